Source: an optimization exercise on an open RTL-to-GDS flow (aim: small area). Production flows keep margins and buffers that such runs may drop. At most, simulation tests tie the RTL to the original design; equivalence was not proved. Runs are listed by start time; runs that overlapped did not see each other's results, and the first one shown may already differ from the original design. The series may have gaps, and a smaller design here may also do less where the tests do not look. No functional check of the RTL was part of runs 4 to 6.

### design/flow/design.v
`timescale 1ns/1ps
package tea_pkg;
	typedef logic [31:0] word_t;
	typedef logic [7:0] scan_code_t;
	typedef logic [2:0] field_idx_t;  
	typedef logic [6:0] seg_t;        
	localparam word_t TEA_DELTA = 32'h9E37_79B9;
	localparam word_t TEA_DEC_SUM = 32'hC6EF_3720;  
	localparam int TEA_ROUNDS = 32;
	localparam int NUM_FIELDS = 6;
	localparam scan_code_t SC_ENTER = 8'h5A;
	localparam scan_code_t SC_SPACE = 8'h29;
	localparam scan_code_t SC_BREAK = 8'hF0;
	localparam scan_code_t SC_ESC = 8'h76;
	localparam scan_code_t SC_ENC = 8'h24;  
	localparam scan_code_t SC_DEC = 8'h23;  
	localparam logic [79:0] SC_DIGIT = {  
		8'h46, 8'h3E, 8'h3D, 8'h36, 8'h2E,
		8'h25, 8'h26, 8'h1E, 8'h16, 8'h45
	};
endpackage
`timescale 1ns/1ps
import tea_pkg::*;
module scan_entry (
	input logic clk,
	input logic resetFlag,
	input logic [7:0] scan_code,
	input logic scan_valid,
	input logic load_en,
	input logic clear,
	output logic [7:0] held_code,
	output logic abort,
	output logic digit_valid,
	output logic [3:0] digit,
	output logic [2:0] field
);
	logic after_break;  
	logic space_down;   
	logic make_strobe;
	logic space_step;
	logic field_last;
	assign make_strobe = scan_valid && scan_code != SC_BREAK && !after_break;
	assign space_step = make_strobe && scan_code == SC_SPACE && !space_down;
	assign field_last = field == 3'(NUM_FIELDS - 1);
	always_ff @(posedge clk) begin
		if (resetFlag) begin
			held_code <= '0;
			abort <= 1'b0;
		end else begin
			abort <= make_strobe && scan_code == SC_ESC;  
			if (scan_valid)
				held_code <= scan_code;
		end
	end
	always_ff @(posedge clk) begin
		if (resetFlag || abort) begin
			after_break <= 1'b0;
			space_down <= 1'b0;
		end else if (scan_valid) begin
			after_break <= scan_code == SC_BREAK;
			if (make_strobe)
				space_down <= scan_code == SC_SPACE;
		end
	end
	always_ff @(posedge clk) begin
		if (resetFlag || clear || abort) begin
			field <= '0;
		end else if (load_en && space_step && !field_last) begin
			field <= field + 3'd1;  
		end
	end
	always_comb begin
		digit_valid = 1'b0;
		digit = '0;
		for (int i = 0; i < 10; i++) begin
			if (held_code == SC_DIGIT[8*i +: 8]) begin
				digit_valid = 1'b1;
				digit = 4'(i);
			end
		end
	end
endmodule
`timescale 1ns/1ps
import tea_pkg::*;
module operand_regs (
	input logic clk,
	input logic resetFlag,
	input logic abort,
	input logic clear,
	input logic load_en,
	input logic digit_valid,
	input logic [3:0] digit,
	input logic [2:0] field,
	output logic [31:0] v0_init,
	output logic [31:0] v1_init,
	output logic [31:0] k0,
	output logic [31:0] k1,
	output logic [31:0] k2,
	output logic [31:0] k3
);
	logic [31:0] words [NUM_FIELDS];  
	logic wr_en;
	assign wr_en = load_en && digit_valid;
	always_ff @(posedge clk) begin
		if (resetFlag || clear || abort) begin
			for (int i = 0; i < NUM_FIELDS; i++)
				words[i] <= '0;
		end else if (wr_en) begin
			words[field] <= 32'(digit);  
		end
	end
	assign v0_init = words[0];
	assign v1_init = words[1];
	assign k0 = words[2];
	assign k1 = words[3];
	assign k2 = words[4];
	assign k3 = words[5];
endmodule
`timescale 1ns/1ps
import tea_pkg::*;
module tea_round_unit (
	input logic clk,
	input logic resetFlag,
	input logic abort,
	input logic clear,
	input logic enc_start,
	input logic enc_sum,
	input logic enc_res1,
	input logic enc_v0,
	input logic enc_res2,
	input logic enc_v1,
	input logic dec_start,
	input logic dec_res1,
	input logic dec_v1,
	input logic dec_res2,
	input logic dec_v0,
	input logic dec_sum,
	input logic [31:0] v0_init,
	input logic [31:0] v1_init,
	input logic [31:0] k0,
	input logic [31:0] k1,
	input logic [31:0] k2,
	input logic [31:0] k3,
	output logic [31:0] v0,
	output logic [31:0] v1
);
	logic [31:0] sum;
	logic [31:0] t_shl, t_add, t_shr;  
	logic [31:0] src, key_a, key_b;
	logic [31:0] mix;
	logic pick_v1;
	logic res_en;
	assign pick_v1 = enc_res1 | dec_res2;
	assign res_en = enc_res1 | enc_res2 | dec_res1 | dec_res2;
	assign src = pick_v1 ? v1 : v0;
	assign key_a = pick_v1 ? k0 : k2;
	assign key_b = pick_v1 ? k1 : k3;
	assign mix = t_shl ^ t_add ^ t_shr;
	always_ff @(posedge clk) begin
		if (resetFlag || clear || abort) begin
			v0 <= '0;
			v1 <= '0;
			sum <= '0;
			t_shl <= '0;
			t_add <= '0;
			t_shr <= '0;
		end else begin
			if (enc_start) begin
				v0 <= v0_init;
				v1 <= v1_init;
				sum <= '0;
			end
			if (dec_start)
				sum <= TEA_DEC_SUM;  
			if (enc_sum)
				sum <= sum + TEA_DELTA;
			if (dec_sum)
				sum <= sum - TEA_DELTA;
			if (res_en) begin
				t_shl <= (src << 4) + key_a;
				t_add <= src + sum;
				t_shr <= (src >> 5) + key_b;
			end
			if (enc_v0)
				v0 <= v0 + mix;
			if (enc_v1)
				v1 <= v1 + mix;
			if (dec_v1)
				v1 <= v1 - mix;
			if (dec_v0)
				v0 <= v0 - mix;
		end
	end
endmodule
`timescale 1ns/1ps
import tea_pkg::*;
module tea_sequencer (
	input logic clk,
	input logic resetFlag,
	input logic abort,
	input logic [7:0] held_code,
	output logic load_en,
	output logic clear,
	output logic enc_start,
	output logic enc_sum,
	output logic enc_res1,
	output logic enc_v0,
	output logic enc_res2,
	output logic enc_v1,
	output logic dec_start,
	output logic dec_res1,
	output logic dec_v1,
	output logic dec_res2,
	output logic dec_v0,
	output logic dec_sum,
	output logic show_v0,
	output logic show_v1
);
	typedef enum logic [4:0] {
		LOAD, LOAD_WAIT,
		WAIT_ENC,
		E_SUM, E_RES1, E_V0, E_RES2, E_V1,
		E_SHOW0, E_SHOW1,
		WAIT_DEC,
		D_RES1, D_V1, D_RES2, D_V0, D_SUM,
		D_SHOW0, D_SHOW1,
		FINAL
	} seq_state_t;
	seq_state_t state, next_state;
	logic [5:0] round_cnt;
	logic last_round;
	assign last_round = round_cnt == 6'(TEA_ROUNDS);
	always_comb begin
		next_state = state;
		case (state)
			LOAD: if (held_code == SC_ENTER) next_state = LOAD_WAIT;
			LOAD_WAIT: if (held_code != SC_ENTER) next_state = WAIT_ENC;  
			WAIT_ENC: if (held_code == SC_ENC) next_state = E_SUM;
			E_SUM: next_state = E_RES1;
			E_RES1: next_state = E_V0;
			E_V0: next_state = E_RES2;
			E_RES2: next_state = E_V1;
			E_V1: next_state = last_round ? E_SHOW0 : E_SUM;
			E_SHOW0: next_state = E_SHOW1;
			E_SHOW1: next_state = WAIT_DEC;
			WAIT_DEC: if (held_code == SC_DEC) next_state = D_RES1;
			D_RES1: next_state = D_V1;
			D_V1: next_state = D_RES2;
			D_RES2: next_state = D_V0;
			D_V0: next_state = D_SUM;
			D_SUM: next_state = last_round ? D_SHOW0 : D_RES1;
			D_SHOW0: next_state = D_SHOW1;
			D_SHOW1: next_state = FINAL;
			FINAL: next_state = LOAD;
			default: next_state = LOAD;
		endcase
	end
	always_ff @(posedge clk) begin
		if (resetFlag || abort) begin
			state <= LOAD;
			round_cnt <= '0;
		end else begin
			state <= next_state;
			if (state == WAIT_ENC || state == WAIT_DEC)
				round_cnt <= '0;
			else if (state == E_SUM || state == D_RES1)
				round_cnt <= round_cnt + 6'd1;  
		end
	end
	assign load_en = state == LOAD;
	assign clear = state == FINAL;
	assign enc_start = state == WAIT_ENC;  
	assign enc_sum = state == E_SUM;
	assign enc_res1 = state == E_RES1;
	assign enc_v0 = state == E_V0;
	assign enc_res2 = state == E_RES2;
	assign enc_v1 = state == E_V1;
	assign dec_start = state == WAIT_DEC;
	assign dec_res1 = state == D_RES1;
	assign dec_v1 = state == D_V1;
	assign dec_res2 = state == D_RES2;
	assign dec_v0 = state == D_V0;
	assign dec_sum = state == D_SUM;
	assign show_v0 = state == E_SHOW0 || state == D_SHOW0;
	assign show_v1 = state == E_SHOW1 || state == D_SHOW1;
endmodule
`timescale 1ns/1ps
import tea_pkg::*;
module result_display (
	input logic clk,
	input logic resetFlag,
	input logic abort,
	input logic show_v0,
	input logic show_v1,
	input logic [31:0] v0,
	input logic [31:0] v1,
	output logic [6:0] hex0,
	output logic [6:0] hex1,
	output logic [6:0] hex2,
	output logic [6:0] hex3,
	output logic [6:0] hex4,
	output logic [6:0] hex5,
	output logic [7:0] ledr
);
	logic [31:0] result;  
	function automatic logic [6:0] hex_seg(input logic [3:0] nib);
		case (nib)
			4'h0: hex_seg = 7'b100_0000;
			4'h1: hex_seg = 7'b111_1001;
			4'h2: hex_seg = 7'b010_0100;
			4'h3: hex_seg = 7'b011_0000;
			4'h4: hex_seg = 7'b001_1001;
			4'h5: hex_seg = 7'b001_0010;
			4'h6: hex_seg = 7'b000_0010;
			4'h7: hex_seg = 7'b111_1000;
			4'h8: hex_seg = 7'b000_0000;
			4'h9: hex_seg = 7'b001_1000;
			4'hA: hex_seg = 7'b000_1000;
			4'hB: hex_seg = 7'b000_0011;
			4'hC: hex_seg = 7'b100_0110;
			4'hD: hex_seg = 7'b010_0001;
			4'hE: hex_seg = 7'b000_0110;
			default: hex_seg = 7'b000_1110;  
		endcase
	endfunction
	always_ff @(posedge clk) begin
		if (resetFlag || abort) begin
			result <= '0;
		end else begin
			if (show_v0)
				result[15:0] <= v0[15:0];
			if (show_v1)
				result[31:16] <= v1[15:0];
		end
	end
	assign hex0 = hex_seg(result[3:0]);
	assign hex1 = hex_seg(result[7:4]);
	assign hex2 = hex_seg(result[11:8]);
	assign hex3 = hex_seg(result[19:16]);
	assign hex4 = hex_seg(result[23:20]);
	assign hex5 = hex_seg(result[27:24]);
	assign ledr = {result[31:28], result[15:12]};
endmodule
`timescale 1ns/1ps
import tea_pkg::*;
module tea_keypad_top (
	input logic clk,
	input logic resetFlag,
	input logic [7:0] scan_code,
	input logic scan_valid,
	output logic [6:0] hex0,
	output logic [6:0] hex1,
	output logic [6:0] hex2,
	output logic [6:0] hex3,
	output logic [6:0] hex4,
	output logic [6:0] hex5,
	output logic [7:0] ledr
);
	logic [7:0] held_code;
	logic abort, load_en, clear;
	logic digit_valid;
	logic [3:0] digit;
	logic [2:0] field;
	logic [31:0] v0_init, v1_init, k0, k1, k2, k3;
	logic [31:0] v0, v1;
	logic enc_start, enc_sum, enc_res1, enc_v0, enc_res2, enc_v1;
	logic dec_start, dec_res1, dec_v1, dec_res2, dec_v0, dec_sum;
	logic show_v0, show_v1;
	scan_entry u_scan_entry (
		.clk(clk), .resetFlag(resetFlag),
		.scan_code(scan_code), .scan_valid(scan_valid),
		.load_en(load_en), .clear(clear),
		.held_code(held_code), .abort(abort),
		.digit_valid(digit_valid), .digit(digit), .field(field)
	);
	operand_regs u_operand_regs (
		.clk(clk), .resetFlag(resetFlag), .abort(abort), .clear(clear),
		.load_en(load_en), .digit_valid(digit_valid), .digit(digit), .field(field),
		.v0_init(v0_init), .v1_init(v1_init),
		.k0(k0), .k1(k1), .k2(k2), .k3(k3)
	);
	tea_sequencer u_tea_sequencer (
		.clk(clk), .resetFlag(resetFlag), .abort(abort), .held_code(held_code),
		.load_en(load_en), .clear(clear),
		.enc_start(enc_start), .enc_sum(enc_sum), .enc_res1(enc_res1),
		.enc_v0(enc_v0), .enc_res2(enc_res2), .enc_v1(enc_v1),
		.dec_start(dec_start), .dec_res1(dec_res1), .dec_v1(dec_v1),
		.dec_res2(dec_res2), .dec_v0(dec_v0), .dec_sum(dec_sum),
		.show_v0(show_v0), .show_v1(show_v1)
	);
	tea_round_unit u_tea_round_unit (
		.clk(clk), .resetFlag(resetFlag), .abort(abort), .clear(clear),
		.enc_start(enc_start), .enc_sum(enc_sum), .enc_res1(enc_res1),
		.enc_v0(enc_v0), .enc_res2(enc_res2), .enc_v1(enc_v1),
		.dec_start(dec_start), .dec_res1(dec_res1), .dec_v1(dec_v1),
		.dec_res2(dec_res2), .dec_v0(dec_v0), .dec_sum(dec_sum),
		.v0_init(v0_init), .v1_init(v1_init),
		.k0(k0), .k1(k1), .k2(k2), .k3(k3),
		.v0(v0), .v1(v1)
	);
	result_display u_result_display (
		.clk(clk), .resetFlag(resetFlag), .abort(abort),
		.show_v0(show_v0), .show_v1(show_v1), .v0(v0), .v1(v1),
		.hex0(hex0), .hex1(hex1), .hex2(hex2),
		.hex3(hex3), .hex4(hex4), .hex5(hex5),
		.ledr(ledr)
	);
endmodule
### design/flow/run.sh
#!/bin/bash
# synth_recipe.tcl (not shown) runs the flow's synth.tcl, then flattens the netlist and writes it again
# the make line also repeats each setting of config.mk as NAME=value (left out here)
make -C /OpenROAD-flow-scripts/flow DESIGN_CONFIG=/design/flow/config.mk WORK_HOME=/design/flow/orfs CLKGATE_MAP_FILE= SYNTH_SCRIPT=/design/flow/synth_recipe.tcl finish
### design/flow/config.mk
export PLATFORM = sky130hd
export DESIGN_NAME = tea_keypad_top
export DESIGN_NICKNAME = tea_keypad_top
export VERILOG_FILES = /design/flow/design.v
export SDC_FILE = /design/flow/constraint.sdc
export NUM_CORES = 4
export LEC_CHECK = 0
export CAP_MARGIN = 20
export CORE_MARGIN = 2
export CORE_UTILIZATION = 40
export SLEW_MARGIN = 20
### design/flow/constraint.sdc
create_clock -name core_clock -period 10.0 [get_ports {clk}]
set_input_delay 2.0000 -clock core_clock [delete_from_list [all_inputs] [get_ports {clk}]]
set_output_delay 2.0000 -clock core_clock [all_outputs]
set_load 0.01 [all_outputs]
==> results.txt, run 1 <==
synthesized area per cell between 7 and 8 sq um; Slowest cell on crit path dfxtp_1; post-synthesis sequential area ratio 0.275; final setup fails 0; Routed Antenna Nets 0; non-filler cells, final 3767; CTS sink cnt 311; Post-synth EDFFs 24; Fin Clk Skew 0.0137 ns; synthesized area around 24000 sq um; max_slew headroom 0.192; vias per cell 5.90; First-pass DRT Iterations 6; Remaining DRCs 0; FF-to-FF End u_tea_round_unit.t_add[25]$_SDFFE_PP0P_; min-delay src u_tea_round_unit.t_add[20]$_SDFFE_PP0P_; Root Buffer clkbuf_16; Layout area overhead 9.99%; status finished clean; vias in the first global route 21100; Hold Violations, Final 0; Initial Util 0.406; initial DRC count 2404; crit path kind flop to flop; Congestion Overflow GR 0; Clock Path Buffers 3; n_diodes 0; crit-path cells nor2b_1, nand3b_1, buf_4, mux2i_1, inv_1, ha_1, a2111oi_0, nand2b_1, o31ai_1, o211ai_1, a31o_2, a21oi_1, xnor2_1, nand2_1, a21oi_1; MaxCap Viol Count 0; ratio of cells with drive above 1 in the final layout 0.0603; post-DP HPWL 52.7 mm; crit-path max cell delay 0.95 ns; worst hold path type flop to flop; vias after detailed routing 22200; initial antenna violation count 0; port buffer count 60; max frequency around 180 MHz; most used cell, CP a21oi_1; Placer Congestion 0.956; Critical Path End u_tea_round_unit.t_add[25]$_SDFFE_PP0P_; Die Wd about 250 um; post-synthesis register bit count 311; Row Count 88; Critical R2R Launch u_tea_sequencer.state[4]$_SDFFE_PP0P_; largest delay contributor family on the critical path compound AO/OA/AOI/OAI gates; RSZ-0062 raised after global routing no; final period utilization 0.541; Startpoint Class flop; die footprint between 60000 and 70000 sq um; WL final 71.8 mm; FILL cells around 5900; largest net degree at the start of global routing roughly 80; Inst Count DP 3697; H-Tree Depth 2; Top FF cell, synth dfxtp_1; CTS Hold Buffers Added 0; synth warn 5; die height ~250 um; Ports 61; Worst Tran Pin Value 1.18 ns; critical path depth 15; ys async rst share 0; flop2flop setup slack 4.59 ns; global-route usage over all layers 0.232; Post-CTS Setup Repair Bufs 0; Max Slew Vio Count 0; drt wl/cell 19.1 um; Worst-path clk slew ~0.06 ns; CTS tree built; Critical Path AT 5.90 ns; Setup crit start u_tea_sequencer.state[4]$_SDFFE_PP0P_; R2R cell count 15; Net Count, Synth ~3300; synthesized instance count a little over 3000; later-pin clock latency in the skew report just under 0.6 ns; cts bufs inserted 39; Distinct cells, synth between 90 and 100; Crit. End Element flop; total negative slack 0 ns; Worst Path Required 10.49 ns; cts repair resizes 0; Core ar. 57900 sq um; first-pass GRT wire length 114 mm; Final nets 3187; Max FO, Critical Path 52; critical path buffer and inverter count 2; minimum clock period 5.41 ns
-- cell type report --
type | count | area [sq um] | share of cell area
Tap cell | 765 | 957 | 0.0370
Timing Repair Buffer | 86 | 796 | 0.0307
Clock buffer | 52 | 1080 | 0.0419
Inverter | 168 | 631 | 0.0244
Sequential cell | 311 | 6470 | 0.250
Clock inverter | 18 | 218 | 0.00841
Multi-Input combinational cell | 2367 | 15700 | 0.608
-- sequential cells by signal (all words and copies together), names as in the netlist, 3 cells and up --
signal / cells
hex0: 7
hex1: 7
hex2: 7
hex3: 7
hex4: 7
hex5: 7
u_operand_regs.words: 24
u_result_display.result: 32
u_scan_entry.field: 3
u_scan_entry.held_code: 8
u_tea_round_unit.sum: 32
u_tea_round_unit.t_add: 32
u_tea_round_unit.t_shl: 32
u_tea_round_unit.t_shr: 28
u_tea_round_unit.v0: 32
u_tea_round_unit.v1: 32
u_tea_sequencer.round_cnt: 6
u_tea_sequencer.state: 5
-- cells by family (layout without fill, tap and decap cells) --
kind of cell    count (synthesis)  count (layout)  share of synthesized area
simple gates                  955             955                      0.185
fa+ha+maj                     203             203                      0.110
xor+xnor                      175             175                     0.0651
mux                            92              92                     0.0408
compound gates                942             942                      0.264
buf+inv                       359             324                     0.0597
flops                         311             311                      0.275
-- worst min-delay path by stage --
| stage | slack (ns) | cells past startpoint | to |
|---|---|---|---|
| detailed placement | 0.46 | 2 | u_tea_round_unit.t_add[10]$_SDFFE_PP0P_ |
| floorplan | 0.44 | 2 | u_tea_round_unit.t_add[10]$_SDFFE_PP0P_ |
| CTS | 0.47 | 2 | u_tea_round_unit.t_add[27]$_SDFFE_PP0P_ |
| global placement | 0.45 | 2 | u_tea_round_unit.t_add[4]$_SDFFE_PP0P_ |
| finish | 0.46 | 2 | u_tea_round_unit.t_add[20]$_SDFFE_PP0P_ |
| global route | 0.48 | 2 | u_tea_round_unit.t_add[5]$_SDFFE_PP0P_ |
-- cell usage after synthesis (all sizes together), types with 51 or more instances --
cell type | number | area (sq um)
nor2 | 318 | 1190
a21oi | 290 | 1460
dfxtp | 287 | 5750
nand2 | 275 | 1030
ha | 197 | 2460
inv | 167 | 627
o21ai | 157 | 793
clkbuf | 153 | 576
xnor2 | 130 | 1140
nor3 | 84 | 425
mux2i | 69 | 691
nand3 | 68 | 340
o22ai | 60 | 375
a211oi | 51 | 393
-- worst register-to-register path, delay by kind of cell, from the launching register on --
| kind | cells | cell delay [ns] |
|---|---|---|
| AOI/OAI and AO/OA | 6 | 1.99 |
| DFF | 1 | 0.95 |
| and+or+nand+nor | 4 | 0.67 |
| xor gates and xnor gates | 1 | 0.14 |
| muxes | 1 | 0.49 |
| buffers and inverters | 2 | 0.74 |
| adders and majority gates | 1 | 0.35 |
-- routing by layer --
layer,share of wire,vias to the layer above,GRT usage
li1,-,10800,-
met2,0.44,716,0.368
met5,0,-,0
met1,0.48,10600,0.328
met4,0.023,0,0.0663
met3,0.060,106,0.0295
-- metrics by stage --
stage                     instance area, sq um  setup slack, ns  hold slack, ns   util
after floorplan                          23500             5.43           0.444      -
after global routing                     25900             4.09           0.483  0.447
after global placement                   24600             4.43           0.452  0.424
after CTS                                25900             4.62           0.466  0.447
final                                    25900             4.59           0.462  0.447
after detailed placement                 24600             4.31           0.460  0.424
-- cell usage in the layout, fill, tap and decap left out, types with 23 or more instances in the layout --
master | synthesis | layout
o21bai_1 | 29 | 29
xnor2_1 | 130 | 130
buf_4 | 9 | 26
or3_1 | 27 | 27
xor2_1 | 45 | 45
o31ai_1 | 27 | 27
nor2_1 | 318 | 315
clkbuf_16 | 0 | 39
o211ai_1 | 26 | 26
a221o_1 | 23 | 23
o22ai_1 | 60 | 60
nor2b_1 | 39 | 38
a31oi_1 | 36 | 35
inv_1 | 165 | 165
clkdlybuf4s50_1 | 0 | 60
nand2_1 | 275 | 275
edfxtp_1 | 24 | 24
dfxtp_1 | 287 | 287
ha_1 | 197 | 197
a221oi_1 | 24 | 24
a21oi_1 | 288 | 288
a22oi_1 | 28 | 28
nand2b_1 | 40 | 39
a211oi_1 | 49 | 49
nand3_1 | 68 | 68
o21ai_0 | 150 | 150
a21o_1 | 40 | 40
mux2i_1 | 69 | 69
nor3_1 | 83 | 80
Power of run 1 is not shown: the default activity estimate is doubtful for this run.
==> inputs of run 2 (changes only) <==
==> design/flow/design.v (replaced) <==
`timescale 1ns/1ps
package tea_pkg;
	typedef logic [31:0] word_t;
	typedef logic [7:0] scan_code_t;
	typedef logic [2:0] field_idx_t;  
	typedef logic [6:0] seg_t;        
	localparam word_t TEA_DELTA = 32'h9E37_79B9;
	localparam word_t TEA_DEC_SUM = 32'hC6EF_3720;  
	localparam int TEA_ROUNDS = 32;
	localparam int NUM_FIELDS = 6;
	localparam scan_code_t SC_ENTER = 8'h5A;
	localparam scan_code_t SC_SPACE = 8'h29;
	localparam scan_code_t SC_BREAK = 8'hF0;
	localparam scan_code_t SC_ESC = 8'h76;
	localparam scan_code_t SC_ENC = 8'h24;  
	localparam scan_code_t SC_DEC = 8'h23;  
	localparam logic [79:0] SC_DIGIT = {  
		8'h46, 8'h3E, 8'h3D, 8'h36, 8'h2E,
		8'h25, 8'h26, 8'h1E, 8'h16, 8'h45
	};
endpackage
`timescale 1ns/1ps
`timescale 1ns/1ps
`timescale 1ns/1ps
`timescale 1ns/1ps
`timescale 1ns/1ps
`timescale 1ns/1ps
import tea_pkg::*;
module tea_keypad_top (
	input logic clk,
	input logic resetFlag,
	input logic [7:0] scan_code,
	input logic scan_valid,
	output logic [6:0] hex0,
	output logic [6:0] hex1,
	output logic [6:0] hex2,
	output logic [6:0] hex3,
	output logic [6:0] hex4,
	output logic [6:0] hex5,
	output logic [7:0] ledr
);
	localparam logic [31:0] DELTA = 32'h9E37_79B9;
	localparam logic [2:0] ST_ENTRY = 3'd0, ST_LWAIT = 3'd1, ST_WAITE = 3'd2,
		ST_WAITD = 3'd3, ST_ENC = 3'd4, ST_DEC = 3'd5;
	logic after_break, space_down;
	logic [2:0] field;
	logic [2:0] state;
	logic [3:0] op_v0, op_v1, k0, k1, k2, k3;
	logic make, esc, kill;
	logic dig_valid;
	logic [3:0] dig;
	assign make = scan_valid && scan_code != SC_BREAK && !after_break;
	assign esc = make && scan_code == SC_ESC;
	assign kill = resetFlag || esc;
	always_comb begin
		dig_valid = 1'b0;
		dig = '0;
		for (int i = 0; i < 10; i++) begin
			if (scan_code == SC_DIGIT[8*i +: 8]) begin
				dig_valid = 1'b1;
				dig = 4'(i);
			end
		end
	end
	logic [3:0] bitcnt;
	logic [6:0] pass;
	logic go;
	logic busy, dec, last_bit, done;
	logic disp_zero;
	assign busy = state == ST_ENC || state == ST_DEC;
	assign dec = state == ST_DEC;
	assign last_bit = bitcnt == 4'd15;
	assign done = go && last_bit && pass == 7'd64;
	logic wr;
	assign wr = scan_valid && state == ST_ENTRY && dig_valid;
	always_ff @(posedge clk) begin
		if (resetFlag)
			bitcnt <= '0;
		else
			bitcnt <= bitcnt + 4'd1;
	end
	always_ff @(posedge clk) begin
		if (kill) begin
			after_break <= 1'b0;
			space_down <= 1'b0;
		end else if (scan_valid) begin
			after_break <= scan_code == SC_BREAK;
			if (make)
				space_down <= scan_code == SC_SPACE;
		end
	end
	always_ff @(posedge clk) begin
		if (kill || (done && dec)) begin
			field <= '0;
			op_v0 <= '0;
			op_v1 <= '0;
			k0 <= '0;
			k1 <= '0;
			k2 <= '0;
			k3 <= '0;
		end else begin
			if (wr) begin
				case (field)
					3'd0: op_v0 <= dig;
					3'd1: op_v1 <= dig;
					3'd2: k0 <= dig;
					3'd3: k1 <= dig;
					3'd4: k2 <= dig;
					default: k3 <= dig;
				endcase
			end
			if (scan_valid && state == ST_ENTRY && make && scan_code == SC_SPACE &&
			    !space_down && field != 3'd5)
				field <= field + 3'd1;
		end
	end
	always_ff @(posedge clk) begin
		if (kill) begin
			state <= ST_ENTRY;
			go <= 1'b0;
			disp_zero <= 1'b1;
		end else begin
			if (scan_valid) begin
				case (state)
					ST_ENTRY: if (scan_code == SC_ENTER) state <= ST_LWAIT;
					ST_LWAIT: if (scan_code != SC_ENTER) state <= scan_code == SC_ENC ? ST_ENC : ST_WAITE;
					ST_WAITE: if (scan_code == SC_ENC) state <= ST_ENC;
					ST_WAITD: if (scan_code == SC_DEC) state <= ST_DEC;
					default: ;
				endcase
				if ((state == ST_LWAIT || state == ST_WAITE) && scan_code == SC_ENC) begin
					pass <= 7'd0;
					disp_zero <= 1'b0;
				end
				if (state == ST_WAITD && scan_code == SC_DEC)
					pass <= 7'd1;
			end
			if (busy && last_bit) begin
				if (!go)
					go <= 1'b1;
				else if (pass == 7'd64) begin
					go <= 1'b0;
					state <= dec ? ST_ENTRY : ST_WAITD;
				end else
					pass <= pass + 7'd1;
			end
		end
	end
	logic [31:0] v0q, v1q, sq;
	logic init, tv0, upd;
	assign init = pass == 7'd0;
	assign tv0 = pass[0] ^ dec;    
	assign upd = go && !init && tv0;
	logic [31:0] s_reg;
	logic [1:0] t_bits;
	logic [3:0] ka, kb;
	assign s_reg = tv0 ? v1q : v0q;
	assign t_bits = tv0 ? v0q[1:0] : v1q[1:0];
	assign ka = tv0 ? k0 : k2;
	assign kb = tv0 ? k1 : k3;
	logic first;
	assign first = bitcnt == 4'd0;
	logic cs_q, ca_q, cb_q, ct_q;
	logic cs, ca, cb, ct;
	logic [1:0] t_new, s_new;
	localparam logic [15:0] DELTA_EV = 16'b0110011111010101;
	localparam logic [15:0] DELTA_OD = 16'b1011010101101110;
	localparam logic [15:0] SHR_OK_EV = 16'b0011111111111111;  
	localparam logic [15:0] SHR_OK_OD = 16'b0001111111111111;
	logic lowc;  
	assign lowc = bitcnt[3:1] == 3'd0;
	always_comb begin
		logic dbit, sb, shl, shr_s, kbb, abit, mix;
		cs = first ? dec : cs_q;
		ca = first ? 1'b0 : ca_q;
		cb = first ? 1'b0 : cb_q;
		ct = first ? dec : ct_q;
		for (int l = 0; l < 2; l++) begin
			dbit = (l == 0 ? DELTA_EV[bitcnt] : DELTA_OD[bitcnt]) ^ dec;
			s_new[l] = sq[l] ^ dbit ^ cs;
			cs = (sq[l] & dbit) | (sq[l] & cs) | (dbit & cs);
			sb = (upd && !dec) ? s_new[l] : sq[l];
			shl = lowc ? ka[{bitcnt[0], 1'(l)}] : s_reg[28 + l];
			abit = s_reg[l] ^ sb ^ ca;
			ca = (s_reg[l] & sb) | (s_reg[l] & ca) | (sb & ca);
			shr_s = (l == 0 ? SHR_OK_EV[bitcnt] : SHR_OK_OD[bitcnt]) & s_reg[5 + l];
			kbb = lowc & kb[{bitcnt[0], 1'(l)}];
			mix = shl ^ abit ^ shr_s ^ kbb ^ cb;
			cb = (shr_s & kbb) | (shr_s & cb) | (kbb & cb);
			mix = mix ^ dec;
			t_new[l] = t_bits[l] ^ mix ^ ct;
			ct = (t_bits[l] & mix) | (t_bits[l] & ct) | (mix & ct);
		end
	end
	always_ff @(posedge clk) begin
		cs_q <= cs;
		ca_q <= ca;
		cb_q <= cb;
		ct_q <= ct;
	end
	logic [1:0] v0_in, v1_in, s_in;
	always_comb begin
		if (init) begin
			v0_in = bitcnt == 4'd0 ? op_v0[1:0] : bitcnt == 4'd1 ? op_v0[3:2] : 2'b00;
			v1_in = bitcnt == 4'd0 ? op_v1[1:0] : bitcnt == 4'd1 ? op_v1[3:2] : 2'b00;
		end else begin
			v0_in = tv0 ? t_new : v0q[1:0];
			v1_in = tv0 ? v1q[1:0] : t_new;
		end
		if (go && init)
			s_in = 2'b00;
		else if (upd)
			s_in = s_new;
		else
			s_in = sq[1:0];
	end
	logic en_lo;
	assign en_lo = go || disp_zero;
	always_ff @(posedge clk) begin
		sq <= {s_in, sq[31:2]};
		if (go) begin
			v0q <= {v0_in, v0q[31:2]};
			v1q <= {v1_in, v1q[31:2]};
		end else begin
			v0q[31:16] <= {v0q[17:16], v0q[31:18]};
			v1q[31:16] <= {v1q[17:16], v1q[31:18]};
			if (en_lo) begin
				v0q[15:0] <= {2'b00, v0q[15:2]};
				v1q[15:0] <= {2'b00, v1q[15:2]};
			end
		end
	end
	localparam logic [15:0] SEG0 = 16'b0010100000010010;
	localparam logic [15:0] SEG1 = 16'b1101100001100000;
	localparam logic [15:0] SEG2 = 16'b1101000000000100;
	localparam logic [15:0] SEG3 = 16'b1000011010010010;
	localparam logic [15:0] SEG4 = 16'b0000001010111010;
	localparam logic [15:0] SEG5 = 16'b0010000010001110;
	localparam logic [15:0] SEG6 = 16'b0001000010000011;
	function automatic logic [6:0] hex_seg(input logic [3:0] nib);
		hex_seg = {SEG6[nib], SEG5[nib], SEG4[nib], SEG3[nib], SEG2[nib], SEG1[nib], SEG0[nib]};
	endfunction
	assign hex0 = hex_seg(v0q[3:0]);
	assign hex1 = hex_seg(v0q[7:4]);
	assign hex2 = hex_seg(v0q[11:8]);
	assign hex3 = hex_seg(v1q[3:0]);
	assign hex4 = hex_seg(v1q[7:4]);
	assign hex5 = hex_seg(v1q[11:8]);
	assign ledr = {v1q[15:12], v0q[15:12]};
endmodule
==> results.txt, run 2 <==
Max FO, Critical Path 13; top flop regs sq (32), v0q (32), v1q (32); max_slew headroom 0.342; Clock Path Buffers 2; Distinct cells, synth 62; H-Tree Depth 4; port buffer count 60; cts repair resizes 0; hold path cells 0; Crit. End Element flop; MaxCap Viol Count 0; most common cell after layout, fill and taps aside dfxtp_1; most frequent cells in the layout dfxtp_1, nor2_1, clkdlybuf4s50_1; n_diodes 0; largest area contributor in the netlist dfxtp_1; die footprint 18900 sq um; FILL cells 1564; final period utilization 0.550; CTS Hold Buffers Added 0; Startpoint Class flop; top cells by area, synth dfxtp_1, edfxtp_1, mux2i_1, ha_1, nor2_1; Worst Tran Pin Value slightly below 1 ns; WL final between 10 and 15 mm; status finished clean; Reg area approximately 3300 sq um; Worst-path clk slew ~0.060 ns; synthesized area per cell 10.3 sq um; die height 138 um; ratio of cells with drive above 1 in the final layout 0.0802; initial DRC count between 150 and 200; Root Buffer clkbuf_16; Critical Path AT about 5.8 ns; Ports just over 60; global-route usage over all layers 0.158; cts bufs inserted 17; Die Wd ~140 um; Final nets 795; RSZ-0062 raised after global routing no; first-pass GRT wire length roughly 23 mm; worst hold path type flop to flop; Initial Util 0.411; Hold Violations, Final 0; First-pass DRT Iterations 5; R2R cell count 18; multi-input logic area between 3000 and 4000 sq um; initial antenna violation count 0; minimum clock period 5.50 ns; Remaining DRCs 0; CTS tree built; Fin Clk Skew ~0.0070 ns; synthesized instance count 695; Congestion Overflow GR 0; post-synthesis sequential area ratio 0.461; top cells by count, synth dfxtp_1, nor2_1, mux2i_1, nand2_1, o21ai_0; vias in the first global route 4844; Max Slew Vio Count 0; Worst Path Required 10.31 ns; Post-synth EDFFs 39; later-pin clock latency in the skew report 0.42 ns; Layout area overhead 17.7%; vias after detailed routing 4941; Routed Antenna Nets 0; synth warn 1; max frequency 182 MHz; largest net degree at the start of global routing 33; total negative slack 0 ns; drt wl/cell 14.4 um; Net Count, Synth 755; Row Count 48; ys async rst share 0; most common cell in the netlist dfxtp_1; synthesized area 7140 sq um; Top FF cell, synth dfxtp_1; vias per cell 5.08; post-synthesis register bit count 145; Yosys top cell area share 0.297; flop2flop setup slack 4.50 ns; final setup fails 0; crit path kind flop to flop; CTS sink cnt 145; Core ar. 17400 sq um; Post-CTS Setup Repair Bufs 0; Placer Congestion 0.846; post-DP HPWL 10.4 mm
run 2: changes by cell type after synthesis, sizes merged, moves of 60 or more:
cell | previous run | this run
a21oi | 290 | 35
ha | 197 | 43
o22ai | 60 | 0
xnor2 | 130 | 11
inv | 167 | 35
nor3 | 84 | 10
clkbuf | 153 | 16
nand2 | 275 | 46
o21ai | 157 | 45
nor2 | 318 | 84
dfxtp | 287 | 106
run 2: cells by family after synthesis:
group	synth area share
flip-flops	0.461
adder cells (fa/ha/maj)	0.0953
buffers and inverters	0.0487
AO/OA/AOI/OAI	0.0988
XOR/XNOR	0.0328
AND/OR/NAND/NOR	0.157
multiplexers	0.106
run 2: final timing paths:
| kind | end | from |
|---|---|---|
| worst max-delay path | v1q[31]$_DFF_P_ | bitcnt[0]$_SDFF_PP0_ |
| worst min-delay path | v0q[22]$_DFF_P_ | v0q[24]$_DFF_P_ |
| worst max register to register | v1q[31]$_DFF_P_ | bitcnt[0]$_SDFF_PP0_ |
| worst min register to register | v0q[22]$_DFF_P_ | v0q[24]$_DFF_P_ |
run 2: cell type report:
type	instances	share of cell area
multi-input combinational	476	0.417
sequential	145	0.392
timing repair buffer	60	0.0715
clock buffer	22	0.0591
tap	225	0.0335
inverter	35	0.0156
clock inverter	10	0.0115
run 2: per-layer routing:
| layer | share of wire | vias to the layer above | global-route usage |
|---|---|---|---|
| met5 | 0 | - | 0 |
| met4 | 0.021 | 0 | 0.0636 |
| met3 | 0.044 | 25 | 0.0350 |
| met2 | 0.47 | 128 | 0.263 |
| met1 | 0.47 | 2295 | 0.199 |
| li1 | - | 2493 | - |
run 2: critical path, cell delays in order (launching register included):
cell and delay (ns):
dfxtp_1 0.67, inv_1 0.19, ha_1 0.35, nor3_1 0.29, a211oi_1 0.09, a21oi_1 0.17
xor2_1 0.21, fa_1 0.46, mux2_2 0.29, fa_1 0.41, fa_1 0.46, xnor2_1 0.20
xnor2_1 0.15, xnor3_1 0.25, xor2_1 0.22, fa_1 0.47, a21oi_1 0.14, a21oi_1 0.08
mux2_2 0.28
run 2: per-stage QoR:
step                       util  instance area, sq um  worst slack [ns]  hold slack [ns]  std cells
after detailed placement  0.450                  7800              4.49            0.312        941
after global placement    0.450                  7800              4.66            0.312        941
after CTS                 0.484                  8400              4.49            0.324        973
after global routing      0.484                  8400              4.05            0.326        973
final                     0.484                  8400              4.50            0.322        973
after floorplan               -                  7140              4.72            0.310        695
Power of run 2 is not shown: the default activity estimate is doubtful for this run.
==> inputs of run 3 (changes only) <==
--- a/design/flow/config.mk
+++ b/design/flow/config.mk
@@ -8,4 +8,6 @@
 export CAP_MARGIN = 20
 export CORE_MARGIN = 2
 export CORE_UTILIZATION = 40
+export CTS_BUF_LIST = sky130_fd_sc_hd__clkbuf_8
+export CTS_CLUSTER_SIZE = 30
 export SLEW_MARGIN = 20
==> results.txt, run 3 <==
Worst Path Required 10.34 ns; Worst Tran Pin Value about 1.0 ns; top cells by count, synth dfxtp_1, nor2_1, mux2i_1, nand2_1, o21ai_0; Startpoint Class flop; MaxCap Viol Count 0; CTS Hold Buffers Added 0; post-synthesis register bit count 145; later-pin clock latency in the skew report 0.44 ns; Initial Util 0.411; initial DRC count between 200 and 250; hold_ws 0.323 ns; Final Core Density 0.474; most common cell after layout, fill and taps aside dfxtp_1; Crit. End Element flop; top cells by area, synth dfxtp_1, edfxtp_1, mux2i_1, ha_1, nor2_1; Congestion Overflow GR 0; R2R cell count 18; Fin Clk Skew 0.0124 ns; worst hold path type flop to flop; fin area between 8000 and 9000 sq um; n_diodes 0; global-route usage over all layers 0.156; Net Count, Synth 755; max_slew headroom 0.323; Max FO, Critical Path 13; Remaining DRCs 0; largest area contributor in the netlist dfxtp_1; Critical Path AT 5.81 ns; Critical R2R Launch bitcnt[0]$_SDFF_PP0_; Final nets 795; crit-path max cell delay between 0.6 and 0.7 ns; final period utilization 0.547; Slowest cell on crit path dfxtp_1; initial antenna violation count 0; die height 138 um; cts repair resizes 0; Layout area overhead 15.2%; most common cell in the netlist dfxtp_1; CTS tree built; hold path cells 0; crit path kind flop to flop; total negative slack 0 ns; Post-synth EDFFs 39; vias per cell 5.04; cts bufs inserted 17; vias in the first global route ~5000; Yosys top cell area share 0.297; die footprint 18900 sq um; FILL cells about 1600; max frequency 183 MHz; Worst-path clk slew 0.08 ns; post-synthesis sequential area ratio 0.461; H-Tree Depth 4; Placer Congestion about 0.85; largest net degree at the start of global routing 33; RSZ-0062 raised after global routing no; First-pass DRT Iterations 5; multi-input logic area 3500 sq um; top flop regs sq (32), v0q (32), v1q (32); status finished clean; ratio of cells with drive above 1 in the final layout 0.0802; Die Wd roughly 140 um; Max Slew Vio Count 0; min-delay src v0q[24]$_DFF_P_; synth warn 1; ys async rst share 0; port buffer count 60; Root Buffer clkbuf_8; crit-path cells inv_1, ha_1, nor3_1, a211oi_1, a21oi_1, xor2_1, fa_1, mux2_2, fa_1, fa_1, xnor2_1, xnor2_1, xnor3_1, xor2_1, fa_1, a21oi_1, a21oi_1, mux2_2; Setup crit start bitcnt[0]$_SDFF_PP0_; synthesized area 7140 sq um; Ports 61; final setup fails 0; drt wl/cell around 14 um; WL final 13.9 mm; Reg area 3290 sq um; synthesized instance count 695; Row Count 48; Top FF cell, synth dfxtp_1; most used cell, CP fa_1; first-pass GRT wire length 23.2 mm; Core ar. 17400 sq um; Distinct cells, synth 62; post-DP HPWL around 10 mm; Post-CTS Setup Repair Bufs 0; Hold Violations, Final 0; Placed Area 7800 sq um; CTS sink cnt 145; Clock Path Buffers 2; critical path depth 18; minimum clock period 5.47 ns; vias after detailed routing 4902; most frequent cells in the layout dfxtp_1, nor2_1, clkdlybuf4s50_1; Routed Antenna Nets 0; largest delay contributor family on the critical path adder cells; critical path buffer and inverter count 1; synthesized area per cell 10.3 sq um
[run 3: cell counts after synthesis]
No cell type changed its count.
[run 3: kinds of logic (layout without fill, tap and decap cells)]
logic type               after synthesis  after routing  synth area share
multiplexers                          72             72             0.106
AND/OR/NAND/NOR                      215            215             0.157
AO/OA/AOI/OAI                        115            115            0.0988
flip-flops                           145            145             0.461
XOR/XNOR                              23             23            0.0328
buffers and inverters                 74            127            0.0487
adder cells (fa/ha/maj)               51             51            0.0953
[run 3: final timing paths]
| kind | slack (ns) | endpoint |
|---|---|---|
| min reg2reg | 0.32 | v0q[22]$_DFF_P_ |
| max | 4.53 | v1q[31]$_DFF_P_ |
| max reg2reg | 4.53 | v1q[31]$_DFF_P_ |
| min | 0.32 | v0q[22]$_DFF_P_ |
[run 3: area by class of cell]
| type | instances | share of cell area |
|---|---|---|
| timing repair buffer | 60 | 0.0730 |
| tap | 225 | 0.0342 |
| inverter | 35 | 0.0160 |
| multi-input combinational | 476 | 0.426 |
| clock buffer | 18 | 0.0301 |
| sequential | 145 | 0.400 |
| clock inverter | 14 | 0.0199 |
[run 3: metrics by stage]
stage,setup slack [ns],std cells
2_1_floorplan,4.72,695
3_3_place_gp,4.66,941
3_5_place_dp,4.49,941
4_1_cts,4.49,973
5_1_grt,4.05,973
6_report,4.53,973
[run 3: worst reg2reg max path, delay by kind of cell (launching register included)]
family / cells / cell delay (ns)
adders and majority gates: 5 / 2.15
xor gates and xnor gates: 5 / 1.03
DFF: 1 / 0.68
muxes: 2 / 0.57
AOI/OAI and AO/OA: 4 / 0.49
and+or+nand+nor: 1 / 0.26
buffers and inverters: 1 / 0.19
[run 3: routing by layer]
| layer | vias up | track usage | wire, um |
|---|---|---|---|
| li1 | 2484 | - | - |
| met1 | 2276 | 0.199 | 6620 |
| met2 | 123 | 0.263 | 6480 |
| met3 | 19 | 0.0357 | 601 |
| met4 | 0 | 0.0504 | 237 |
| met5 | - | 0 | 0 |
Power of run 3 is not shown: the default activity estimate is doubtful for this run.
==> inputs of run 4 (changes only) <==
--- a/design/flow/design.v
+++ b/design/flow/design.v
@@ -39,7 +39,6 @@
 	output logic [6:0] hex5,
 	output logic [7:0] ledr
 );
-	localparam logic [31:0] DELTA = 32'h9E37_79B9;
 	localparam logic [2:0] ST_ENTRY = 3'd0, ST_LWAIT = 3'd1, ST_WAITE = 3'd2,
 		ST_WAITD = 3'd3, ST_ENC = 3'd4, ST_DEC = 3'd5;
 	logic after_break, space_down;
@@ -63,14 +62,16 @@
 		end
 	end
 	logic [3:0] bitcnt;
-	logic [6:0] pass;
+	logic [5:0] rnd;
+	logic half;
 	logic go;
-	logic busy, dec, last_bit, done;
+	logic busy, dec, last_bit, end_rnd, done;
 	logic disp_zero;
 	assign busy = state == ST_ENC || state == ST_DEC;
 	assign dec = state == ST_DEC;
 	assign last_bit = bitcnt == 4'd15;
-	assign done = go && last_bit && pass == 7'd64;
+	assign end_rnd = dec ? rnd == 6'd1 : rnd == 6'd32;
+	assign done = go && last_bit && half && end_rnd;
 	logic wr;
 	assign wr = scan_valid && state == ST_ENTRY && dig_valid;
 	always_ff @(posedge clk) begin
@@ -129,28 +130,33 @@
 					default: ;
 				endcase
 				if ((state == ST_LWAIT || state == ST_WAITE) && scan_code == SC_ENC) begin
-					pass <= 7'd0;
+					rnd <= 6'd0;
+					half <= 1'b1;
 					disp_zero <= 1'b0;
 				end
-				if (state == ST_WAITD && scan_code == SC_DEC)
-					pass <= 7'd1;
+				if (state == ST_WAITD && scan_code == SC_DEC) begin
+					rnd <= 6'd32;
+					half <= 1'b0;
+				end
 			end
 			if (busy && last_bit) begin
 				if (!go)
 					go <= 1'b1;
-				else if (pass == 7'd64) begin
+				else if (half && end_rnd) begin
 					go <= 1'b0;
 					state <= dec ? ST_ENTRY : ST_WAITD;
-				end else
-					pass <= pass + 7'd1;
-			end
-		end
-	end
-	logic [31:0] v0q, v1q, sq;
-	logic init, tv0, upd;
-	assign init = pass == 7'd0;
-	assign tv0 = pass[0] ^ dec;    
-	assign upd = go && !init && tv0;
+				end else begin
+					half <= !half;
+					if (half)
+						rnd <= dec ? rnd - 6'd1 : rnd + 6'd1;
+				end
+			end
+		end
+	end
+	logic [31:0] v0q, v1q;
+	logic init, tv0;
+	assign init = rnd == 6'd0;
+	assign tv0 = !(half ^ dec);    
 	logic [31:0] s_reg;
 	logic [1:0] t_bits;
 	logic [3:0] ka, kb;
@@ -160,32 +166,35 @@
 	assign kb = tv0 ? k1 : k3;
 	logic first;
 	assign first = bitcnt == 4'd0;
-	logic cs_q, ca_q, cb_q, ct_q;
-	logic cs, ca, cb, ct;
-	logic [1:0] t_new, s_new;
 	localparam logic [15:0] DELTA_EV = 16'b0110011111010101;
 	localparam logic [15:0] DELTA_OD = 16'b1011010101101110;
 	localparam logic [15:0] SHR_OK_EV = 16'b0011111111111111;  
 	localparam logic [15:0] SHR_OK_OD = 16'b0001111111111111;
 	logic lowc;  
 	assign lowc = bitcnt[3:1] == 3'd0;
-	always_comb begin
-		logic dbit, sb, shl, shr_s, kbb, abit, mix;
-		cs = first ? dec : cs_q;
-		ca = first ? 1'b0 : ca_q;
+	logic [5:0] acc_q, acc;
+	logic [7:0] xsum;
+	logic [1:0] t_add;
+	always_comb begin
+		acc = first ? 6'd0 : acc_q;
+		xsum = {2'b00, acc}
+			+ (DELTA_EV[bitcnt] ? {2'b00, rnd} : 8'd0)
+			+ (DELTA_OD[bitcnt] ? {1'b0, rnd, 1'b0} : 8'd0)
+			+ {6'd0, s_reg[1:0]};
+		t_add = xsum[1:0];
+	end
+	logic cb_q, ct_q;
+	logic cb, ct;
+	logic [1:0] t_new;
+	always_comb begin
+		logic shl, shr_s, kbb, mix;
 		cb = first ? 1'b0 : cb_q;
 		ct = first ? dec : ct_q;
 		for (int l = 0; l < 2; l++) begin
-			dbit = (l == 0 ? DELTA_EV[bitcnt] : DELTA_OD[bitcnt]) ^ dec;
-			s_new[l] = sq[l] ^ dbit ^ cs;
-			cs = (sq[l] & dbit) | (sq[l] & cs) | (dbit & cs);
-			sb = (upd && !dec) ? s_new[l] : sq[l];
 			shl = lowc ? ka[{bitcnt[0], 1'(l)}] : s_reg[28 + l];
-			abit = s_reg[l] ^ sb ^ ca;
-			ca = (s_reg[l] & sb) | (s_reg[l] & ca) | (sb & ca);
 			shr_s = (l == 0 ? SHR_OK_EV[bitcnt] : SHR_OK_OD[bitcnt]) & s_reg[5 + l];
 			kbb = lowc & kb[{bitcnt[0], 1'(l)}];
-			mix = shl ^ abit ^ shr_s ^ kbb ^ cb;
+			mix = shl ^ t_add[l] ^ shr_s ^ kbb ^ cb;
 			cb = (shr_s & kbb) | (shr_s & cb) | (kbb & cb);
 			mix = mix ^ dec;
 			t_new[l] = t_bits[l] ^ mix ^ ct;
@@ -193,12 +202,11 @@
 		end
 	end
 	always_ff @(posedge clk) begin
-		cs_q <= cs;
-		ca_q <= ca;
+		acc_q <= xsum[7:2];
 		cb_q <= cb;
 		ct_q <= ct;
 	end
-	logic [1:0] v0_in, v1_in, s_in;
+	logic [1:0] v0_in, v1_in;
 	always_comb begin
 		if (init) begin
 			v0_in = bitcnt == 4'd0 ? op_v0[1:0] : bitcnt == 4'd1 ? op_v0[3:2] : 2'b00;
@@ -207,17 +215,10 @@
 			v0_in = tv0 ? t_new : v0q[1:0];
 			v1_in = tv0 ? v1q[1:0] : t_new;
 		end
-		if (go && init)
-			s_in = 2'b00;
-		else if (upd)
-			s_in = s_new;
-		else
-			s_in = sq[1:0];
 	end
 	logic en_lo;
 	assign en_lo = go || disp_zero;
 	always_ff @(posedge clk) begin
-		sq <= {s_in, sq[31:2]};
 		if (go) begin
 			v0q <= {v0_in, v0q[31:2]};
 			v1q <= {v1_in, v1q[31:2]};
@@ -230,15 +231,16 @@
 			end
 		end
 	end
-	localparam logic [15:0] SEG0 = 16'b0010100000010010;
-	localparam logic [15:0] SEG1 = 16'b1101100001100000;
-	localparam logic [15:0] SEG2 = 16'b1101000000000100;
-	localparam logic [15:0] SEG3 = 16'b1000011010010010;
-	localparam logic [15:0] SEG4 = 16'b0000001010111010;
-	localparam logic [15:0] SEG5 = 16'b0010000010001110;
-	localparam logic [15:0] SEG6 = 16'b0001000010000011;
-	function automatic logic [6:0] hex_seg(input logic [3:0] nib);
-		hex_seg = {SEG6[nib], SEG5[nib], SEG4[nib], SEG3[nib], SEG2[nib], SEG1[nib], SEG0[nib]};
+	function automatic logic [6:0] hex_seg(input logic [3:0] n);
+		logic d, c, b, a;
+		{d, c, b, a} = n;
+		hex_seg[0] = (~d & ~c & ~b & a) | (~d & c & ~b & ~a) | (d & ~c & b & a) | (d & c & ~b & a);
+		hex_seg[1] = (c & b & ~a) | (d & b & a) | (d & c & ~a) | (~d & c & ~b & a);
+		hex_seg[2] = (d & c & ~a) | (d & c & b) | (~d & ~c & b & ~a);
+		hex_seg[3] = (~c & ~b & a) | (~d & c & ~b & ~a) | (c & b & a) | (d & ~c & b & ~a);
+		hex_seg[4] = (~d & a) | (~d & c & ~b) | (~c & ~b & a);
+		hex_seg[5] = (~d & ~c & a) | (~d & ~c & b) | (~d & b & a) | (d & c & ~b & a);
+		hex_seg[6] = (~d & ~c & ~b) | (~d & c & b & a) | (d & c & ~b & ~a);
 	endfunction
 	assign hex0 = hex_seg(v0q[3:0]);
 	assign hex1 = hex_seg(v0q[7:4]);
--- a/design/flow/config.mk
+++ b/design/flow/config.mk
@@ -8,6 +8,4 @@
 export CAP_MARGIN = 20
 export CORE_MARGIN = 2
 export CORE_UTILIZATION = 40
-export CTS_BUF_LIST = sky130_fd_sc_hd__clkbuf_8
-export CTS_CLUSTER_SIZE = 30
 export SLEW_MARGIN = 20
==> results.txt, run 4 <==
Startpoint Class flop; crit-path cells inv_1, ha_1, or2_2, o21ai_0, o21ai_0, nand2_1, fa_1, xor2_1, xnor2_1, xnor3_1, xnor2_1, fa_1, fa_1, mux2i_1, nor2_1, a31oi_1, a21oi_1; Final nets 799; max frequency 203 MHz; M2 GR Usage 0.278; die footprint 17400 sq um; cts repair resizes 0; global-route usage over all layers 0.166; Core ar. 15900 sq um; top cells by count, synth dfxtp_1, nand2_1, nor2_1, o21ai_0, a21oi_1; later-pin clock latency in the skew report 0.42 ns; Fin Clk Skew between 0.009 and 0.01 ns; post-synthesis sequential area ratio 0.417; GR Layer Usage met3 0.0388; Ports 61; worst hold path type flop to flop; top cells by area, synth dfxtp_1, edfxtp_1, mux2i_1, o21ai_0, nand2_1; Routed Antenna Nets 0; CTS tree built; first-pass GRT wire length 23.5 mm; drt wl/cell 14.3 um; Hold Violations, Final 0; synth warn 1; initial DRC count 337; Crit. End Element flop; cts bufs inserted 17; Placer Congestion 0.835; most used cell, CP fa_1; Post-synth EDFFs 39; Row Count 46; Initial Util 0.411; Yosys top cell area share 0.238; crit path kind flop to flop; initial antenna violation count 0; n_diodes 0; ratio of cells with drive above 1 in the final layout 0.0622; synthesized area 6550 sq um; Net Count, Synth 763; vias per cell 5.25; Top FF cell, synth dfxtp_1; most common cell in the netlist dfxtp_1; Distinct cells, synth 68; crit-path max cell delay 0.60 ns; Worst Path Required 10.28 ns; total negative slack 0 ns; Layout area overhead 19.1%; WL final 14.2 mm; top flop regs v0q (32), v1q (32); minimum clock period around 4.9 ns; post-DP HPWL 10.4 mm; Slowest cell on crit path fa_1; vias in the first global route 4776; Post-CTS Setup Repair Bufs 0; final period utilization 0.492; Congestion Overflow GR 0; CTS sink cnt 117; die height 132 um; largest net degree at the start of global routing 33; First-pass DRT Iterations 5; port buffer count 60; Max FO, Critical Path 11; RSZ-0062 raised after global routing no; most frequent cells in the layout dfxtp_1, nand2_1, nor2_1; GR Util met1 0.209; Clock Path Buffers 2; global route hottest layer met2; Worst Tran Pin Value 0.888 ns; MaxCap Viol Count 0; critical path buffer and inverter count 1; synthesized instance count a little over 700; final setup fails 0; post-synthesis register bit count 117; max_slew headroom 0.407; Die Wd approximately 130 um; largest delay contributor family on the critical path adder cells; H-Tree Depth 4; vias after detailed routing 5185; hold_ws 0.322 ns; status finished clean; most common cell after layout, fill and taps aside dfxtp_1; largest area contributor in the netlist dfxtp_1; Worst-path clk slew 0.05 ns; CTS Hold Buffers Added 0; ys async rst share 0; synthesized area per cell around 9.1 sq um; Critical Path AT 5.19 ns; Root Buffer clkbuf_16; Max Slew Vio Count 0; Remaining DRCs 0
[run 4: cell count changes in the layout (fill, tap and decap cells not counted), moves of 9 or more]
cell,delta
mux2i_1,-24
a21oi_1,+13
nor3_1,+11
o21ai_0,+9
dfxtp_1,-28
clkbuf_8,-18
o22ai_1,+12
clkbuf_16,+17
nor2_1,-11
ha_1,-23
nand2_1,+27
[run 4: through the flow]
step | cell area, sq um | setup WS [ns] | util | instances
after floorplan | 6550 | 5.27 | - | 723
after global placement | 7230 | 5.21 | 0.453 | 956
after detailed placement | 7230 | 5.12 | 0.453 | 956
after CTS | 7800 | 5.08 | 0.489 | 988
after global routing | 7800 | 4.74 | 0.489 | 988
final | 7800 | 5.08 | 0.489 | 988
[run 4: final cells by class]
cell class	count	area, sq um
clock inverters	11	134
clock buffers	21	440
repair buffers	62	616
flip-flops and latches	117	2730
multi-input cells	524	3470
well taps	216	270
inverters	37	139
fillers	1501	8140
[run 4: metal layers]
metal	vias to the layer above	part of all wire
met4	0	0.013
met3	17	0.039
met5	-	0
met2	106	0.48
li1	2626	-
met1	2436	0.47
[run 4: final timing paths]
kind | start | endpoint | slack [ns] | cells past startpoint
max | bitcnt[0]$_SDFF_PP0_ | v0q[31]$_DFF_P_ | 5.08 | 17
min | v1q[20]$_DFF_P_ | v1q[18]$_DFF_P_ | 0.32 | 0
max reg2reg | bitcnt[0]$_SDFF_PP0_ | v0q[31]$_DFF_P_ | 5.08 | 17
min reg2reg | v1q[20]$_DFF_P_ | v1q[18]$_DFF_P_ | 0.32 | 0
[run 4: worst reg2reg max path, delay by kind of cell (launching register included)]
kind	cells	cell delay, ns
buf+inv	1	0.18
compound gates	4	0.83
fa+ha+maj	4	1.83
mux	1	0.17
xor+xnor	4	0.96
simple gates	3	0.40
flops	1	0.42
[run 4: kinds of logic (layout without fill, tap and decap cells)]
family                   count (synthesis)  count (layout)  synth area share
AND/OR/NAND/NOR                        262             262             0.199
AO/OA/AOI/OAI                          168             168             0.154
flip-flops                             117             117             0.417
buffers and inverters                   82             131            0.0533
multiplexers                            43              43            0.0741
adder cells (fa/ha/maj)                 31              31            0.0691
XOR/XNOR                                20              20            0.0338
Power of run 4 is not shown: the default activity estimate is doubtful for this run.
==> inputs of run 5 (changes only) <==
--- a/design/flow/config.mk
+++ b/design/flow/config.mk
@@ -8,4 +8,7 @@
 export CAP_MARGIN = 20
 export CORE_MARGIN = 2
 export CORE_UTILIZATION = 40
+export CTS_BUF_LIST = sky130_fd_sc_hd__clkbuf_8
+export CTS_CLUSTER_DIAMETER = 500
+export CTS_CLUSTER_SIZE = 50
 export SLEW_MARGIN = 20
==> results.txt, run 5 <==
max_slew headroom 0.403; Yosys top cell area share 0.238; Ports between 60 and 70; hold_ws 0.326 ns; Placer Congestion approximately 0.84; Die Wd roughly 130 um; MaxCap Viol Count 0; crit-path max cell delay 0.55 ns; First-pass DRT Iterations 4; met2 wire length between 6 and 7 mm; Layout area overhead 16.2%; Max FO, Critical Path 11; Initial Util 0.411; Congestion Overflow GR 0; Remaining DRCs 0; total negative slack 0 ns; CTS Hold Buffers Added 0; drt wl/cell about 14 um; CTS sink cnt 117; Critical Path AT 5.18 ns; Routed Antenna Nets 0; initial antenna violation count 0; largest net degree at the start of global routing 33; Worst Path Required 10.30 ns; Core ar. around 16000 sq um; min-delay src v1q[20]$_DFF_P_; global-route usage over all layers 0.163; Critical R2R Launch bitcnt[0]$_SDFF_PP0_; Net Count, Synth 763; Top FF cell, synth dfxtp_1; Final nets 799; Post-synth EDFFs 39; Post-CTS Setup Repair Bufs 0; final setup fails 0; ys async rst share 0; vias in the first global route 4749; die footprint 17400 sq um; top cells by area, synth dfxtp_1, edfxtp_1, mux2i_1, o21ai_0, nand2_1; Top Metal Used met4; synth warn 1; Startpoint Class flop; largest delay contributor family on the critical path adder cells; Slowest cell on crit path dfxtp_1; H-Tree Depth 4; CTS tree built; later-pin clock latency in the skew report 0.43 ns; status finished clean; Distinct cells, synth 68; Worst-path clk slew roughly 0.07 ns; top cells by count, synth dfxtp_1, nand2_1, nor2_1, o21ai_0, a21oi_1; Crit. End Element flop; die height 132 um; most common cell in the netlist dfxtp_1; initial DRC count 318; synthesized area per cell between 9 and 10 sq um; top flop regs v0q (32), v1q (32); Setup crit start bitcnt[0]$_SDFF_PP0_; final period utilization 0.488; post-DP HPWL 10.4 mm; synthesized area 6550 sq um; WL final 14.0 mm; Hold Violations, Final 0; cts repair resizes 0; port buffer count 60; critical path buffer and inverter count 1; flop2flop setup slack 5.12 ns; crit-path cells inv_1, ha_1, or2_2, mux4_2, nand2_1, fa_1, fa_1, xnor2_1, xnor2_1, xnor3_1, xnor2_1, fa_1, mux2i_1, nor2_1, a31oi_1, a21oi_1; max frequency 205 MHz; synthesized instance count 723; cts bufs inserted 17; worst hold path type flop to flop; Clock Path Buffers 2; RSZ-0062 raised after global routing no; crit path kind flop to flop; met3 routed WL 580 um; Max Slew Vio Count 0; Worst Tran Pin Value 0.894 ns; first-pass GRT wire length 23.2 mm; Root Buffer clkbuf_8; most common cell after layout, fill and taps aside dfxtp_1; most frequent cells in the layout dfxtp_1, nand2_1, nor2_1; ratio of cells with drive above 1 in the final layout 0.0622; post-synthesis register bit count ~120; n_diodes 0; largest area contributor in the netlist dfxtp_1; Metal-1 WL 6.58 mm; vias per cell approximately 5.2; FILL cells between 1500 and 2000; Fin Clk Skew ~0.011 ns; Row Count 46; minimum clock period 4.88 ns; post-synthesis sequential area ratio 0.417; vias after detailed routing 5163
## run 5: changes by cell type in the layout (fill, tap and decap cells not counted)
cell       before  now
clkbuf_1        4    0
clkbuf_8        0   17
clkbuf_16      17    0
inv_1          37   41
## run 5: cell families after synthesis
family | synth area share
AO/OA/AOI/OAI | 0.154
XOR/XNOR | 0.0338
adder cells (fa/ha/maj) | 0.0691
buffers and inverters | 0.0533
flip-flops | 0.417
multiplexers | 0.0741
AND/OR/NAND/NOR | 0.199
## run 5: layout make-up
class / count / area, sq um / area share
Multi-Input combinational cell: 524 / 3470 / 0.456
Sequential cell: 117 / 2730 / 0.359
Timing Repair Buffer: 62 / 616 / 0.0809
Tap cell: 216 / 270 / 0.0355
Clock buffer: 17 / 234 / 0.0307
Clock inverter: 15 / 149 / 0.0196
Inverter: 37 / 139 / 0.0183
## run 5: stage by stage
stage | util | setup WS (ns) | std cells | cell area [sq um]
2_1_floorplan | - | 5.27 | 723 | 6550
3_3_place_gp | 0.453 | 5.21 | 956 | 7230
3_5_place_dp | 0.453 | 5.12 | 956 | 7230
4_1_cts | 0.477 | 5.09 | 988 | 7610
5_1_grt | 0.477 | 4.78 | 988 | 7610
6_report | 0.477 | 5.12 | 988 | 7610
## run 5: worst paths after layout
kind | endpoint | cells past startpoint
worst min register to register | v1q[18]$_DFF_P_ | 0
worst max-delay path | v0q[31]$_DFF_P_ | 16
worst min-delay path | v1q[18]$_DFF_P_ | 0
worst max register to register | v0q[31]$_DFF_P_ | 16
## run 5: layer usage
metal,vias up,global-route usage
met1,2419,0.207
met4,0,0.0543
met3,14,0.0384
li1,2619,-
met5,-,0
met2,111,0.274
Power of run 5 is not shown: the default activity estimate is doubtful for this run.
==> inputs of run 6 (changes only) <==
==> design/flow/flow/run.sh (new file) <==
#!/bin/bash
# The standard flow, with smaller port buffers and a lighter clock tree
# (no dummy loads). Make output goes to standard.log; each ORFS step keeps
# its own log under orfs/logs/.
set -uo pipefail
bash standard.sh \
  "BUFFER_PORTS_ARGS=-buffer_cell sky130_fd_sc_hd__buf_1" \
  "CTS_ARGS=-sink_clustering_enable -repair_clock_nets -dont_use_dummy_load -buf_list sky130_fd_sc_hd__clkbuf_8 -sink_clustering_size 30 -sink_clustering_max_diameter 500" \
  finish > standard.log 2>&1
==> design/flow/standard.sh (new file) <==
#!/bin/bash
# synth_recipe.tcl (not shown) runs the flow's synth.tcl, then flattens the netlist and writes it again
# the make line also repeats each setting of config.mk as NAME=value (left out here)
make -C /OpenROAD-flow-scripts/flow DESIGN_CONFIG=/design/flow/config.mk WORK_HOME=/design/flow/orfs CLKGATE_MAP_FILE= SYNTH_SCRIPT=/design/flow/synth_recipe.tcl "${@:-finish}"
--- a/design/flow/config.mk
+++ b/design/flow/config.mk
@@ -8,7 +8,4 @@
 export CAP_MARGIN = 20
 export CORE_MARGIN = 2
 export CORE_UTILIZATION = 40
-export CTS_BUF_LIST = sky130_fd_sc_hd__clkbuf_8
-export CTS_CLUSTER_DIAMETER = 500
-export CTS_CLUSTER_SIZE = 50
 export SLEW_MARGIN = 20
removed: design/flow/run.sh
==> results.txt, run 6 <==
status finished clean; post-synthesis register bit count 117; most common cell in the netlist dfxtp_1; WL final 13.6 mm; largest area contributor in the netlist dfxtp_1; post-synthesis sequential area ratio 0.417; max_slew headroom 0.375; synthesized area 6550 sq um; RSZ-0062 raised after global routing no; Max Slew Vio Count 0; Worst Tran Pin Value 0.935 ns; CTS sink cnt 117; Fin Clk Skew 0.0174 ns; Hold Violations, Final 0; Layout area overhead 8.16%; die height 132 um; Distinct cells, synth 68; final period utilization 0.492; CTS Hold Buffers Added 0; top cells by area, synth dfxtp_1, edfxtp_1, mux2i_1, o21ai_0, nand2_1; Core ar. approximately 16000 sq um; ratio of cells with drive above 1 in the final layout 0.0542; Routed Antenna Nets 0; later-pin clock latency in the skew report 0.43 ns; synth warn 1; total negative slack 0 ns; cts repair resizes 0; Post-CTS Setup Repair Bufs 0; Remaining DRCs 0; Startpoint Class flop; Final nets 799; vias in the first global route ~4700; vias after detailed routing 5112; Critical Path AT between 5 and 6 ns; Ports 61; final worst slack 5.08 ns; post-DP HPWL 9.99 mm; largest net degree at the start of global routing 33; Yosys top cell area share 0.238; most frequent cells in the layout dfxtp_1, nand2_1, nor2_1; First-pass DRT Iterations 4; Worst Path Required 10.29 ns; Clock Path Buffers 2; Net Count, Synth 763; vias per cell 5.25; synthesized area per cell 9.06 sq um; first-pass GRT wire length between 20 and 25 mm; MaxCap Viol Count 0; max frequency just over 200 MHz; n_diodes 0; ys async rst share 0; hold_ws around 0.32 ns; Crit. End Element flop; die footprint roughly 17000 sq um; initial antenna violation count 0; Die Wd 132 um; worst hold path type flop to flop; final setup fails 0; port buffer count 60; top cells by count, synth dfxtp_1, nand2_1, nor2_1, o21ai_0, a21oi_1; initial DRC count 357; cts bufs inserted 17; dpl ws 5.09 ns; CTS tree built; FILL cells 1590; Post-synth EDFFs 39; Final Core Density 0.444; crit path kind flop to flop; Placer Congestion 0.846; Initial Util 0.411; Max FO, Critical Path 11; drt wl/cell between 10 and 15 um; top flop regs v0q (32), v1q (32); Worst-path clk slew 0.07 ns; minimum clock period 4.92 ns; most common cell after layout, fill and taps aside dfxtp_1; Row Count 46; Root Buffer clkbuf_8; Congestion Overflow GR 0; H-Tree Depth 4; Top FF cell, synth dfxtp_1; synthesized instance count 723; global-route usage over all layers 0.159
[run 6: cell counts after synthesis]
Identical to the previous run, type by type.
[run 6: logic make-up after synthesis]
group | count (synthesis) | share of synthesized area
xor+xnor | 20 | 0.0338
flops | 117 | 0.417
compound gates | 168 | 0.154
mux | 43 | 0.0741
simple gates | 262 | 0.199
buf+inv | 82 | 0.0533
fa+ha+maj | 31 | 0.0691
[run 6: per-layer routing]
metal	up-vias	routed length (um)	GRT usage
li1	2606	-	-
met2	94	6420	0.258
met4	0	146	0.0471
met1	2402	6580	0.211
met3	10	487	0.0396
met5	-	0	0
[run 6: worst max-delay path: stages (launching register included)]
cell,delay (ns)
dfxtp_1,0.55
inv_1,0.18
ha_1,0.35
or2_2,0.32
mux4_2,0.54
nand2_1,0.13
fa_1,0.46
fa_1,0.51
xnor2_1,0.20
xnor2_1,0.16
xnor3_1,0.26
xnor2_1,0.21
fa_1,0.46
mux2i_1,0.14
nor2_1,0.06
a31oi_1,0.19
a21oi_1,0.08
[run 6: through the flow]
| stage | cells | cell area [sq um] |
|---|---|---|
| 5_1_grt | 973 | 7090 |
| 2_1_floorplan | 723 | 6550 |
| 6_report | 973 | 7090 |
| 3_5_place_dp | 956 | 6850 |
| 4_1_cts | 973 | 7090 |
| 3_3_place_gp | 956 | 6850 |
[run 6: path summary, 6_finish.rpt]
path / startpoint / end / slack (ns) / cells past startpoint
max: bitcnt[0]$_SDFF_PP0_ / v1q[31]$_DFF_P_ / 5.08 / 16
min: v1q[19]$_DFF_P_ / v1q[17]$_DFF_P_ / 0.32 / 0
max reg2reg: bitcnt[0]$_SDFF_PP0_ / v1q[31]$_DFF_P_ / 5.08 / 16
min reg2reg: v1q[19]$_DFF_P_ / v1q[17]$_DFF_P_ / 0.32 / 0
[run 6: cell type report]
class                      count  area [sq um]  area share
inverter                      37           139      0.0196
tap                          216           270      0.0381
multi-input combinational    524          3470       0.490
timing repair buffer          62           240      0.0339
clock buffer                  17           234      0.0330
sequential                   117          2730       0.386
Power of run 6 is not shown: the default activity estimate is doubtful for this run.
==> inputs of run 7 (changes only) <==
--- a/design/flow/design.v
+++ b/design/flow/design.v
@@ -70,8 +70,8 @@
 	assign busy = state == ST_ENC || state == ST_DEC;
 	assign dec = state == ST_DEC;
 	assign last_bit = bitcnt == 4'd15;
-	assign end_rnd = dec ? rnd == 6'd1 : rnd == 6'd32;
-	assign done = go && last_bit && half && end_rnd;
+	assign end_rnd = dec ? rnd == 6'd0 && !half : rnd == 6'd32 && half;
+	assign done = go && last_bit && end_rnd;
 	logic wr;
 	assign wr = scan_valid && state == ST_ENTRY && dig_valid;
 	always_ff @(posedge clk) begin
@@ -90,30 +90,29 @@
 				space_down <= scan_code == SC_SPACE;
 		end
 	end
-	always_ff @(posedge clk) begin
-		if (kill || (done && dec)) begin
+	logic clr;
+	logic [3:0] wdata;
+	logic [5:0] fld_we;
+	assign clr = kill || (done && dec);
+	assign wdata = clr ? 4'd0 : dig;
+	always_comb begin
+		for (int f = 0; f < 6; f++)
+			fld_we[f] = clr || (wr && field == 3'(f));
+	end
+	always_ff @(posedge clk) begin
+		if (fld_we[0]) op_v0 <= wdata;
+		if (fld_we[1]) op_v1 <= wdata;
+		if (fld_we[2]) k0 <= wdata;
+		if (fld_we[3]) k1 <= wdata;
+		if (fld_we[4]) k2 <= wdata;
+		if (fld_we[5]) k3 <= wdata;
+	end
+	always_ff @(posedge clk) begin
+		if (clr)
 			field <= '0;
-			op_v0 <= '0;
-			op_v1 <= '0;
-			k0 <= '0;
-			k1 <= '0;
-			k2 <= '0;
-			k3 <= '0;
-		end else begin
-			if (wr) begin
-				case (field)
-					3'd0: op_v0 <= dig;
-					3'd1: op_v1 <= dig;
-					3'd2: k0 <= dig;
-					3'd3: k1 <= dig;
-					3'd4: k2 <= dig;
-					default: k3 <= dig;
-				endcase
-			end
-			if (scan_valid && state == ST_ENTRY && make && scan_code == SC_SPACE &&
-			    !space_down && field != 3'd5)
-				field <= field + 3'd1;
-		end
+		else if (scan_valid && state == ST_ENTRY && make && scan_code == SC_SPACE &&
+		         !space_down && field != 3'd5)
+			field <= field + 3'd1;
 	end
 	always_ff @(posedge clk) begin
 		if (kill) begin
@@ -131,18 +130,18 @@
 				endcase
 				if ((state == ST_LWAIT || state == ST_WAITE) && scan_code == SC_ENC) begin
 					rnd <= 6'd0;
-					half <= 1'b1;
+					half <= 1'b0;
 					disp_zero <= 1'b0;
 				end
 				if (state == ST_WAITD && scan_code == SC_DEC) begin
-					rnd <= 6'd32;
-					half <= 1'b0;
+					rnd <= 6'd33;
+					half <= 1'b1;
 				end
 			end
 			if (busy && last_bit) begin
 				if (!go)
 					go <= 1'b1;
-				else if (half && end_rnd) begin
+				else if (end_rnd) begin
 					go <= 1'b0;
 					state <= dec ? ST_ENTRY : ST_WAITD;
 				end else begin
@@ -154,16 +153,17 @@
 		end
 	end
 	logic [31:0] v0q, v1q;
-	logic init, tv0;
-	assign init = rnd == 6'd0;
-	assign tv0 = !(half ^ dec);    
+	logic init, nullp, khi;
+	assign init = !dec && rnd == 6'd0;           
+	assign nullp = dec && (rnd == 6'd0 || rnd == 6'd33);
+	assign khi = half ^ dec;                      
 	logic [31:0] s_reg;
 	logic [1:0] t_bits;
 	logic [3:0] ka, kb;
-	assign s_reg = tv0 ? v1q : v0q;
-	assign t_bits = tv0 ? v0q[1:0] : v1q[1:0];
-	assign ka = tv0 ? k0 : k2;
-	assign kb = tv0 ? k1 : k3;
+	assign s_reg = v1q;
+	assign t_bits = v0q[1:0];
+	assign ka = khi ? k2 : k0;
+	assign kb = khi ? k3 : k1;
 	logic first;
 	assign first = bitcnt == 4'd0;
 	localparam logic [15:0] DELTA_EV = 16'b0110011111010101;
@@ -191,10 +191,10 @@
 		cb = first ? 1'b0 : cb_q;
 		ct = first ? dec : ct_q;
 		for (int l = 0; l < 2; l++) begin
-			shl = lowc ? ka[{bitcnt[0], 1'(l)}] : s_reg[28 + l];
+			shl = lowc ? ka[{bitcnt[0], 1'(l)}] : v0q[28 + l];  
 			shr_s = (l == 0 ? SHR_OK_EV[bitcnt] : SHR_OK_OD[bitcnt]) & s_reg[5 + l];
 			kbb = lowc & kb[{bitcnt[0], 1'(l)}];
-			mix = shl ^ t_add[l] ^ shr_s ^ kbb ^ cb;
+			mix = (shl ^ t_add[l] ^ shr_s ^ kbb ^ cb) & !nullp;
 			cb = (shr_s & kbb) | (shr_s & cb) | (kbb & cb);
 			mix = mix ^ dec;
 			t_new[l] = t_bits[l] ^ mix ^ ct;
@@ -206,16 +206,11 @@
 		cb_q <= cb;
 		ct_q <= ct;
 	end
+	logic [3:0] op;
 	logic [1:0] v0_in, v1_in;
-	always_comb begin
-		if (init) begin
-			v0_in = bitcnt == 4'd0 ? op_v0[1:0] : bitcnt == 4'd1 ? op_v0[3:2] : 2'b00;
-			v1_in = bitcnt == 4'd0 ? op_v1[1:0] : bitcnt == 4'd1 ? op_v1[3:2] : 2'b00;
-		end else begin
-			v0_in = tv0 ? t_new : v0q[1:0];
-			v1_in = tv0 ? v1q[1:0] : t_new;
-		end
-	end
+	assign op = half ? op_v1 : op_v0;
+	assign v0_in = v1q[1:0];
+	assign v1_in = !init ? t_new : bitcnt == 4'd0 ? op[1:0] : bitcnt == 4'd1 ? op[3:2] : 2'b00;
 	logic en_lo;
 	assign en_lo = go || disp_zero;
 	always_ff @(posedge clk) begin
==> design/flow/flow/run.sh (replaced) <==
#!/bin/bash
# The standard flow with small port buffers and custom clock tree options.
set -uo pipefail
bash standard.sh \
  "BUFFER_PORTS_ARGS=-buffer_cell sky130_fd_sc_hd__buf_1" \
  "CTS_ARGS=-sink_clustering_enable -sink_clustering_levels 1 -sink_clustering_size 40 -sink_clustering_max_diameter 1000 -repair_clock_nets -dont_use_dummy_load -buf_list sky130_fd_sc_hd__clkbuf_8" \
  finish > standard.log 2>&1
==> results.txt, run 7 <==
cts bufs inserted 17; largest net degree at the start of global routing 33; most common cell after layout, fill and taps aside edfxtp_1; WL final 11.8 mm; final period utilization 0.450; Max Slew Vio Count 0; Critical Path AT 4.77 ns; Remaining DRCs 0; top flop regs v0q (32), v1q (32); Hold Violations, Final 0; global-route usage over all layers 0.144; global route hottest layer met2; Post-CTS Setup Repair Bufs 0; Net Count, Synth between 600 and 700; ratio of cells with drive above 1 in the final layout 0.0508; final setup fails 0; Distinct cells, synth approximately 70; Congestion Overflow GR 0; die footprint 16900 sq um; post-DP HPWL roughly 8.8 mm; min-delay src v1q[20]$_DFF_P_; Max FO, Critical Path 10; Row Count 46; crit-path cells inv_1, ha_1, nor3_1, a21oi_1, mux2_2, nand2_1, fa_1, fa_1, xnor2_1, xnor2_2, xnor2_1, mux2_1, fa_1, o211ai_1, o21ai_1; max frequency around 220 MHz; port buffer count 60; Final nets 732; worst hold path type flop to flop; synthesized area 6350 sq um; CTS Hold Buffers Added 0; MaxCap Viol Count 0; Layout area overhead 8.34%; Initial Util 0.404; Fin Clk Skew 0.0266 ns; Yosys top cell area share 0.298; cts repair resizes 0; synth warn 1; RSZ-0062 raised after global routing no; crit path kind flop to flop; Core ar. 15700 sq um; CTS tree built; GR Layer Usage met3 0.0312; top cells by count, synth edfxtp_1, nand2_1, dfxtp_1, o21ai_0, nor2_1; initial antenna violation count 0; Slowest cell on crit path dfxtp_1; Root Buffer clkbuf_8; synthesized instance count 651; Clock Path Buffers 2; H-Tree Depth 4; Worst Tran Pin Value 0.765 ns; later-pin clock latency in the skew report 0.41 ns; CTS sink cnt 117; most common cell in the netlist edfxtp_1; Top FF cell, synth edfxtp_1; vias per cell approximately 5; ys async rst share 0; die height around 130 um; most used cell, CP fa_1; minimum clock period 4.50 ns; Ports 61; First-pass DRT Iterations 5; status finished clean; largest area contributor in the netlist edfxtp_1; Routed Antenna Nets 0; Critical R2R Launch bitcnt[0]$_SDFF_PP0_; most frequent cells in the layout edfxtp_1, nand2_1, buf_1; M2 GR Usage 0.233; max_slew headroom 0.490; synthesized area per cell 9.75 sq um; drt wl/cell 13.1 um; post-synthesis register bit count 117; Crit. End Element flop; Setup crit start bitcnt[0]$_SDFF_PP0_; vias in the first global route 3987; GR Util met1 0.192; n_diodes 0; initial DRC count 245; crit-path max cell delay 0.57 ns; Worst-path clk slew ~0.070 ns; post-synthesis sequential area ratio 0.468; Die Wd 130 um; Worst Path Required between 10 and 15 ns; total negative slack 0 ns; FILL cells around 1500; Startpoint Class flop; vias after detailed routing 4542; Placer Congestion 0.866; top cells by area, synth edfxtp_1, dfxtp_1, ha_1, o21ai_0, nand2_1; Post-synth EDFFs 63; first-pass GRT wire length 19.3 mm
run 7: cell count changes in the layout (fill, tap and decap cells not counted), moves of 4 or more:
cell       delta
a21oi_1       -8
a31oi_1       -6
and3_1        -4
dfxtp_1      -24
edfxtp_1     +24
inv_1         +7
mux2i_1      -21
nand2_1      -11
nand2b_1      -4
nor2_1       -26
o2111ai_1     -6
o21ai_0       -6
o21ai_1      +10
xor2_1        +5
run 7: layer usage:
layer / vias to the layer above / wire length [um]
li1: 2350 / -
met3: 4 / 506
met1: 2106 / 5690
met5: - / 0
met2: 82 / 5590
met4: 0 / 55
run 7: area by class of cell:
cell class	instances	area, sq um	share of cell area
Tap cell	216	270	0.0393
Inverter	46	186	0.0271
Multi-Input combinational cell	449	2990	0.435
Sequential cell	117	2970	0.432
Clock buffer	17	234	0.0340
Timing Repair Buffer	60	225	0.0327
run 7: cells by family after synthesis:
family / synth area share
compound gates: 0.146
mux: 0.0439
flops: 0.468
simple gates: 0.169
xor+xnor: 0.0400
buf+inv: 0.0609
fa+ha+maj: 0.0725
run 7: worst max-delay path, delay by kind of cell, from the launching register on:
family	cells	cell delay, ns
DFF	1	0.57
and+or+nand+nor	2	0.36
adders and majority gates	4	1.70
AOI/OAI and AO/OA	3	0.33
xor gates and xnor gates	3	0.57
muxes	2	0.69
buffers and inverters	1	0.15
run 7: path summary, 6_finish.rpt:
| path | depth (start not counted) | end | slack (ns) |
|---|---|---|---|
| setup / recovery | 15 | v1q[31]$_DFF_P_ | 5.50 |
| hold / removal | 0 | v1q[18]$_DFF_P_ | 0.30 |
| setup reg to reg | 15 | v1q[31]$_DFF_P_ | 5.50 |
| hold reg to reg | 0 | v1q[18]$_DFF_P_ | 0.30 |
run 7: through the flow:
step           hold slack [ns]  utilization  std cells  worst slack, ns  cell area, sq um
6_report                 0.299        0.438        905             5.50              6880
3_5_place_dp             0.312        0.423        888             5.53              6650
5_1_grt                  0.311        0.438        905             5.15              6880
3_3_place_gp             0.310        0.423        888             5.64              6650
4_1_cts                  0.303        0.438        905             5.47              6880
2_1_floorplan            0.310            -        651             5.94              6350
Power of run 7 is not shown: the default activity estimate is doubtful for this run.
==> inputs of run 8 (changes only) <==
==> design/flow/flow/run.sh (replaced) <==
#!/bin/bash
# The standard flow with small port buffers and custom clock tree options.
set -uo pipefail
bash standard.sh \
  "BUFFER_PORTS_ARGS=-buffer_cell sky130_fd_sc_hd__buf_1" \
  "CTS_ARGS=-repair_clock_nets -dont_use_dummy_load -buf_list sky130_fd_sc_hd__clkbuf_8" \
  finish > standard.log 2>&1
==> results.txt, run 8 <==
CTS tree built; endpoint of the worst hold path v1q[18]$_DFF_P_; vias per cell approximately 5; cts repair resizes 0; Final nets 732; Congestion Overflow GR 0; Routed Antenna Nets 0; first-pass GRT wire length 19.3 mm; Worst Path Required 10.27 ns; post-synthesis register bit count 117; initial antenna violation count 0; synth warn 1; n_diodes 0; cts bufs inserted 17; Max Slew Vio Count 0; minimum clock period around 4.5 ns; CTS Hold Buffers Added 0; Critical R2R Launch bitcnt[0]$_SDFF_PP0_; later-pin clock latency in the skew report approximately 0.41 ns; status finished clean; Post-synth EDFFs between 60 and 70; synthesized area per cell 9.75 sq um; RSZ-0062 raised after global routing no; R2R cell count 15; Worst Tran Pin Value about 0.76 ns; Core ar. 15700 sq um; hold path cells 0; Layout area overhead 8.34%; drt wl/cell 13.1 um; Root Buffer clkbuf_8; Initial Util 0.404; Hold Violations, Final 0; crit path kind flop to flop; top cells by area, synth edfxtp_1, dfxtp_1, ha_1, o21ai_0, nand2_1; final setup fails 0; vias in the first global route 3987; final period utilization 0.450; post-DP HPWL ~9 mm; global-route usage over all layers 0.144; FF-to-FF End v1q[31]$_DFF_P_; ys async rst share 0; Post-CTS Setup Repair Bufs 0; worst hold path type flop to flop; Max FO, Critical Path 10; initial DRC count about 250; synthesized area 6350 sq um; Ports 61; Worst-path clk slew 0.07 ns; synthesized instance count ~650; Startpoint Class flop; max_slew headroom 0.490; Placer Congestion roughly 0.87; top flop regs v0q (32), v1q (32); largest net degree at the start of global routing 33; Crit. End Element flop; MaxCap Viol Count 0; WL final 11.8 mm; Net Count, Synth 692; die height 130 um; total negative slack 0 ns; top cells by count, synth edfxtp_1, nand2_1, dfxtp_1, o21ai_0, nor2_1; die footprint 16900 sq um; min-delay src v1q[20]$_DFF_P_; Remaining DRCs 0; hold_ws approximately 0.30 ns; Fin Clk Skew 0.0266 ns; Critical Path AT 4.77 ns; Yosys top cell area share 0.298; flop2flop setup slack 5.50 ns; Setup crit start bitcnt[0]$_SDFF_PP0_; most frequent cells in the layout edfxtp_1, nand2_1, buf_1; largest area contributor in the netlist edfxtp_1; vias after detailed routing 4542; Row Count 46; port buffer count 60; ratio of cells with drive above 1 in the final layout 0.0508; First-pass DRT Iterations 5; Distinct cells, synth between 60 and 70; post-synthesis sequential area ratio 0.468; most common cell after layout, fill and taps aside edfxtp_1; Top FF cell, synth edfxtp_1; H-Tree Depth 4; max frequency 222 MHz; most common cell in the netlist edfxtp_1; CTS sink cnt 117; Die Wd 130 um; Clock Path Buffers 2
[run 8: cell counts after synthesis]
No cell type changed its count.
[run 8: how the worst max path moves through the flow]
stage / end / slack [ns]
after floorplan: v1q[31]$_DFF_P_ / 5.94
after global placement: v1q[31]$_DFF_P_ / 5.64
after detailed placement: v1q[31]$_DFF_P_ / 5.53
after CTS: v1q[31]$_DFF_P_ / 5.47
after global routing: v1q[31]$_DFF_P_ / 5.15
final: v1q[31]$_DFF_P_ / 5.50
[run 8: stage by stage]
step	setup WS (ns)	instances	utilization	area [sq um]
2_1_floorplan	5.94	651	-	6350
3_3_place_gp	5.64	888	0.423	6650
3_5_place_dp	5.53	888	0.423	6650
4_1_cts	5.47	905	0.438	6880
5_1_grt	5.15	905	0.438	6880
6_report	5.50	905	0.438	6880
[run 8: layer usage]
| metal | track usage | wire length (um) | vias up | share of wire |
|---|---|---|---|---|
| met5 | 0 | 0 | - | 0 |
| met4 | 0.0500 | 55 | 0 | 0.0046 |
| met3 | 0.0312 | 506 | 4 | 0.043 |
| met2 | 0.233 | 5590 | 82 | 0.47 |
| met1 | 0.192 | 5690 | 2106 | 0.48 |
| li1 | - | - | 2350 | - |
[run 8: worst max-delay path, cell delays in order, from the launching register on]
cell	delay [ns]
dfxtp_1	0.57
inv_1	0.15
ha_1	0.27
nor3_1	0.26
a21oi_1	0.07
mux2_2	0.33
nand2_1	0.10
fa_1	0.46
fa_1	0.51
xnor2_1	0.28
xnor2_2	0.15
xnor2_1	0.14
mux2_1	0.36
fa_1	0.46
o211ai_1	0.18
o21ai_1	0.08
[run 8: cell type report]
type	count	area, sq um
clock buffers	17	234
inverters	46	186
flip-flops and latches	117	2970
well taps	216	270
repair buffers	60	225
multi-input cells	449	2990
fillers	1510	8830
[run 8: logic make-up after synthesis]
family / after synthesis / synth area share
fa+ha+maj: 31 / 0.0725
buf+inv: 85 / 0.0609
compound gates: 155 / 0.146
simple gates: 214 / 0.169
flops: 117 / 0.468
xor+xnor: 26 / 0.0400
mux: 23 / 0.0439
Power of run 8 is not shown: the default activity estimate is doubtful for this run.
==> inputs of run 9 (changes only) <==
==> design/flow/flow/run.sh (replaced) <==
#!/bin/bash
# The standard flow with small port buffers and custom clock tree options.
set -uo pipefail
bash standard.sh \
  "BUFFER_PORTS_ARGS=-buffer_cell sky130_fd_sc_hd__buf_1" \
  "CTS_ARGS=-sink_clustering_enable -repair_clock_nets -dont_use_dummy_load -buf_list sky130_fd_sc_hd__clkbuf_4" \
  finish > standard.log 2>&1
==> results.txt, run 9 <==
Post-CTS Setup Repair Bufs 0; max_slew headroom 0.504; FILL cells 1528; post-synthesis sequential area ratio 0.468; vias per cell between 5 and 6; hold path cells 0; vias after detailed routing 4572; final period utilization 0.454; Congestion Overflow GR 0; initial DRC count roughly 230; Worst Path Required 10.36 ns; die footprint 16900 sq um; endpoint of the worst hold path v1q[18]$_DFF_P_; CTS Hold Buffers Added 0; later-pin clock latency in the skew report between 0.5 and 0.6 ns; CTS sink cnt 117; ys async rst share 0; MaxCap Viol Count 0; Worst-path clk slew 0.11 ns; crit path kind flop to flop; Die Wd 130 um; Distinct cells, synth 68; Crit. End Element flop; ratio of cells with drive above 1 in the final layout 0.0508; total negative slack 0 ns; top cells by area, synth edfxtp_1, dfxtp_1, ha_1, o21ai_0, nand2_1; most common cell in the netlist edfxtp_1; first-pass GRT wire length slightly below 20 mm; fin area 6770 sq um; First-pass DRT Iterations 4; n_diodes 0; port buffer count 60; RSZ-0062 raised after global routing no; Max Slew Vio Count 0; vias in the first global route between 3000 and 4000; Ports 61; status finished clean; minimum clock period 4.54 ns; WL final 11.9 mm; Setup crit start bitcnt[0]$_SDFF_PP0_; synthesized instance count 651; post-synthesis register bit count 117; flop2flop setup slack roughly 5.5 ns; H-Tree Depth 4; Routed Antenna Nets 0; Layout area overhead 6.66%; Placer Congestion 0.866; drt wl/cell ~13 um; Placed Area 6650 sq um; R2R cell count 15; final setup fails 0; Worst Tran Pin Value 0.743 ns; min-delay src v1q[20]$_DFF_P_; Initial Util 0.404; most frequent cells in the layout edfxtp_1, nand2_1, buf_1; Max FO, Critical Path 10; Row Count 46; Hold Violations, Final 0; Critical R2R Launch bitcnt[0]$_SDFF_PP0_; Fin Clk Skew 0.0477 ns; largest net degree at the start of global routing 33; synth warn 1; global-route usage over all layers 0.146; top flop regs v0q (32), v1q (32); worst hold path type flop to flop; Startpoint Class flop; synthesized area per cell 9.75 sq um; cts bufs inserted 17; Root Buffer clkbuf_4; post-DP HPWL between 8 and 9 mm; cts repair resizes 0; Net Count, Synth around 690; Remaining DRCs 0; Final nets 732; Core ar. 15700 sq um; Post-synth EDFFs between 60 and 70; Yosys top cell area share 0.298; max frequency 220 MHz; top cells by count, synth edfxtp_1, nand2_1, dfxtp_1, o21ai_0, nor2_1; most common cell after layout, fill and taps aside edfxtp_1; largest area contributor in the netlist edfxtp_1; die height 130 um; Critical Path AT 4.90 ns; CTS tree built; initial antenna violation count 0; Top FF cell, synth edfxtp_1; synthesized area 6350 sq um; Clock Path Buffers 2; FF-to-FF End v1q[31]$_DFF_P_
==> run 9: cell counts after synthesis <==
Identical to the previous run, type by type.
==> run 9: kinds of logic (layout without fill, tap and decap cells) <==
| logic type | after synthesis | in the layout | synth area share |
|---|---|---|---|
| fa+ha+maj | 31 | 31 | 0.0725 |
| simple gates | 214 | 214 | 0.169 |
| mux | 23 | 23 | 0.0439 |
| flops | 117 | 117 | 0.468 |
| xor+xnor | 26 | 26 | 0.0400 |
| compound gates | 155 | 155 | 0.146 |
| buf+inv | 85 | 123 | 0.0609 |
==> run 9: metal layers <==
metal / up-vias / global-route usage / routed length, um
met1: 2114 / 0.192 / 5760
li1: 2356 / - / -
met2: 90 / 0.232 / 5500
met3: 12 / 0.0447 / 537
met5: - / 0 / 0
met4: 0 / 0.0424 / 136
==> run 9: stage by stage <==
step | instances | util | setup WS [ns] | hold WS (ns)
after floorplan | 651 | - | 5.94 | 0.310
after global placement | 888 | 0.423 | 5.64 | 0.310
after detailed placement | 888 | 0.423 | 5.53 | 0.312
after CTS | 905 | 0.431 | 5.45 | 0.291
after global routing | 905 | 0.431 | 5.12 | 0.297
final | 905 | 0.431 | 5.46 | 0.287
==> run 9: worst max path at each step <==
stage,end,cells past startpoint
floorplan,v1q[31]$_DFF_P_,16
global placement,v1q[31]$_DFF_P_,15
detailed placement,v1q[31]$_DFF_P_,15
CTS,v1q[31]$_DFF_P_,15
global route,v1q[31]$_DFF_P_,15
finish,v1q[31]$_DFF_P_,15
==> run 9: critical path, stage by stage (launching register included) <==
cell	delay, ns
dfxtp_1	0.59
inv_1	0.15
ha_1	0.27
nor3_1	0.26
a21oi_1	0.07
mux2_2	0.33
nand2_1	0.10
fa_1	0.46
fa_1	0.51
xnor2_1	0.29
xnor2_2	0.15
xnor2_1	0.14
mux2_1	0.36
fa_1	0.46
o211ai_1	0.18
o21ai_1	0.08
==> run 9: final cells by class <==
class,instances,area [sq um],area share
Clock buffer,17,128,0.0188
Inverter,46,186,0.0275
Multi-Input combinational cell,449,2990,0.442
Sequential cell,117,2970,0.439
Tap cell,216,270,0.0399
Timing Repair Buffer,60,225,0.0333
Power of run 9 is not shown: the default activity estimate is doubtful for this run.
==> inputs of run 10 (changes only) <==
==> design/flow/flow/run.sh (replaced) <==
#!/bin/bash
# Layout flow: the standard synthesis, then an area-oriented re-mapping of
# the combinational logic (registers kept as they are), then the standard
# floorplan-to-finish with small port buffers and a clock tree without dummy
# loads. Every tool writes its own log in this folder (ORFS steps also keep
# theirs under orfs/logs/).
set -uo pipefail
R=orfs/results/$FLOW_PLATFORM/tea_keypad_top/base
LIB=$FLOW_HOME/platforms/$FLOW_PLATFORM/lib/sky130_fd_sc_hd__tt_025C_1v80.lib

# 1. standard synthesis
bash standard.sh synth > synth.log 2>&1 || { echo "synthesis failed"; exit 1; }
cp $R/1_2_yosys.v std_netlist.v

# 2. re-map combinational logic for area; flip-flops stay black boxes
DONT_USE=$(sed -n '/DONT_USE_CELLS += /,/^$/p' $FLOW_HOME/platforms/$FLOW_PLATFORM/config.mk \
  | grep -o 'sky130_fd_sc_hd__[a-z0-9_]*' | sed 's/^/-dont_use /' | tr '\n' ' ')
sed -e "s#@LIB@#$LIB#g" -e "s#@DONT_USE@#$DONT_USE#g" flow/remap.ys.in > remap.ys
yosys -s remap.ys > remap.log 2>&1
ok=$?

# 3. prove the re-mapped netlist equal to the standard one; else keep the standard one
if [[ $ok -eq 0 ]]; then
  sed -e "s#@LIB@#$LIB#g" flow/equiv.ys.in > equiv.ys
  yosys -s equiv.ys > equiv.log 2>&1
  ok=$?
fi
if [[ $ok -eq 0 ]]; then
  grep -o 'sky130_fd_sc_hd__[a-z0-9_]*df[a-z0-9_]* [^ ]*' std_netlist.v | sort > regs_std.log
  grep -o 'sky130_fd_sc_hd__[a-z0-9_]*df[a-z0-9_]* [^ ]*' remap.v | sort > regs_remap.log
  cmp -s regs_std.log regs_remap.log || ok=1
fi
if [[ $ok -eq 0 ]]; then
  echo "using re-mapped netlist" > choice.log
  cp remap.v $R/1_2_yosys.v
  rm -f $R/1_synth.odb $R/1_synth.sdc
else
  echo "using standard netlist" > choice.log
fi

# 4. floorplan to finish
bash standard.sh \
  "BUFFER_PORTS_ARGS=-buffer_cell sky130_fd_sc_hd__buf_1" \
  "CTS_ARGS=-sink_clustering_enable -repair_clock_nets -dont_use_dummy_load -buf_list sky130_fd_sc_hd__clkbuf_4" \
  finish > standard.log 2>&1
==> design/flow/flow/area.abc (new file) <==
strash
&get -n
&deepsyn -T 30
&put
dch -f
amap
==> design/flow/flow/equiv.ys.in (new file) <==
# combinational equivalence of the two netlists, registers matched by name
read_liberty -ignore_miss_func @LIB@
read_verilog std_netlist.v
rename tea_keypad_top gold
read_verilog remap.v
rename tea_keypad_top gate
hierarchy -check
flatten gold gate
rename -hide w:_*
rename -hide c:_*
opt_clean
equiv_make gold gate eq
hierarchy -top eq
equiv_simple -seq 2
equiv_induct
equiv_status -assert
==> design/flow/flow/remap.ys.in (new file) <==
# cells as logic, except the sequential ones, which stay black boxes
read_liberty -ignore_miss_func @LIB@
blackbox sky130_fd_sc_hd__df* sky130_fd_sc_hd__edf* sky130_fd_sc_hd__sdf* sky130_fd_sc_hd__sedf* sky130_fd_sc_hd__dl*
read_verilog std_netlist.v
hierarchy -top tea_keypad_top
flatten
opt -purge
abc -script flow/area.abc -liberty @LIB@ @DONT_USE@
opt_clean -purge
hilomap -singleton -hicell sky130_fd_sc_hd__conb_1 HI -locell sky130_fd_sc_hd__conb_1 LO
insbuf -buf sky130_fd_sc_hd__buf_4 A X
splitnets
opt_clean -purge
tee -o remap_stat.log stat -liberty @LIB@
select tea_keypad_top
write_verilog -noattr -noexpr -nohex -nodec -selected remap.v
==> results.txt, run 10 <==
Ports 61; synthesized instance count between 600 and 700; post-DP HPWL approximately 8.9 mm; most common cell after layout, fill and taps aside nor2_1; Layout area overhead 9.86%; Worst Tran Pin Value between 0.9 and 1 ns; final setup fails 0; die footprint about 15000 sq um; First-pass DRT Iterations 5; Placed Area 5840 sq um; Worst-path clk slew 0.10 ns; hold_ws 0.314 ns; fin area 5970 sq um; Clock Path Buffers 2; Congestion Overflow GR 0; first-pass GRT wire length 19.2 mm; Initial Util 0.410; CTS sink cnt 117; Crit. End Element flop; MaxCap Viol Count 0; top flop regs v0q (32), v1q (32); initial DRC count 328; WL final 11.9 mm; initial antenna violation count 0; Net Count, Synth ~630; Root Buffer clkbuf_4; Final nets 700; vias per cell approximately 5.3; final period utilization 0.621; H-Tree Depth 4; later-pin clock latency in the skew report 0.51 ns; port buffer count 60; CTS tree built; Hold Violations, Final 0; synth warn 1; worst hold path type flop to flop; Fin Clk Skew 0.0334 ns; die height around 120 um; Routed Antenna Nets 0; Startpoint Class input port; crit path kind input port to flop; n_diodes 0; CTS Hold Buffers Added 0; ratio of cells with drive above 1 in the final layout 0.0291; Worst Path Required approximately 10 ns; cts bufs inserted 17; Max FO, Critical Path 9; cts repair resizes 0; Max Slew Vio Count 0; RSZ-0062 raised after global routing no; minimum clock period 6.21 ns; Row Count 42; Critical Path AT around 6.4 ns; vias after detailed routing 4551; Placer Congestion 0.917; total negative slack 0 ns; synthesized area per cell 8.84 sq um; status finished clean; most frequent cells in the layout nor2_1, clkinv_1, edfxtp_1; Post-CTS Setup Repair Bufs 0; Die Wd 121 um; drt wl/cell 13.8 um; vias in the first global route 4151; synthesized area about 5400 sq um; Remaining DRCs 0; max_slew headroom 0.347; global-route usage over all layers 0.169; max frequency roughly 160 MHz; largest net degree at the start of global routing 33; Core ar. 13200 sq um
run 10: cell type report:
cell class                 instances  area, sq um
clock buffer                      17          128
inverter                          76          285
multi-input combinational        414         2120
sequential                       117         2970
timing repair buffer              63          248
tap                              176          220
fill                            1308         7270
run 10: worst paths after layout:
kind	start	end	slack, ns	depth (start not counted)
max	scan_code[4]	k1[3]$_DFFE_PP_	3.79	12
max reg2reg	bitcnt[3]$_SDFF_PP0_	v1q[31]$_DFF_P_	5.58	20
min reg2reg	v1q[31]$_DFF_P_	v1q[29]$_DFF_P_	0.31	0
min	v1q[31]$_DFF_P_	v1q[29]$_DFF_P_	0.31	0
run 10: metal layers:
layer | global-route usage | part of all wire | vias up
li1 | - | - | 2343
met1 | 0.211 | 0.47 | 2059
met2 | 0.275 | 0.46 | 130
met3 | 0.0552 | 0.051 | 19
met4 | 0.0567 | 0.020 | 0
met5 | 0 | 0 | -
run 10: worst max-delay path: stages:
cell and delay, ns:
buf_1 0.14, clkinv_1 0.18, nor3_1 0.40, clkinv_1 0.12
o41ai_1 0.48, nor2_1 0.12, a31oi_1 0.81, clkinv_1 0.35
a21oi_1 0.46, clkinv_1 0.28, or2_0 0.33, nor4_1 0.70
run 10: through the flow:
step / cells / setup WS, ns / util
floorplan: 615 / 4.59 / -
global placement: 846 / 3.62 / 0.441
detailed placement: 846 / 3.30 / 0.441
CTS: 863 / 3.82 / 0.451
global route: 863 / 3.20 / 0.451
finish: 863 / 3.79 / 0.451
Power of run 10 is not shown: the default activity estimate is doubtful for this run.
==> inputs of run 11 (changes only) <==
--- a/design/flow/design.v
+++ b/design/flow/design.v
@@ -40,7 +40,7 @@
 	output logic [7:0] ledr
 );
 	localparam logic [2:0] ST_ENTRY = 3'd0, ST_LWAIT = 3'd1, ST_WAITE = 3'd2,
-		ST_WAITD = 3'd3, ST_ENC = 3'd4, ST_DEC = 3'd5;
+		ST_WAITD = 3'd3, ST_ENC = 3'd4, ST_ENC_GO = 3'd5, ST_DEC = 3'd6, ST_DEC_GO = 3'd7;
 	logic after_break, space_down;
 	logic [2:0] field;
 	logic [2:0] state;
@@ -66,9 +66,10 @@
 	logic half;
 	logic go;
 	logic busy, dec, last_bit, end_rnd, done;
+	assign go = state[2] && state[0];
 	logic disp_zero;
-	assign busy = state == ST_ENC || state == ST_DEC;
-	assign dec = state == ST_DEC;
+	assign busy = state[2];
+	assign dec = state[2] && state[1];
 	assign last_bit = bitcnt == 4'd15;
 	assign end_rnd = dec ? rnd == 6'd0 && !half : rnd == 6'd32 && half;
 	assign done = go && last_bit && end_rnd;
@@ -117,7 +118,6 @@
 	always_ff @(posedge clk) begin
 		if (kill) begin
 			state <= ST_ENTRY;
-			go <= 1'b0;
 			disp_zero <= 1'b1;
 		end else begin
 			if (scan_valid) begin
@@ -140,9 +140,8 @@
 			end
 			if (busy && last_bit) begin
 				if (!go)
-					go <= 1'b1;
+					state[0] <= 1'b1;
 				else if (end_rnd) begin
-					go <= 1'b0;
 					state <= dec ? ST_ENTRY : ST_WAITD;
 				end else begin
 					half <= !half;
==> results.txt, run 11 <==
total negative slack 0 ns; critical path buffer and inverter count 4; non-filler cells, final between 800 and 900; vias per cell 5.28; first-pass GRT wire length about 19 mm; vias after detailed routing between 4000 and 5000; WL final approximately 11 mm; Core ar. 13100 sq um; Initial Util 0.406; CTS Hold Buffers Added 0; H-Tree Depth 4; Max Slew Vio Count 0; multi-input logic area between 2000 and 2500 sq um; Startpoint Class flop; cts bufs inserted 17; crit path kind flop to flop; RSZ-0062 raised after global routing no; top flop regs v0q (32), v1q (32); Worst Tran Pin Value around 0.9 ns; Hold Violations, Final 0; Inst Count DP 827; die footprint 14300 sq um; GR Util met1 0.210; later-pin clock latency in the skew report 0.52 ns; Crit. End Element flop; Clock Path Buffers 2; Post-CTS Setup Repair Bufs 0; n_diodes 0; synthesized instance count approximately 600; Slowest cell on crit path dfxtp_1; crit-path cells clkinv_1, nor2_1, clkinv_1, o22ai_1, clkinv_1, nand2_1, clkinv_1, a22oi_1, nand2_1, o21ai_0, nor2_1, a21oi_1, nor2_1, a21oi_1, nor2_1, a21oi_1, o21ai_0, nand2_1, o21ai_0, nor2_1, a21oi_1, or2_0, a31oi_1; Reg area 2950 sq um; final period utilization 0.471; final setup fails 0; most frequent cells in the layout nor2_1, clkinv_1, edfxtp_1; FILL cells 1287; dpl ws 4.94 ns; largest net degree at the start of global routing 33; flop2flop setup slack 5.29 ns; largest delay contributor family on the critical path compound AO/OA/AOI/OAI gates; Die Wd 119 um; vias in the first global route 4060; Remaining DRCs 0; die height 119 um; initial DRC count around 280; minimum clock period 4.71 ns; Root Buffer clkbuf_4; most common cell after layout, fill and taps aside nor2_1; CTS sink cnt 116; global-route usage over all layers 0.167; ratio of cells with drive above 1 in the final layout 0.0284; MaxCap Viol Count 0; status finished clean; drt wl/cell 13.4 um; Final nets 681; Layout area overhead 9.90%; cts repair resizes 0; Placer Congestion between 0.9 and 1; final worst slack 5.29 ns; M2 GR Usage 0.264; worst hold path type flop to flop; Routed Antenna Nets 0; max_slew headroom 0.396; most used cell, CP nor2_1; global route hottest layer met2; GR Layer Usage met3 0.0426; Max FO, Critical Path 8; max frequency 212 MHz; Worst Path Required 10.45 ns; post-DP HPWL 8.54 mm; Ports 61; Net Count, Synth 608; Row Count 42; Worst-path clk slew 0.12 ns; crit-path max cell delay roughly 0.55 ns; First-pass DRT Iterations 6; Fin Clk Skew between 0.05 and 0.06 ns; Congestion Overflow GR 0; initial antenna violation count 0; Critical Path AT 5.16 ns; synth warn 1; synthesized area approximately 5300 sq um; synthesized area per cell 8.93 sq um; CTS tree built; port buffer count 60
-- run 11: path summary, 6_finish.rpt --
check / start / to / depth (start not counted)
setup / recovery: state[1]$_SDFF_PP0_ / v1q[31]$_DFF_P_ / 23
hold / removal: v0q[26]$_DFF_P_ / v0q[24]$_DFF_P_ / 0
setup reg to reg: state[1]$_SDFF_PP0_ / v1q[31]$_DFF_P_ / 23
hold reg to reg: v0q[26]$_DFF_P_ / v0q[24]$_DFF_P_ / 0
-- run 11: cell type report --
type,instances,share of cell area
Tap cell,176,0.0376
Clock buffer,17,0.0218
Inverter,66,0.0423
Multi-Input combinational cell,407,0.354
Sequential cell,116,0.504
Timing Repair Buffer,62,0.0410
-- run 11: routing by layer --
layer / part of all wire / up-vias
met4: 0.023 / 0
met5: 0 / -
met3: 0.049 / 27
met1: 0.48 / 2019
met2: 0.45 / 141
li1: - / 2266
-- run 11: worst reg2reg max path: stages, from the launching register on --
cell and delay (ns):
dfxtp_1 0.55, clkinv_1 0.32, nor2_1 0.51, clkinv_1 0.34
o22ai_1 0.27, clkinv_1 0.19, nand2_1 0.12, clkinv_1 0.11
a22oi_1 0.32, nand2_1 0.12, o21ai_0 0.14, nor2_1 0.06
a21oi_1 0.16, nor2_1 0.07, a21oi_1 0.17, nor2_1 0.06
a21oi_1 0.18, o21ai_0 0.14, nand2_1 0.10, o21ai_0 0.11
nor2_1 0.15, a21oi_1 0.09, or2_0 0.23, a31oi_1 0.19
-- run 11: metrics by stage --
| stage | utilization | hold WS, ns | area [sq um] |
|---|---|---|---|
| 6_report | 0.446 | 0.300 | 5860 |
| 3_5_place_dp | 0.436 | 0.312 | 5730 |
| 3_3_place_gp | 0.436 | 0.310 | 5730 |
| 5_1_grt | 0.446 | 0.294 | 5860 |
| 4_1_cts | 0.446 | 0.301 | 5860 |
| 2_1_floorplan | - | 0.310 | 5330 |
Power of run 11 is not shown: the default activity estimate is doubtful for this run.
==> inputs of run 12 (changes only) <==
--- a/design/flow/design.v
+++ b/design/flow/design.v
@@ -42,9 +42,8 @@
 	localparam logic [2:0] ST_ENTRY = 3'd0, ST_LWAIT = 3'd1, ST_WAITE = 3'd2,
 		ST_WAITD = 3'd3, ST_ENC = 3'd4, ST_ENC_GO = 3'd5, ST_DEC = 3'd6, ST_DEC_GO = 3'd7;
 	logic after_break, space_down;
-	logic [2:0] field;
 	logic [2:0] state;
-	logic [3:0] op_v0, op_v1, k0, k1, k2, k3;
+	logic [3:0] op_v0, op_v1, k0, k1, k2, k3;  
 	logic make, esc, kill;
 	logic dig_valid;
 	logic [3:0] dig;
@@ -62,16 +61,22 @@
 		end
 	end
 	logic [3:0] bitcnt;
+	logic [6:0] cnt;
 	logic [5:0] rnd;
 	logic half;
+	logic [2:0] field;
+	assign rnd = cnt[6:1];
+	assign half = cnt[0] ^ dec;
+	assign field = cnt[2:0];
 	logic go;
 	logic busy, dec, last_bit, end_rnd, done;
 	assign go = state[2] && state[0];
-	logic disp_zero;
+	logic disp_zero;  
+	assign disp_zero = cnt[3];
 	assign busy = state[2];
 	assign dec = state[2] && state[1];
 	assign last_bit = bitcnt == 4'd15;
-	assign end_rnd = dec ? rnd == 6'd0 && !half : rnd == 6'd32 && half;
+	assign end_rnd = dec ? cnt == 7'd1 : cnt == 7'd65;
 	assign done = go && last_bit && end_rnd;
 	logic wr;
 	assign wr = scan_valid && state == ST_ENTRY && dig_valid;
@@ -101,25 +106,21 @@
 			fld_we[f] = clr || (wr && field == 3'(f));
 	end
 	always_ff @(posedge clk) begin
-		if (fld_we[0]) op_v0 <= wdata;
-		if (fld_we[1]) op_v1 <= wdata;
 		if (fld_we[2]) k0 <= wdata;
 		if (fld_we[3]) k1 <= wdata;
 		if (fld_we[4]) k2 <= wdata;
 		if (fld_we[5]) k3 <= wdata;
 	end
-	always_ff @(posedge clk) begin
-		if (clr)
-			field <= '0;
-		else if (scan_valid && state == ST_ENTRY && make && scan_code == SC_SPACE &&
-		         !space_down && field != 3'd5)
-			field <= field + 3'd1;
-	end
+	logic fld_step;
+	assign fld_step = scan_valid && state == ST_ENTRY && make && scan_code == SC_SPACE &&
+		!space_down && field != 3'd5;
 	always_ff @(posedge clk) begin
 		if (kill) begin
 			state <= ST_ENTRY;
-			disp_zero <= 1'b1;
+			cnt <= 7'd8;  
 		end else begin
+			if (fld_step)
+				cnt <= cnt + 7'd1;
 			if (scan_valid) begin
 				case (state)
 					ST_ENTRY: if (scan_code == SC_ENTER) state <= ST_LWAIT;
@@ -129,13 +130,10 @@
 					default: ;
 				endcase
 				if ((state == ST_LWAIT || state == ST_WAITE) && scan_code == SC_ENC) begin
-					rnd <= 6'd0;
-					half <= 1'b0;
-					disp_zero <= 1'b0;
+					cnt <= 7'd0;
 				end
 				if (state == ST_WAITD && scan_code == SC_DEC) begin
-					rnd <= 6'd33;
-					half <= 1'b1;
+					cnt <= 7'd66;
 				end
 			end
 			if (busy && last_bit) begin
@@ -143,10 +141,10 @@
 					state[0] <= 1'b1;
 				else if (end_rnd) begin
 					state <= dec ? ST_ENTRY : ST_WAITD;
+					if (dec)
+						cnt <= 7'd0;
 				end else begin
-					half <= !half;
-					if (half)
-						rnd <= dec ? rnd - 6'd1 : rnd + 6'd1;
+					cnt <= dec ? cnt - 7'd1 : cnt + 7'd1;
 				end
 			end
 		end
@@ -155,7 +153,7 @@
 	logic init, nullp, khi;
 	assign init = !dec && rnd == 6'd0;           
 	assign nullp = dec && (rnd == 6'd0 || rnd == 6'd33);
-	assign khi = half ^ dec;                      
+	assign khi = cnt[0];                          
 	logic [31:0] s_reg;
 	logic [1:0] t_bits;
 	logic [3:0] ka, kb;
@@ -200,11 +198,20 @@
 			ct = (t_bits[l] & mix) | (t_bits[l] & ct) | (mix & ct);
 		end
 	end
-	always_ff @(posedge clk) begin
-		acc_q <= xsum[7:2];
-		cb_q <= cb;
-		ct_q <= ct;
-	end
+	logic dp_run;
+	assign dp_run = go && !init;
+	always_ff @(posedge clk) begin
+		if (fld_we[0])
+			acc_q[3:0] <= wdata;
+		else if (dp_run)
+			acc_q[3:0] <= xsum[5:2];
+		if (fld_we[1])
+			{acc_q[5:4], cb_q, ct_q} <= wdata;
+		else if (dp_run)
+			{acc_q[5:4], cb_q, ct_q} <= {xsum[7:6], cb, ct};
+	end
+	assign op_v0 = acc_q[3:0];
+	assign op_v1 = {acc_q[5:4], cb_q, ct_q};
 	logic [3:0] op;
 	logic [1:0] v0_in, v1_in;
 	assign op = half ? op_v1 : op_v0;
--- a/design/flow/flow/run.sh
+++ b/design/flow/flow/run.sh
@@ -41,5 +41,5 @@
 # 4. floorplan to finish
 bash standard.sh \
   "BUFFER_PORTS_ARGS=-buffer_cell sky130_fd_sc_hd__buf_1" \
-  "CTS_ARGS=-sink_clustering_enable -repair_clock_nets -dont_use_dummy_load -buf_list sky130_fd_sc_hd__clkbuf_4" \
+  "CTS_ARGS=-sink_clustering_enable -repair_clock_nets -dont_use_dummy_load -root_buf sky130_fd_sc_hd__clkbuf_16 -buf_list sky130_fd_sc_hd__clkbuf_4" \
   finish > standard.log 2>&1
==> results.txt, run 12 <==
status finished clean; RSZ-0062 raised after global routing no; Layout area overhead 11.8%; Ports 61; First-pass DRT Iterations 5; FILL cells 1290; vias in the first global route around 4300; Net Count, Synth around 640; vias per cell roughly 5.4; Hold Violations, Final 0; port buffer count 60; Slowest cell on crit path nor3_1; drt wl/cell 15.0 um; CTS tree built; Initial Util 0.412; final period utilization 0.533; Placed Area 5610 sq um; synthesized area between 5000 and 6000 sq um; Clock Path Buffers 2; die height about 120 um; Placer Congestion 0.890; crit-path cells buf_1, clkinv_1, nor4_1, a31oi_1, nor2b_1, a31oi_1, clkinv_1, a31oi_1, clkinv_1, nor3_1, o41ai_1, o32a_1; Critical Path AT 5.43 ns; Row Count 41; Post-CTS Setup Repair Bufs 0; Core ar. 12700 sq um; ratio of cells with drive above 1 in the final layout 0.0146; MaxCap Viol Count 0; crit-path max cell delay ~0.71 ns; Worst Path Required 10.10 ns; minimum clock period about 5.3 ns; Crit. End Element flop; post-DP HPWL 10.0 mm; initial antenna violation count 0; worst hold path type flop to flop; top flop regs v0q (32), v1q (32), cnt (7); n_diodes 0; Root Buffer clkbuf_16; initial DRC count 346; synthesized area per cell 8.37 sq um; fin area 5840 sq um; later-pin clock latency in the skew report 0.35 ns; H-Tree Depth 3; Worst Tran Pin Value approximately 0.94 ns; most frequent cells in the layout nor2_1, clkinv_1, buf_1; largest delay contributor family on the critical path simple AND/OR/NAND/NOR gates; Routed Antenna Nets 0; synth warn 1; largest net degree at the start of global routing 33; Startpoint Class input port; CTS sink cnt 104; Max Slew Vio Count 0; cts bufs inserted 9; max frequency roughly 190 MHz; WL final around 13 mm; final setup fails 0; total negative slack 0 ns; critical path buffer and inverter count 4; Final nets 699; cts repair resizes 0; Fin Clk Skew around 0.017 ns; min-delay src v1q[26]$_DFF_P_; Die Wd 118 um; max_slew headroom 0.364; CTS Hold Buffers Added 0; Congestion Overflow GR 0; crit path kind input port to flop; first-pass GRT wire length 20.4 mm; vias after detailed routing 4665; global-route usage over all layers 0.182; synthesized instance count 624; die footprint 14000 sq um; Setup crit start scan_code[5]; Remaining DRCs 0; most common cell after layout, fill and taps aside nor2_1; Max FO, Critical Path 8; Critical R2R Launch bitcnt[0]$_SDFF_PP0_; Worst-path clk slew 0.07 ns
## run 12: final timing paths
check,slack [ns],to,cells after the start
setup / recovery,4.67,acc_q[0]$_DFFE_PP_,12
hold / removal,0.31,v1q[24]$_DFF_P_,0
setup reg to reg,5.09,acc_q[4]$_DFFE_PP_,18
hold reg to reg,0.31,v1q[24]$_DFF_P_,0
## run 12: metrics by stage
step	instances	worst slack (ns)	util	hold slack, ns
final	858	4.67	0.461	0.312
after global routing	858	4.07	0.461	0.320
after detailed placement	849	4.05	0.443	0.312
after global placement	849	4.33	0.443	0.311
after CTS	858	4.43	0.460	0.315
after floorplan	624	5.16	-	0.310
## run 12: cell type report
type	instances	area, sq um	share of cell area
clock buffer	9	225	0.0386
multi-input combinational	419	2170	0.372
sequential	104	2640	0.453
timing repair buffer	61	233	0.0399
tap	172	215	0.0369
inverter	93	349	0.0598
## run 12: routing by layer
| metal | vias up | global-route usage | wire length (um) |
|---|---|---|---|
| li1 | 2342 | - | - |
| met1 | 2122 | 0.230 | 5860 |
| met2 | 175 | 0.305 | 5970 |
| met3 | 26 | 0.0270 | 672 |
| met4 | 0 | 0.0843 | 331 |
| met5 | - | 0 | 0 |
## run 12: worst reg2reg max path, stage by stage (launching register included)
cell      delay [ns]
dfxtp_1         0.58
clkinv_1        0.45
nor3_1          0.42
nand2_1         0.12
o21a_1          0.14
o32ai_1         0.69
nor2_1          0.16
a21oi_1         0.22
nand2_1         0.09
o21a_1          0.14
o21ai_0         0.22
nor2_1          0.11
a21oi_1         0.23
o21ai_0         0.18
o21ai_0         0.38
a21oi_1         0.15
a21oi_1         0.20
o21ai_0         0.11
o21a_1          0.11
Power of run 12 is not shown: the default activity estimate is doubtful for this run.
==> inputs of run 13 (changes only) <==
--- a/design/flow/flow/run.sh
+++ b/design/flow/flow/run.sh
@@ -41,5 +41,5 @@
 # 4. floorplan to finish
 bash standard.sh \
   "BUFFER_PORTS_ARGS=-buffer_cell sky130_fd_sc_hd__buf_1" \
-  "CTS_ARGS=-sink_clustering_enable -repair_clock_nets -dont_use_dummy_load -root_buf sky130_fd_sc_hd__clkbuf_16 -buf_list sky130_fd_sc_hd__clkbuf_4" \
+  "CTS_ARGS=-sink_clustering_enable -repair_clock_nets -dont_use_dummy_load -buf_list {sky130_fd_sc_hd__clkbuf_4 sky130_fd_sc_hd__clkbuf_8}" \
   finish > standard.log 2>&1
==> results.txt, run 13 <==
status finished clean; most common cell after layout, fill and taps aside nor2_1; multi-input logic area between 2000 and 2500 sq um; synth warn 1; synthesized instance count 624; Ports approximately 60; total negative slack 0 ns; Die Wd 118 um; Layout area overhead 9.83%; largest delay contributor family on the critical path simple AND/OR/NAND/NOR gates; largest net degree at the start of global routing 33; crit path kind input port to flop; Startpoint Class input port; Fin Clk Skew 0.0283 ns; Worst-path clk slew 0.10 ns; die height 118 um; worst hold path type flop to flop; vias after detailed routing about 4600; post-DP HPWL 10.0 mm; Worst Path Required around 10 ns; critical path depth 12; max frequency 189 MHz; vias per cell 5.37; global-route usage over all layers 0.182; CTS Hold Buffers Added 0; initial DRC count 357; final setup fails 0; Max Slew Vio Count 0; crit-path max cell delay 0.71 ns; die footprint between 10000 and 15000 sq um; critical path buffer and inverter count 4; ratio of cells with drive above 1 in the final layout 0.0146; Slowest cell on crit path nor3_1; Reg area 2640 sq um; Final nets 699; Remaining DRCs 0; max_slew headroom 0.355; R2R cell count 20; Clock Path Buffers 2; top flop regs v0q (32), v1q (32), cnt (7); MaxCap Viol Count 0; hold path cells 0; most frequent cells in the layout nor2_1, clkinv_1, buf_1; CTS tree built; initial antenna violation count 0; synthesized area per cell ~8.4 sq um; synthesized area 5220 sq um; Net Count, Synth roughly 640; Post-CTS Setup Repair Bufs 0; drt wl/cell 14.9 um; Initial Util 0.412; crit-path cells buf_1, clkinv_1, nor4_1, a31oi_1, nor2b_1, a31oi_1, clkinv_1, a31oi_1, clkinv_1, nor3_1, o41ai_1, o32a_1; Placer Congestion 0.890; RSZ-0062 raised after global routing no; Core ar. 12700 sq um; minimum clock period around 5.3 ns; Critical Path AT ~5.4 ns; first-pass GRT wire length 20.4 mm; FILL cells ~1300; Worst Tran Pin Value 0.954 ns; cts bufs inserted 9; CTS sink cnt 104; Row Count 41; Root Buffer clkbuf_8; Max FO, Critical Path 8; port buffer count 60; n_diodes 0; later-pin clock latency in the skew report about 0.38 ns; cts repair resizes 0; Crit. End Element flop; Routed Antenna Nets 0; vias in the first global route 4278; H-Tree Depth 3; First-pass DRT Iterations 5; Congestion Overflow GR 0; WL final 12.8 mm; Hold Violations, Final 0; final period utilization 0.529
[run 13: layout make-up]
type                    instances  area share
flip-flops and latches        104       0.461
multi-input cells             419       0.379
inverters                      93      0.0609
repair buffers                 61      0.0406
clock buffers                   9      0.0216
well taps                     172      0.0375
[run 13: through the flow]
| stage | worst slack, ns | std cells | hold WS (ns) | utilization | cell area, sq um |
|---|---|---|---|---|---|
| final | 4.71 | 858 | 0.308 | 0.453 | 5730 |
| after floorplan | 5.16 | 624 | 0.310 | - | 5220 |
| after CTS | 4.47 | 858 | 0.312 | 0.452 | 5730 |
| after global placement | 4.33 | 849 | 0.311 | 0.443 | 5610 |
| after detailed placement | 4.05 | 849 | 0.312 | 0.443 | 5610 |
| after global routing | 4.11 | 858 | 0.314 | 0.453 | 5730 |
[run 13: path summary, 6_finish.rpt]
path,slack [ns],end,start
max,4.71,acc_q[0]$_DFFE_PP_,scan_code[5]
min,0.31,v1q[24]$_DFF_P_,v1q[26]$_DFF_P_
max reg2reg,5.08,acc_q[4]$_DFFE_PP_,bitcnt[0]$_SDFF_PP0_
min reg2reg,0.31,v1q[24]$_DFF_P_,v1q[26]$_DFF_P_
[run 13: per-layer routing]
metal  global-route usage  wire, um  vias to the layer above  part of all wire
met5                    0         0                        -                 0
met4               0.0843       333                        0             0.026
met3               0.0285       709                       27             0.056
met2                0.306      5980                      166              0.47
met1                0.229      5740                     2085              0.45
li1                     -         -                     2332                 -
Power of run 13 is not shown: the default activity estimate is doubtful for this run.
==> inputs of run 14 (changes only) <==
==> design/flow/flow/area.abc (replaced) <==
strash
&get -n
&deepsyn -T 30
&put
dch -f
amap -m
==> results.txt, run 14 <==
post-DP HPWL 9.36 mm; Root Buffer clkbuf_8; cts repair resizes 0; First-pass DRT Iterations 5; Worst Path Required 10.08 ns; Hold Violations, Final 0; Worst-path clk slew 0.11 ns; most frequent cells in the layout nor2_1, clkinv_1, buf_1; RSZ-0062 raised after global routing no; die footprint 13900 sq um; ratio of cells with drive above 1 in the final layout 0.0174; synthesized area per cell approximately 8.3 sq um; max frequency 189 MHz; H-Tree Depth 3; vias per cell between 5 and 6; worst hold path type flop to flop; top flop regs v0q (32), v1q (32), cnt (7); drt wl/cell 14.0 um; total negative slack 0 ns; WL final roughly 12 mm; Placer Congestion 0.867; final setup fails 0; synthesized area 5200 sq um; Core ar. 12700 sq um; final period utilization 0.528; minimum clock period 5.28 ns; Max FO, Critical Path 8; Congestion Overflow GR 0; first-pass GRT wire length a little under 20 mm; CTS tree built; synthesized instance count approximately 630; Post-CTS Setup Repair Bufs 0; Initial Util 0.410; flop2flop setup slack approximately 5.2 ns; Ports 61; Setup crit start scan_code[4]; largest net degree at the start of global routing 33; Die Wd 118 um; max_slew headroom 0.400; min-delay src v0q[20]$_DFF_P_; Startpoint Class input port; Critical R2R Launch bitcnt[0]$_SDFF_PP0_; most used cell, CP clkinv_1; Critical Path AT 5.36 ns; later-pin clock latency in the skew report 0.38 ns; Routed Antenna Nets 0; Slowest cell on crit path nor3_2; Worst Tran Pin Value between 0.8 and 0.9 ns; Net Count, Synth 637; MaxCap Viol Count 0; status finished clean; crit-path cells buf_1, clkinv_1, nor4_1, a31oi_1, nor2b_1, a31oi_1, clkinv_1, a31oi_1, clkinv_1, nor3_2, nor3_1, o22ai_1, clkinv_1; R2R cell count 24; vias in the first global route 4254; FF-to-FF End v1q[31]$_DFF_P_; initial DRC count 304; Remaining DRCs 0; Fin Clk Skew 0.0339 ns; Row Count 41; vias after detailed routing 4606; Max Slew Vio Count 0; crit path kind input port to flop; die height 118 um; synth warn 1; crit-path max cell delay between 0.5 and 0.6 ns; Crit. End Element flop; Final nets 702; CTS sink cnt 104; CTS Hold Buffers Added 0; Layout area overhead 10.1%; port buffer count 60; cts bufs inserted 9; global-route usage over all layers 0.175; Clock Path Buffers 2; most common cell after layout, fill and taps aside nor2_1; initial antenna violation count 0; n_diodes 0; Critical Path End k0[0]$_DFFE_PP_
==> run 14: worst min-delay path by stage <==
stage / endpoint / cells past startpoint
final: v0q[18]$_DFF_P_ / 0
after global routing: v0q[18]$_DFF_P_ / 0
after global placement: v1q[21]$_DFF_P_ / 0
after CTS: v1q[19]$_DFF_P_ / 0
after floorplan: v0q[16]$_DFF_P_ / 0
after detailed placement: v0q[18]$_DFF_P_ / 0
==> run 14: layout make-up <==
class | count | area (sq um)
Inverter | 95 | 357
Tap cell | 172 | 215
Multi-Input combinational cell | 419 | 2140
Sequential cell | 104 | 2640
Fill cell | 1243 | 6950
Clock buffer | 9 | 124
Timing Repair Buffer | 62 | 238
==> run 14: critical path: cells and delay by family <==
| kind | cells | cell delay, ns |
|---|---|---|
| buffers and inverters | 5 | 0.97 |
| AO/OA/AOI/OAI | 4 | 1.10 |
| AND/OR/NAND/NOR | 4 | 1.28 |
==> run 14: routing by layer <==
metal / vias to the layer above / wire [um] / GRT usage
met4: 0 / 276 / 0.0685
met2: 151 / 5610 / 0.295
li1: 2341 / - / -
met5: - / 0 / 0
met3: 22 / 650 / 0.0305
met1: 2092 / 5500 / 0.224
==> run 14: per-stage QoR <==
| stage | hold WS [ns] | std cells | setup slack, ns | cell area (sq um) | utilization |
|---|---|---|---|---|---|
| finish | 0.310 | 861 | 4.72 | 5720 | 0.451 |
| global route | 0.312 | 861 | 4.15 | 5720 | 0.451 |
| CTS | 0.310 | 860 | 4.41 | 5710 | 0.450 |
| detailed placement | 0.312 | 851 | 4.03 | 5580 | 0.441 |
| global placement | 0.311 | 851 | 4.37 | 5580 | 0.441 |
| floorplan | 0.310 | 626 | 5.16 | 5200 | - |
Power of run 14 is not shown: the default activity estimate is doubtful for this run.
==> inputs of run 15 (changes only) <==
--- a/design/flow/config.mk
+++ b/design/flow/config.mk
@@ -7,5 +7,5 @@
 export LEC_CHECK = 0
 export CAP_MARGIN = 20
 export CORE_MARGIN = 2
-export CORE_UTILIZATION = 40
+export CORE_UTILIZATION = 60
 export SLEW_MARGIN = 20
==> results.txt, run 15 <==
Placer Congestion 0.969; vias in the first global route 4188; final setup fails 0; First-pass DRT Iterations 5; Crit. End Element flop; CTS Hold Buffers Added 0; Hold Violations, Final 0; global-route usage over all layers 0.260; R2R cell count 20; most common cell after layout, fill and taps aside nor2_1; vias after detailed routing 4601; Critical Path End k1[0]$_DFFE_PP_; H-Tree Depth 3; crit path kind input port to flop; cts bufs inserted 9; Ports 61; global route hottest layer met2; minimum clock period 5.46 ns; MaxCap Viol Count 0; synthesized area per cell 8.30 sq um; Critical R2R Launch bitcnt[0]$_SDFF_PP0_; Fin Clk Skew roughly 0.021 ns; Setup crit start scan_code[5]; most frequent cells in the layout nor2_1, clkinv_1, buf_1; WL final around 12 mm; post-DP HPWL between 9 and 10 mm; drt wl/cell 15.1 um; Routed Antenna Nets 0; Remaining DRCs 0; Post-CTS Setup Repair Bufs 0; synthesized area 5200 sq um; first-pass GRT wire length 19.7 mm; cts repair resizes 0; GR Layer Usage met3 0.0489; Clock Path Buffers 2; top flop regs v0q (32), v1q (32), cnt (7); Worst-path clk slew 0.09 ns; flop2flop setup slack just under 5 ns; initial DRC count 368; synthesized instance count about 630; max frequency 183 MHz; port buffer count 60; Worst Path Required 10.09 ns; Max Slew Vio Count 0; Die Wd between 90 and 100 um; CTS sink cnt 104; later-pin clock latency in the skew report 0.36 ns; Reg area 2640 sq um; M2 GR Usage 0.412; initial antenna violation count 0; multi-input logic area 2140 sq um; die footprint 9420 sq um; die height 97.1 um; final period utilization 0.546; worst hold path type flop to flop; FF-to-FF End acc_q[4]$_DFFE_PP_; Row Count 33; FILL cells a little under 700; Max FO, Critical Path 8; vias per cell 5.80; Initial Util 0.626; CTS tree built; Final Core Density 0.678; RSZ-0062 raised after global routing no; Worst Tran Pin Value approximately 0.85 ns; Core ar. 8300 sq um; total negative slack 0 ns; Congestion Overflow GR 0; n_diodes 0; largest net degree at the start of global routing 33; synth warn 1; GR Util met1 0.366; Final nets 701; max_slew headroom 0.431; status finished clean; ratio of cells with drive above 1 in the final layout 0.0145; Layout area overhead 8.26%; Startpoint Class input port; Net Count, Synth approximately 640; Root Buffer clkbuf_8; Critical Path AT approximately 5.6 ns
[run 15: cell type report]
| type | instances | area share |
|---|---|---|
| Inverter | 95 | 0.0634 |
| Clock buffer | 9 | 0.0220 |
| Sequential cell | 104 | 0.470 |
| Timing Repair Buffer | 61 | 0.0414 |
| Tap cell | 105 | 0.0234 |
| Multi-Input combinational cell | 419 | 0.380 |
[run 15: worst max-delay path: stages]
cell and delay [ns]:
buf_1 0.14, clkinv_1 0.15, nor4_1 0.45, a31oi_1 0.19, nor2b_1 0.19, a31oi_1 0.21
clkinv_1 0.17, a31oi_1 0.38, clkinv_1 0.33, nor3_1 0.72, nor3_1 0.09, o22ai_1 0.33
clkinv_1 0.18
[run 15: worst min path at each step]
stage	endpoint	slack, ns	start	cells after the start
floorplan	v0q[16]$_DFF_P_	0.31	v0q[18]$_DFF_P_	0
global placement	v1q[22]$_DFF_P_	0.31	v1q[24]$_DFF_P_	0
detailed placement	v1q[18]$_DFF_P_	0.31	v1q[20]$_DFF_P_	0
CTS	v1q[29]$_DFF_P_	0.31	v1q[31]$_DFF_P_	0
global route	v1q[29]$_DFF_P_	0.31	v1q[31]$_DFF_P_	0
finish	v1q[29]$_DFF_P_	0.31	v1q[31]$_DFF_P_	0
[run 15: through the flow]
stage	cell area (sq um)	worst slack, ns	instances	hold slack (ns)
after floorplan	5200	5.16	626	0.310
after global placement	5500	4.43	784	0.311
after detailed placement	5500	4.20	784	0.312
after CTS	5620	4.60	793	0.308
after global routing	5630	4.04	793	0.308
final	5630	4.54	793	0.308
[run 15: routing by layer]
metal | wire, um | vias to the layer above
met5 | 0 | -
met4 | 193 | 0
met3 | 667 | 18
met2 | 5480 | 134
met1 | 5600 | 2116
li1 | - | 2333
Power of run 15 is not shown: the default activity estimate is doubtful for this run.
==> inputs of run 16 (changes only) <==
--- a/design/flow/design.v
+++ b/design/flow/design.v
@@ -114,13 +114,23 @@
 	logic fld_step;
 	assign fld_step = scan_valid && state == ST_ENTRY && make && scan_code == SC_SPACE &&
 		!space_down && field != 3'd5;
+	logic start_enc, start_dec;
+	assign start_enc = scan_valid && (state == ST_LWAIT || state == ST_WAITE) && scan_code == SC_ENC;
+	assign start_dec = scan_valid && state == ST_WAITD && scan_code == SC_DEC;
+	always_ff @(posedge clk) begin
+		if (kill)
+			cnt <= 7'd8;  
+		else if (start_enc)
+			cnt <= 7'd0;
+		else if (start_dec)
+			cnt <= 7'd66;
+		else if (fld_step || (go && last_bit))
+			cnt <= cnt + {{6{dec}}, 1'b1};
+	end
 	always_ff @(posedge clk) begin
 		if (kill) begin
 			state <= ST_ENTRY;
-			cnt <= 7'd8;  
 		end else begin
-			if (fld_step)
-				cnt <= cnt + 7'd1;
 			if (scan_valid) begin
 				case (state)
 					ST_ENTRY: if (scan_code == SC_ENTER) state <= ST_LWAIT;
@@ -129,23 +139,12 @@
 					ST_WAITD: if (scan_code == SC_DEC) state <= ST_DEC;
 					default: ;
 				endcase
-				if ((state == ST_LWAIT || state == ST_WAITE) && scan_code == SC_ENC) begin
-					cnt <= 7'd0;
-				end
-				if (state == ST_WAITD && scan_code == SC_DEC) begin
-					cnt <= 7'd66;
-				end
 			end
 			if (busy && last_bit) begin
 				if (!go)
 					state[0] <= 1'b1;
-				else if (end_rnd) begin
+				else if (end_rnd)
 					state <= dec ? ST_ENTRY : ST_WAITD;
-					if (dec)
-						cnt <= 7'd0;
-				end else begin
-					cnt <= dec ? cnt - 7'd1 : cnt + 7'd1;
-				end
 			end
 		end
 	end
--- a/design/flow/config.mk
+++ b/design/flow/config.mk
@@ -7,5 +7,5 @@
 export LEC_CHECK = 0
 export CAP_MARGIN = 20
 export CORE_MARGIN = 2
-export CORE_UTILIZATION = 60
+export CORE_UTILIZATION = 40
 export SLEW_MARGIN = 20
==> results.txt, run 16 <==
Root Buffer clkbuf_8; Critical Path AT about 5.2 ns; final period utilization 0.499; vias per cell 5.57; First-pass DRT Iterations 5; most frequent cells in the layout nor2_1, clkinv_1, o21ai_0; Worst-path clk slew 0.10 ns; initial antenna violation count 0; top flop regs v0q (32), v1q (32), cnt (7); vias after detailed routing 4695; Net Count, Synth between 600 and 700; minimum clock period 4.99 ns; port buffer count 60; Max FO, Critical Path 7; cts repair resizes 0; vias in the first global route 4234; Initial Util 0.411; ratio of cells with drive above 1 in the final layout 0.0149; RSZ-0062 raised after global routing no; Startpoint Class input port; Routed Antenna Nets 0; Core ar. 12600 sq um; largest net degree at the start of global routing 33; WL final 12.0 mm; Row Count 41; crit path kind input port to flop; initial DRC count 300; Fin Clk Skew 0.0291 ns; H-Tree Depth 3; Hold Violations, Final 0; Worst Tran Pin Value 0.806 ns; MaxCap Viol Count 0; first-pass GRT wire length 19.8 mm; CTS sink cnt 104; Max Slew Vio Count 0; total negative slack 0 ns; worst hold path type flop to flop; Remaining DRCs 0; n_diodes 0; synthesized area 5180 sq um; final setup fails 0; CTS Hold Buffers Added 0; post-DP HPWL around 9.2 mm; drt wl/cell 14.2 um; max frequency 200 MHz; most common cell after layout, fill and taps aside nor2_1; Post-CTS Setup Repair Bufs 0; synthesized area per cell 8.51 sq um; Final nets a little under 700; cts bufs inserted 9; synth warn 1; status finished clean; Worst Path Required 10.20 ns; global-route usage over all layers 0.175; Crit. End Element flop; Clock Path Buffers 2; synthesized instance count between 600 and 700; CTS tree built; hold_ws 0.305 ns; die height 118 um; Congestion Overflow GR 0; later-pin clock latency in the skew report 0.38 ns; die footprint about 14000 sq um; max_slew headroom 0.457; Placer Congestion 0.870; Layout area overhead 9.87%; Ports 61; Die Wd 118 um
-- run 16: area by class of cell --
cell class / count / area [sq um]
timing repair buffer: 61 / 233
sequential: 104 / 2640
multi-input combinational: 421 / 2190
fill: 1244 / 6930
inverter: 76 / 285
tap: 172 / 215
clock buffer: 9 / 124
-- run 16: worst max-delay path: stages --
cell	delay [ns]
buf_1	0.15
clkinv_1	0.14
nor2_1	0.17
clkinv_1	0.08
o41ai_1	0.47
nor2_1	0.11
a21oi_1	0.21
clkinv_1	0.16
a21oi_1	0.35
clkinv_1	0.31
nor4_1	0.65
clkinv_1	0.21
o21ai_0	0.18
-- run 16: path summary, 6_finish.rpt --
check | startpoint | to | slack (ns) | cells past startpoint
setup / recovery | scan_code[6] | acc_q[3]$_DFFE_PP_ | 5.01 | 13
hold / removal | v0q[25]$_DFF_P_ | v0q[23]$_DFF_P_ | 0.30 | 0
setup reg to reg | bitcnt[0]$_SDFF_PP0_ | acc_q[4]$_DFFE_PP_ | 5.53 | 20
hold reg to reg | v0q[25]$_DFF_P_ | v0q[23]$_DFF_P_ | 0.30 | 0
-- run 16: through the flow --
step                cells  setup WS, ns   util  cell area, sq um
global placement      834          4.98  0.441              5570
finish                843          5.01  0.451              5690
CTS                   843          5.07  0.451              5690
global route          843          4.56  0.451              5690
floorplan             609          5.55      -              5180
detailed placement    834          4.70  0.441              5570
-- run 16: routing by layer --
metal / up-vias / track usage / share of wire
li1: 2330 / - / -
met1: 2149 / 0.228 / 0.47
met2: 179 / 0.280 / 0.45
met3: 37 / 0.0373 / 0.051
met4: 0 / 0.0745 / 0.027
met5: - / 0 / 0
Power of run 16 is not shown: the default activity estimate is doubtful for this run.
==> inputs of run 17 (changes only) <==
--- a/design/flow/config.mk
+++ b/design/flow/config.mk
@@ -7,5 +7,5 @@
 export LEC_CHECK = 0
 export CAP_MARGIN = 20
 export CORE_MARGIN = 2
-export CORE_UTILIZATION = 40
+export CORE_UTILIZATION = 70
 export SLEW_MARGIN = 20
==> results.txt, run 17 <==
synthesized area per cell 8.51 sq um; die footprint approximately 8100 sq um; initial antenna violation count 0; M2 GR Usage 0.553; max_slew headroom 0.369; First-pass DRT Iterations 5; vias per cell 6.25; Worst Path Required 10.20 ns; Post-CTS Setup Repair Bufs 0; final period utilization 0.483; multi-input logic area approximately 2200 sq um; WL final 12.3 mm; Inst Count DP 761; Placed Area 5480 sq um; most frequent cells in the layout nor2_1, clkinv_1, o21ai_0; Setup crit start scan_code[4]; global route hottest layer met2; Congestion Overflow GR 0; Worst Tran Pin Value 0.936 ns; later-pin clock latency in the skew report 0.36 ns; Max Slew Vio Count 0; synthesized area 5180 sq um; Remaining DRCs 0; worst hold path type flop to flop; Clock Path Buffers 2; die height 90.0 um; GR Layer Usage met3 0.0562; status finished clean; FILL cells 522; crit path kind input port to flop; drt wl/cell 15.9 um; Layout area overhead 8.11%; port buffer count 60; largest net degree at the start of global routing 33; final setup fails 0; cts repair resizes 0; Reg area 2640 sq um; CTS Hold Buffers Added 0; post-DP HPWL 9.26 mm; total negative slack 0 ns; non-filler cells, final 770; Fin Clk Skew about 0.025 ns; Routed Antenna Nets 0; Row Count 31; Max FO, Critical Path 7; first-pass GRT wire length 20.5 mm; Critical Path AT 5.03 ns; max frequency 207 MHz; vias after detailed routing 4812; Core ar. between 7000 and 8000 sq um; Final nets around 680; initial DRC count 363; synthesized instance count 609; cts bufs inserted 9; MaxCap Viol Count 0; Root Buffer clkbuf_8; most common cell after layout, fill and taps aside nor2_1; Die Wd between 90 and 100 um; min-delay src v0q[24]$_DFF_P_; Critical R2R Launch bitcnt[0]$_SDFF_PP0_; Placer Congestion 0.958; Final Core Density 0.777; CTS tree built; ratio of cells with drive above 1 in the final layout 0.0149; vias in the first global route 4443; n_diodes 0; Startpoint Class input port; top flop regs v0q (32), v1q (32), cnt (7); Ports 61; Initial Util 0.718; RSZ-0062 raised after global routing no; Crit. End Element flop; global-route usage over all layers 0.310; fin area 5600 sq um; Net Count, Synth 620; GR Util met1 0.375; CTS sink cnt 104; minimum clock period between 4 and 5 ns; Hold Violations, Final 0; Worst-path clk slew 0.08 ns; synth warn 1; H-Tree Depth 3
[run 17: per-layer routing]
metal / vias up / part of all wire
met4: 0 / 0.024
met1: 2260 / 0.40
met2: 200 / 0.51
met3: 26 / 0.066
met5: - / 0
li1: 2326 / -
[run 17: through the flow]
stage,hold WS [ns],setup slack [ns]
3_3_place_gp,0.310,5.04
3_5_place_dp,0.313,4.84
2_1_floorplan,0.310,5.55
6_report,0.319,5.17
4_1_cts,0.320,5.19
5_1_grt,0.326,4.73
[run 17: worst max-delay path: stages]
cell	delay (ns)
buf_1	0.17
clkinv_1	0.12
nor2_1	0.15
clkinv_1	0.09
o41ai_1	0.44
nor2_1	0.11
a21oi_1	0.18
clkinv_1	0.16
a21oi_1	0.34
clkinv_1	0.28
nor4_1	0.61
clkinv_1	0.21
o21ai_0	0.17
[run 17: path summary, 6_finish.rpt]
kind / endpoint / slack (ns) / depth (start not counted)
worst max-delay path: acc_q[3]$_DFFE_PP_ / 5.17 / 13
worst min-delay path: v0q[22]$_DFF_P_ / 0.32 / 0
worst max register to register: acc_q[4]$_DFFE_PP_ / 5.43 / 20
worst min register to register: v0q[22]$_DFF_P_ / 0.32 / 0
[run 17: final cells by class]
class,instances,area share
well taps,99,0.0221
inverters,76,0.0509
repair buffers,61,0.0415
multi-input cells,421,0.392
clock buffers,9,0.0221
flip-flops and latches,104,0.472
Power of run 17 is not shown: the default activity estimate is doubtful for this run.

-- separate check: timing with driven ports --
Ports are ideal in the flow. The routed layouts listed here were re-timed in OpenROAD. Step 1: set_driving_cell puts a clkbuf_16 on clk and a buf_2 on each other input, an assumption about the parent block. Step 2 times the ports against the registers' clock, not the clock port: input delays grow and output delays shrink by t, the midpoint of the rising clock arrivals with the driver on. a / b / c = ideal / step 1 / step 2; a / b = the first two.
run | t, ns | slack for setup (ns) | hold slack, ns | cell pins on the clock port's net
run 1 | 0.630 | 4.594 / 4.594 / 4.347 | 0.462 / 0.462 / 0.462 | 1
run 2 | 0.456 | 4.501 / 4.501 / 4.501 | 0.322 / 0.322 / 0.322 | 1
run 3 | 0.471 | 4.528 / 4.528 / 4.528 | 0.323 / 0.323 / 0.323 | 1
run 4 | 0.450 | 5.081 / 5.081 / 5.081 | 0.322 / 0.322 / 0.322 | 1
run 5 | 0.462 | 5.117 / 5.117 / 5.117 | 0.326 / 0.326 / 0.326 | 1
run 6 | 0.455 | 5.081 / 5.081 / 5.081 | 0.321 / 0.321 / 0.321 | 1
run 7 | 0.426 | 5.496 / 5.496 / 5.496 | 0.299 / 0.299 / 0.299 | 1
run 8 | 0.426 | 5.496 / 5.496 / 5.496 | 0.299 / 0.299 / 0.299 | 1
run 9 | 0.518 | 5.459 / 5.459 / 5.459 | 0.287 / 0.287 / 0.287 | 1
run 10 | 0.530 | 3.790 / 3.802 / 3.272 | 0.314 / 0.314 / 0.314 | 1
run 11 | 0.523 | 5.292 / 5.292 / 4.954 | 0.300 / 0.300 / 0.300 | 1
run 12 | 0.375 | 4.666 / 4.678 / 4.303 | 0.312 / 0.312 / 0.312 | 1
run 13 | 0.400 | 4.710 / 4.719 / 4.319 | 0.308 / 0.308 / 0.308 | 1
run 14 | 0.394 | 4.718 / 4.730 / 4.336 | 0.310 / 0.310 / 0.310 | 1
run 15 | 0.383 | 4.537 / 4.548 / 4.165 | 0.308 / 0.308 / 0.308 | 1
run 16 | 0.402 | 5.012 / 4.993 / 4.590 | 0.305 / 0.305 / 0.305 | 1
run 17 | 0.382 | 5.168 / 5.175 / 4.794 | 0.319 / 0.319 / 0.319 | 1
After both steps setup and hold are still met in every run listed. For run 10, which loses most, drivers alone change the setup slack by +0.012 ns; drivers and shift together by -0.518 ns.
